Background: an optimization exercise with open tools, aiming at small area. Do not read the settings as production practice.
Only simulation tests tie the RTL to the original design; equivalence was not proved.
The runs stand in the order in which they began. Some may have run side by side, so a run need not build on the results above it, and the first need not be the original design.
The series may have gaps, and a smaller design here may also do less where the tests do not look.
No driver is modelled on the clock port, so clocking that relies on it looks cheaper here than on a real chip.
Power figures rest on the tool's default switching activity, not on a simulated workload.

### design/flow/config.mk
export PLATFORM = sky130hd
export DESIGN_NAME = regfile_mp
export DESIGN_NICKNAME = regfile_mp
export VERILOG_FILES = /design/flow/design.v
export SDC_FILE = /design/flow/constraint.sdc
export NUM_CORES = 4
export LEC_CHECK = 0
export CAP_MARGIN = 20
export CORE_MARGIN = 2
export CORE_UTILIZATION = 40
export CTS_BUF_LIST = sky130_fd_sc_hd__clkbuf_16
export CTS_CLUSTER_DIAMETER = 100
export CTS_CLUSTER_SIZE = 25
export PLACE_DENSITY = 0.5
export SLEW_MARGIN = 20
export SYNTH_HIERARCHICAL = 1
### design/flow/constraint.sdc
create_clock -name core_clock -period 8.0 [get_ports {clk}]
set_input_delay 1.6000 -clock core_clock [delete_from_list [all_inputs] [get_ports {clk}]]
set_output_delay 1.6000 -clock core_clock [all_outputs]
set_load 0.01 [all_outputs]
### design/flow/design.v
package regfile_pkg;
    localparam int DEF_DATA_WIDTH    = 32;
    localparam int DEF_ADDRESS_WIDTH = 5;
    localparam int DEF_NUM_REGS      = 32;
    localparam int DEF_NUM_RD_PORTS  = 2;
    localparam int DEF_NUM_WR_PORTS  = 2;
    typedef logic [DEF_ADDRESS_WIDTH-1:0] reg_idx_t;
    localparam reg_idx_t ZERO_REG = '0;
endpackage
module regfile_sb_bit (
    input  logic q,
    input  logic hold,
    input  logic set,
    input  logic flush,
    output logic d
);
    assign d = !flush && (set || (q && hold));
endmodule
module regfile_scoreboard
#(
    parameter int ADDRESS_WIDTH = regfile_pkg::DEF_ADDRESS_WIDTH,
    parameter int NUM_REGS      = regfile_pkg::DEF_NUM_REGS
) (
    input  logic                      set_en_i,
    input  logic [ADDRESS_WIDTH-1:0]  set_dest_i,
    input  logic                      flush_i,
    input  logic [NUM_REGS-1:0]       hold_i,       
    input  logic [NUM_REGS-1:0]       busy_q_i,
    output logic [NUM_REGS-1:0]       busy_d_o
);
    assign busy_d_o[0] = 1'b0;
    for (genvar i = 1; i < NUM_REGS; i++) begin : g_flag
        regfile_sb_bit u_bit (
            .q     (busy_q_i[i]),
            .hold  (hold_i[i]),
            .set   (set_en_i && (32'(set_dest_i) == i)),
            .flush (flush_i),
            .d     (busy_d_o[i])
        );
    end
endmodule
module regfile_wbit (
    input  logic s0,
    input  logic s1,
    input  logic h,
    input  logic d0,
    input  logic d1,
    input  logic q,
    output logic y
);
    assign y = (s0 & d0) | (s1 & d1) | (h & q);
endmodule
module regfile_ao3 (
    input  logic [2:0] s,
    input  logic [2:0] d,
    output logic       yn
);
    assign yn = !(|(s & d));
endmodule
module regfile_nand_n #(
    parameter int N = 11
) (
    input  logic [N-1:0] n,
    output logic         y
);
    assign y = !(&n);
endmodule
module regfile_rbit #(
    parameter int N = 31
) (
    input  logic [N-1:0] sel,
    input  logic [N-1:0] d,
    output logic         y
);
    localparam int NG = N / 3;
    localparam int NT = NG + ((N % 3 != 0) ? 1 : 0);
    logic [NT-1:0] part_n;
    for (genvar g = 0; g < NG; g++) begin : g_grp
        regfile_ao3 u_ao3 (
            .s  (sel[3*g +: 3]),
            .d  (d[3*g +: 3]),
            .yn (part_n[g])
        );
    end
    if (N % 3 != 0) begin : g_rest
        assign part_n[NG] = !(|(sel[N-1:3*NG] & d[N-1:3*NG]));
    end
    regfile_nand_n #(.N(NT)) u_or (
        .n (part_n),
        .y (y)
    );
endmodule
module regfile_mp
#(
    parameter int DATA_WIDTH    = regfile_pkg::DEF_DATA_WIDTH,
    parameter int ADDRESS_WIDTH = regfile_pkg::DEF_ADDRESS_WIDTH,
    parameter int NUM_REGS      = regfile_pkg::DEF_NUM_REGS,
    parameter int NUM_RD_PORTS  = regfile_pkg::DEF_NUM_RD_PORTS,
    parameter int NUM_WR_PORTS  = regfile_pkg::DEF_NUM_WR_PORTS
) (
    input  logic                                        clk,
    input  logic                                        rst,
    input  logic [NUM_RD_PORTS-1:0][ADDRESS_WIDTH-1:0]  rg_rd_addr,
    output logic [NUM_RD_PORTS-1:0][DATA_WIDTH-1:0]     rg_rd_data,
    output logic [NUM_RD_PORTS-1:0]                     rg_rd_busy,
    input  logic [NUM_WR_PORTS-1:0]                     rg_wrt_en,
    input  logic [NUM_WR_PORTS-1:0][ADDRESS_WIDTH-1:0]  rg_wrt_dest,
    input  logic [NUM_WR_PORTS-1:0][DATA_WIDTH-1:0]     rg_wrt_data,
    input  logic                                        sb_set_en,
    input  logic [ADDRESS_WIDTH-1:0]                    sb_set_dest,
    input  logic                                        sb_flush,
    output logic [NUM_REGS-1:0]                         busy_vec
);
    localparam int NE = NUM_REGS - 1;    
    logic [NUM_REGS-1:0] sel0, sel1, hold;
    logic [NUM_REGS-1:0] valid_q;
    logic [NUM_REGS-1:0] busy_q, busy_d;
    logic [NUM_REGS-1:0][DATA_WIDTH-1:0] regs_q;
    always_comb begin
        for (int i = 0; i < NUM_REGS; i++) begin
            sel1[i] = rg_wrt_en[1] && (32'(rg_wrt_dest[1]) == i);
            sel0[i] = rg_wrt_en[0] && (32'(rg_wrt_dest[0]) == i) && !sel1[i];
            hold[i] = !(sel0[i] || sel1[i]);
        end
    end
    assign regs_q[0]  = '0;
    assign valid_q[0] = 1'b0;
    assign busy_q[0]  = 1'b0;
    for (genvar i = 1; i < NUM_REGS; i++) begin : g_entry
        logic [DATA_WIDTH-1:0] data_q;
        logic [DATA_WIDTH-1:0] data_d;
        for (genvar b = 0; b < DATA_WIDTH; b++) begin : g_bit
            regfile_wbit u_wbit (
                .s0 (sel0[i]),
                .s1 (sel1[i]),
                .h  (hold[i]),
                .d0 (rg_wrt_data[0][b]),
                .d1 (rg_wrt_data[1][b]),
                .q  (data_q[b]),
                .y  (data_d[b])
            );
        end
        always_ff @(posedge clk) begin
            data_q <= data_d;
        end
        always_ff @(posedge clk or negedge rst) begin
            if (!rst) begin
                valid_q[i] <= 1'b0;
                busy_q[i]  <= 1'b0;
            end else begin
                valid_q[i] <= valid_q[i] | !hold[i];
                busy_q[i]  <= busy_d[i];
            end
        end
        assign regs_q[i] = data_q;
    end
    regfile_scoreboard #(
        .ADDRESS_WIDTH (ADDRESS_WIDTH),
        .NUM_REGS      (NUM_REGS)
    ) u_scoreboard (
        .set_en_i   (sb_set_en),
        .set_dest_i (sb_set_dest),
        .flush_i    (sb_flush),
        .hold_i     (hold),
        .busy_q_i   (busy_q),
        .busy_d_o   (busy_d)
    );
    assign busy_vec = busy_q;
    for (genvar k = 0; k < NUM_RD_PORTS; k++) begin : g_rd
        logic [NE-1:0] rsel;
        always_comb begin
            rg_rd_busy[k] = 1'b0;
            for (int i = 1; i < NUM_REGS; i++) begin
                rsel[i-1] = (32'(rg_rd_addr[k]) == i) && valid_q[i];
                if (32'(rg_rd_addr[k]) == i) begin
                    rg_rd_busy[k] = busy_q[i];
                end
            end
        end
        for (genvar b = 0; b < DATA_WIDTH; b++) begin : g_bit
            logic [NE-1:0] col;
            for (genvar i = 1; i < NUM_REGS; i++) begin : g_col
                assign col[i-1] = regs_q[i][b];
            end
            regfile_rbit #(.N(NE)) u_rbit (
                .sel (rsel),
                .d   (col),
                .y   (rg_rd_data[k][b])
            );
        end
    end
endmodule
### design/flow/flow/run.sh
#!/bin/bash
# The standard layout (standard.sh, unchanged synthesis), with the port
# buffers made from the smallest buffer cell, and padding around a222oi cells in
# every detailed placement (flow/pad.tcl, sourced before detailed placement, CTS
# and global routing).
set -euo pipefail
PAD="$(pwd)/flow/pad.tcl"
bash standard.sh "BUFFER_PORTS_ARGS=-buffer_cell sky130_fd_sc_hd__buf_1" \
  "PRE_DETAIL_PLACE_TCL=$PAD" "PRE_CTS_TCL=$PAD" "PRE_GLOBAL_ROUTE_TCL=$PAD" \
  finish > standard_flow.log 2>&1
### design/flow/flow/pad.tcl
# Keep one free site on each side of every a222oi cell, whose pins are hard to reach
# on met1 when it abuts other cells.
set_placement_padding -masters [get_lib_cells sky130_fd_sc_hd__a222oi_1] -left 1 -right 1
### design/flow/standard.sh
#!/bin/bash
# synth_recipe.tcl (not shown) runs the flow's synth.tcl, then flattens the netlist and writes it again
# the make line also repeats each setting of config.mk as NAME=value (left out here)
make -C /OpenROAD-flow-scripts/flow DESIGN_CONFIG=/design/flow/config.mk WORK_HOME=/design/flow/orfs CLKGATE_MAP_FILE= SYNTH_SCRIPT=/design/flow/synth_recipe.tcl "${@:-finish}"
==> impl_metrics.prom, run 1 <==
# TYPE chip_impl_metric gauge
chip_impl_info{name="flow.stopped_at",value="3_5_place_dp"} 1
chip_impl_metric{name="syn-num-nets",unit=""} 4642
chip_impl_metric{name="port_buffers",unit=""} 191
chip_impl_metric{name="number_of_placed_i_o_pins",unit=""} 193
chip_impl_metric{name="floorplan.rows",unit=""} 124
chip_impl_metric{name="yosysWarnings",unit=""} 7
chip_impl_metric{name="die_w",unit="um"} 344
chip_impl_metric{name="initial_utilization",unit="%"} 40.3
chip_impl_metric{name="gp_routability_congestion",unit=""} 1.01
chip_impl_metric{name="mappedNetlistArea",unit="mm2"} 0.0462
chip_impl_info{name="outcome",value="stopped before the end"} 1
chip_impl_metric{name="syn-instance-count",unit=""} 4547
chip_impl_info{name="error_line",value="[ERROR DPL-0039] \"_00073969fe7e0000_p_LibertyCell\" did not match any masters."} 1
chip_impl_metric{name="die_y",unit="um"} 344
chip_impl_metric{name="post_syn_area_per_cell",unit="um2"} 10.2
## power groups by stage
stage	Sequential (mW)	Combinational [mW]	Clock [mW]
2_1_floorplan	7.35	1.71	0
3_3_place_gp	7.63	2.48	0
## worst max-delay path by stage
| stage | end | slack (ps) | depth (start not counted) |
|---|---|---|---|
| after floorplan | rg_rd_data[32] | 2190 | 6 |
| after global placement | rg_rd_data[6] | 1400 | 9 |
## per-stage QoR
| stage | total power, mW | area, um2 | setup WS (ps) | hold slack (ps) | std cells |
|---|---|---|---|---|---|
| after floorplan | 9.06 | 46200 | 2190 | 445 | 4547 |
| after global placement | 10.1 | 51000 | 1400 | 462 | 6434 |
==> run 2, diff against run 1 <==
--- a/design/flow/design.v
+++ b/design/flow/design.v
@@ -51,19 +51,4 @@
     assign y = (s0 & d0) | (s1 & d1) | (h & q);
 endmodule
-module regfile_ao3 (
-    input  logic [2:0] s,
-    input  logic [2:0] d,
-    output logic       yn
-);
-    assign yn = !(|(s & d));
-endmodule
-module regfile_nand_n #(
-    parameter int N = 11
-) (
-    input  logic [N-1:0] n,
-    output logic         y
-);
-    assign y = !(&n);
-endmodule
 module regfile_rbit #(
     parameter int N = 31
@@ -73,21 +58,5 @@
     output logic         y
 );
-    localparam int NG = N / 3;
-    localparam int NT = NG + ((N % 3 != 0) ? 1 : 0);
-    logic [NT-1:0] part_n;
-    for (genvar g = 0; g < NG; g++) begin : g_grp
-        regfile_ao3 u_ao3 (
-            .s  (sel[3*g +: 3]),
-            .d  (d[3*g +: 3]),
-            .yn (part_n[g])
-        );
-    end
-    if (N % 3 != 0) begin : g_rest
-        assign part_n[NG] = !(|(sel[N-1:3*NG] & d[N-1:3*NG]));
-    end
-    regfile_nand_n #(.N(NT)) u_or (
-        .n (part_n),
-        .y (y)
-    );
+    assign y = |(sel & d);
 endmodule
 module regfile_mp
==> design/flow/flow/run.sh (replaced) <==
#!/bin/bash
# The standard layout (standard.sh) with two changes: the port buffers are
# made from the smallest buffer cell, and a222oi cells, whose pins are hard to reach
# on met1, are added to the platform's don't-use list (synthesis and layout).
set -euo pipefail
DONT_USE="sky130_fd_sc_hd__probe_p_8 sky130_fd_sc_hd__probec_p_8 sky130_fd_sc_hd__lpflow_bleeder_1 sky130_fd_sc_hd__lpflow_clkbufkapwr_1 sky130_fd_sc_hd__lpflow_clkbufkapwr_16 sky130_fd_sc_hd__lpflow_clkbufkapwr_2 sky130_fd_sc_hd__lpflow_clkbufkapwr_4 sky130_fd_sc_hd__lpflow_clkbufkapwr_8 sky130_fd_sc_hd__lpflow_clkinvkapwr_1 sky130_fd_sc_hd__lpflow_clkinvkapwr_16 sky130_fd_sc_hd__lpflow_clkinvkapwr_2 sky130_fd_sc_hd__lpflow_clkinvkapwr_4 sky130_fd_sc_hd__lpflow_clkinvkapwr_8 sky130_fd_sc_hd__lpflow_decapkapwr_12 sky130_fd_sc_hd__lpflow_decapkapwr_3 sky130_fd_sc_hd__lpflow_decapkapwr_4 sky130_fd_sc_hd__lpflow_decapkapwr_6 sky130_fd_sc_hd__lpflow_decapkapwr_8 sky130_fd_sc_hd__lpflow_inputiso0n_1 sky130_fd_sc_hd__lpflow_inputiso0p_1 sky130_fd_sc_hd__lpflow_inputiso1n_1 sky130_fd_sc_hd__lpflow_inputiso1p_1 sky130_fd_sc_hd__lpflow_inputisolatch_1 sky130_fd_sc_hd__lpflow_isobufsrc_1 sky130_fd_sc_hd__lpflow_isobufsrc_16 sky130_fd_sc_hd__lpflow_isobufsrc_2 sky130_fd_sc_hd__lpflow_isobufsrc_4 sky130_fd_sc_hd__lpflow_isobufsrc_8 sky130_fd_sc_hd__lpflow_isobufsrckapwr_16 sky130_fd_sc_hd__lpflow_lsbuf_lh_hl_isowell_tap_1 sky130_fd_sc_hd__lpflow_lsbuf_lh_hl_isowell_tap_2 sky130_fd_sc_hd__lpflow_lsbuf_lh_hl_isowell_tap_4 sky130_fd_sc_hd__lpflow_lsbuf_lh_isowell_4 sky130_fd_sc_hd__lpflow_lsbuf_lh_isowell_tap_1 sky130_fd_sc_hd__lpflow_lsbuf_lh_isowell_tap_2 sky130_fd_sc_hd__lpflow_lsbuf_lh_isowell_tap_4 sky130_fd_sc_hd__a222oi_1"
bash standard.sh "BUFFER_PORTS_ARGS=-buffer_cell sky130_fd_sc_hd__buf_1" \
  "DONT_USE_CELLS=$DONT_USE" finish > standard_flow.log 2>&1
--- a/design/flow/config.mk
+++ b/design/flow/config.mk
@@ -12,5 +12,5 @@
 export CTS_CLUSTER_DIAMETER = 100
 export CTS_CLUSTER_SIZE = 25
-export PLACE_DENSITY = 0.5
+export PLACE_DENSITY = 0.55
 export SLEW_MARGIN = 20
 export SYNTH_HIERARCHICAL = 1
removed: design/flow/flow/pad.tcl
==> impl_metrics.prom, run 2 <==
# TYPE chip_impl_metric gauge
chip_impl_metric{name="timing.critical_path.required",unit="ps"} 6400
chip_impl_metric{name="nNetsFinal",unit=""} 6480
chip_impl_metric{name="rrSetupSlack",unit="ps"} 7070
chip_impl_info{name="cts_tree",value="done"} 1
chip_impl_metric{name="post_cts_resized",unit=""} 0
chip_impl_metric{name="gp_routability_congestion",unit=""} 1.02
chip_impl_metric{name="post_cts.repair.setup_buffers",unit=""} 0
chip_impl_metric{name="fraction_of_layout_instances_using_a_drive_strength_above_1",unit="%"} 8.49
chip_impl_info{name="outcome",value="timing/DRC/antenna clean"} 1
chip_impl_metric{name="placedInstanceArea",unit="mm2"} 0.0545
chip_impl_metric{name="layout_min_cycle_time",unit="ps"} 6920
chip_impl_metric{name="clock_tree.buffer_depth",unit=""} 3
chip_impl_metric{name="tns",unit="ps"} 0
chip_impl_metric{name="critical_path.max_fanout",unit=""} 20
chip_impl_metric{name="worstPathArrival",unit="ps"} 5320
chip_impl_info{name="worstSetupEndpointType",value="primary output"} 1
chip_impl_metric{name="globalRouteOverflowTotal",unit=""} 0
chip_impl_metric{name="min_path_cells",unit=""} 1
chip_impl_metric{name="fmax",unit="MHz"} 144
chip_impl_metric{name="coreArea",unit="mm2"} 0.122
chip_impl_metric{name="post-route-drc-count",unit=""} 0
chip_impl_metric{name="yosysWarnings",unit=""} 7
chip_impl_metric{name="transition_time_at_the_pin_with_the_least_slew_margin",unit="ps"} 1420
chip_impl_metric{name="sequentialPowerShare",unit="%"} 56.7
chip_impl_metric{name="power.density_cell_area",unit="mW/mm2"} 241
chip_impl_metric{name="first_global_vias",unit=""} 53100
chip_impl_metric{name="max-vdd-ir-drop",unit="uV"} 200
chip_impl_metric{name="floorplan.die_area",unit="mm2"} 0.126
chip_impl_metric{name="r2r.worst_path.cells",unit=""} 1
chip_impl_info{name="mostFrequentLayoutCells",value="2071 x sky130_fd_sc_hd__nand2_1, 1826 x sky130_fd_sc_hd__a22oi_1, 992 x sky130_fd_sc_hd__dfxtp_1, 234 x sky130_fd_sc_hd__buf_4, 195 x sky130_fd_sc_hd__nand4_1"} 1
chip_impl_metric{name="syn-instance-count",unit=""} 5936
chip_impl_metric{name="drv_slew",unit=""} 0
chip_impl_info{name="reg_top3",value="g_entry.data_q: 992 flops, busy_q: 31 flops, valid_q: 31 flops"} 1
chip_impl_metric{name="die_w",unit="um"} 355
chip_impl_metric{name="cts_sinks",unit=""} 1054
chip_impl_metric{name="grt_first_pass_wirelength",unit="um"} 426000
chip_impl_metric{name="via_count",unit=""} 59600
chip_impl_metric{name="final_antenna_net_count",unit=""} 0
chip_impl_metric{name="cts_made_buffers",unit=""} 50
chip_impl_metric{name="area.growth.synth_to_final",unit="%"} 13.6
chip_impl_metric{name="via_per_inst",unit=""} 7.41
chip_impl_metric{name="power_switching_share",unit="%"} 34.2
chip_impl_metric{name="detail_route.wl_per_cell",unit="um"} 39.1
chip_impl_metric{name="port_buffers",unit=""} 191
chip_impl_metric{name="clk_pin_slew",unit="ps"} 80
chip_impl_metric{name="postLayoutCellArea",unit="mm2"} 0.0560
chip_impl_metric{name="syn-num-nets",unit=""} 6031
chip_impl_metric{name="p_clk_share",unit="%"} 23.4
chip_impl_metric{name="switchingPower",unit="mW"} 4.62
chip_impl_metric{name="multi_input_area",unit="mm2"} 0.0284
chip_impl_metric{name="antenna_violations_before_repair",unit=""} 24
chip_impl_metric{name="detail_route.first_pass.iterations",unit=""} 13
chip_impl_metric{name="floorplan.rows",unit=""} 128
chip_impl_metric{name="final_min_period_over_clock_period",unit="%"} 86.5
chip_impl_metric{name="detailedRoute.firstIterationViolations",unit=""} 11900
chip_impl_metric{name="report.final.setup_viol",unit=""} 0
chip_impl_metric{name="hold_buffers",unit=""} 0
chip_impl_info{name="final_common_cell",value="sky130_fd_sc_hd__nand2_1"} 1
chip_impl_metric{name="largest_net_degree_at_the_start_of_global_routing",unit=""} 63
chip_impl_metric{name="report.final.hold_viol_count",unit=""} 0
chip_impl_info{name="worst_setup_path_start_kind",value="primary input"} 1
chip_impl_metric{name="intPower",unit="mW"} 8.90
chip_impl_metric{name="gr-usage-all-layers",unit="%"} 47.8
chip_impl_metric{name="place_hpwl",unit="um"} 188000
chip_impl_metric{name="ff_latch_area",unit="mm2"} 0.0214
chip_impl_metric{name="post_syn_area_per_cell",unit="um2"} 8.30
chip_impl_metric{name="cellLeakagePower",unit="nW"} 22.6
chip_impl_metric{name="drv.max_cap_violation_count",unit=""} 0
chip_impl_metric{name="number_of_placed_i_o_pins",unit=""} 193
chip_impl_metric{name="mappedNetlistArea",unit="mm2"} 0.0493
chip_impl_info{name="worst_hold_path_type",value="reg -> reg"} 1
chip_impl_metric{name="clock_latency_on_the_worst_skew_pair",unit="ps"} 740
chip_impl_metric{name="largest_register_ffs",unit=""} 992
chip_impl_metric{name="die_y",unit="um"} 355
chip_impl_metric{name="ctsHtreeMaxLevel",unit=""} 2
chip_impl_info{name="cts-root-buf",value="sky130_fd_sc_hd__clkbuf_16"} 1
chip_impl_metric{name="sum_of_routed_wire_length_over_all_layers",unit="um"} 315000
chip_impl_info{name="unrepaired_setup_endpoints_after_global_routing",value="no"} 1
chip_impl_metric{name="slew_headroom",unit="%"} 5.44
chip_impl_metric{name="fin_worst_skew",unit="ps"} 0
chip_impl_metric{name="comb_power_share",unit="%"} 19.9
chip_impl_metric{name="initial_utilization",unit="%"} 40.4
chip_impl_info{name="register_ranked_first_by_flip_flop_count",value="g_entry.data_q"} 1
chip_impl_metric{name="layout.core_utilization",unit="%"} 45.9
chip_impl_metric{name="layout.filler_cells",unit=""} 12100
chip_impl_info{name="timing.setup.critical_path_class",value="in -> out"} 1
==> run 2: worst paths after layout <==
| check | from | end |
|---|---|---|
| worst min register to register | valid_q[22] | valid_q[22] |
| worst max-delay path | rg_rd_addr[6] | rg_rd_data[44] |
| min in group asynchronous | rst | busy_q[24] |
| max in group asynchronous | rst | valid_q[24] |
| worst min-delay path | valid_q[22] | valid_q[22] |
| worst max register to register | valid_q[5] | valid_q[5] |
==> run 2: through the flow <==
| stage | cells | total power, mW | setup slack (ps) | hold slack [ps] |
|---|---|---|---|---|
| final | 8043 | 13.5 | 1080 | 500 |
| after floorplan | 5936 | 9.12 | 2520 | 445 |
| after CTS | 8022 | 13.3 | 1350 | 494 |
| after global placement | 7957 | 10.2 | 1350 | 464 |
| after global routing | 8024 | 14.0 | 1080 | 516 |
| after detailed placement | 7957 | 10.3 | 1350 | 469 |
==> run 2: per-layer routing <==
metal	vias up	share of wire [%]	track usage, %
met4	24	8.3	31.7
met2	6015	37	61.6
li1	23700	-	-
met1	28300	37	61.3
met5	-	0.076	0.264
met3	1485	18	24.4
==> run 2: layout make-up <==
cell class	count	area share (%)
inverters	9	0.0603
clock buffers	51	2.28
diodes	20	0.0894
multi-input cells	4836	50.7
flip-flops and latches	1054	38.2
well taps	1625	3.63
clock inverters	14	0.214
repair buffers	434	4.77
==> run 2: power groups by stage <==
| stage | clock, mW | combinational, mW | sequential (mW) |
|---|---|---|---|
| after global placement | 0 | 2.52 | 7.70 |
| after global routing | 3.29 | 2.91 | 7.80 |
| after detailed placement | 0 | 2.60 | 7.71 |
| after floorplan | 0 | 1.71 | 7.41 |
| after CTS | 3.12 | 2.60 | 7.61 |
| final | 3.16 | 2.70 | 7.67 |
==> run 2: critical path: stages <==
cell	delay, ps
sky130_fd_sc_hd__buf_1	590
sky130_fd_sc_hd__nor2b_1	320
sky130_fd_sc_hd__and2_1	270
sky130_fd_sc_hd__and3_2	1050
sky130_fd_sc_hd__buf_4	570
sky130_fd_sc_hd__a22oi_1	140
sky130_fd_sc_hd__nand4_1	140
sky130_fd_sc_hd__or4_1	390
sky130_fd_sc_hd__buf_1	220
==> run 3, diff against run 2 <==
--- a/design/flow/design.v
+++ b/design/flow/design.v
@@ -51,4 +51,19 @@
     assign y = (s0 & d0) | (s1 & d1) | (h & q);
 endmodule
+module regfile_ao3 (
+    input  logic [2:0] s,
+    input  logic [2:0] d,
+    output logic       yn
+);
+    assign yn = !(|(s & d));
+endmodule
+module regfile_nand_n #(
+    parameter int N = 11
+) (
+    input  logic [N-1:0] n,
+    output logic         y
+);
+    assign y = !(&n);
+endmodule
 module regfile_rbit #(
     parameter int N = 31
@@ -58,5 +73,21 @@
     output logic         y
 );
-    assign y = |(sel & d);
+    localparam int NG = N / 3;
+    localparam int NT = NG + ((N % 3 != 0) ? 1 : 0);
+    logic [NT-1:0] part_n;
+    for (genvar g = 0; g < NG; g++) begin : g_grp
+        regfile_ao3 u_ao3 (
+            .s  (sel[3*g +: 3]),
+            .d  (d[3*g +: 3]),
+            .yn (part_n[g])
+        );
+    end
+    if (N % 3 != 0) begin : g_rest
+        assign part_n[NG] = !(|(sel[N-1:3*NG] & d[N-1:3*NG]));
+    end
+    regfile_nand_n #(.N(NT)) u_or (
+        .n (part_n),
+        .y (y)
+    );
 endmodule
 module regfile_mp
==> design/flow/flow/run.sh (replaced) <==
#!/bin/bash
# The standard layout (standard.sh, unchanged synthesis), with the port
# buffers made from the smallest buffer cell, and padding around a222oi cells in
# every detailed placement (flow/pad.tcl, sourced before detailed placement, CTS
# and global routing).
set -euo pipefail
PAD="$(pwd)/flow/pad.tcl"
bash standard.sh "BUFFER_PORTS_ARGS=-buffer_cell sky130_fd_sc_hd__buf_1" \
  "PRE_DETAIL_PLACE_TCL=$PAD" "PRE_CTS_TCL=$PAD" "PRE_GLOBAL_ROUTE_TCL=$PAD" \
  finish > standard_flow.log 2>&1
==> design/flow/flow/pad.tcl (new file) <==
# Keep one free site on each side of every a222oi cell, whose pins are hard to reach
# on met1 when it abuts other cells.
set_placement_padding -masters sky130_fd_sc_hd__a222oi_1 -left 1 -right 1
--- a/design/flow/config.mk
+++ b/design/flow/config.mk
@@ -12,5 +12,5 @@
 export CTS_CLUSTER_DIAMETER = 100
 export CTS_CLUSTER_SIZE = 25
-export PLACE_DENSITY = 0.55
+export PLACE_DENSITY = 0.5
 export SLEW_MARGIN = 20
 export SYNTH_HIERARCHICAL = 1
==> impl_metrics.prom, run 3 <==
# TYPE chip_impl_metric gauge
chip_impl_metric{name="port_buffers",unit=""} 191
chip_impl_info{name="worstPathCellList",value="buf_1 -> clkinv_1 -> nor3_1 -> and3_2 -> buf_4 -> a222oi_1 -> nand4_1 -> or3_1 -> buf_1"} 1
chip_impl_metric{name="clock_latency_on_the_worst_skew_pair",unit="ps"} 710
chip_impl_metric{name="syn-instance-count",unit=""} 4547
chip_impl_metric{name="power.density_cell_area",unit="mW/mm2"} 254
chip_impl_info{name="worst_hold_path_type",value="reg -> reg"} 1
chip_impl_metric{name="stdcell_count",unit=""} 6506
chip_impl_metric{name="initial_utilization",unit="%"} 40.3
chip_impl_metric{name="slew_headroom",unit="%"} 16.1
chip_impl_metric{name="largest_register_ffs",unit=""} 992
chip_impl_metric{name="transition_time_at_the_pin_with_the_least_slew_margin",unit="ps"} 1260
chip_impl_metric{name="coreArea",unit="mm2"} 0.115
chip_impl_metric{name="layout_min_cycle_time",unit="ps"} 6970
chip_impl_metric{name="die_y",unit="um"} 344
chip_impl_metric{name="final_min_period_over_clock_period",unit="%"} 87.1
chip_impl_metric{name="sequentialPowerShare",unit="%"} 57.2
chip_impl_metric{name="drv.max_cap_violation_count",unit=""} 0
chip_impl_info{name="cp_slowest_cell",value="sky130_fd_sc_hd__and3_2"} 1
chip_impl_info{name="reg_top3",value="g_entry.data_q: 992 flops, busy_q: 31 flops, valid_q: 31 flops"} 1
chip_impl_metric{name="place_hpwl",unit="um"} 155000
chip_impl_info{name="cts_tree",value="done"} 1
chip_impl_metric{name="layout.filler_cells",unit=""} 11900
chip_impl_metric{name="fin_worst_skew",unit="ps"} 0
chip_impl_info{name="worst_setup_path_start_kind",value="primary input"} 1
chip_impl_metric{name="detail_route.first_pass.iterations",unit=""} 17
chip_impl_metric{name="comb_power_share",unit="%"} 19.8
chip_impl_metric{name="grt_first_pass_wirelength",unit="um"} 365000
chip_impl_metric{name="fmax",unit="MHz"} 143
chip_impl_metric{name="detailedRoute.firstIterationViolations",unit=""} 15700
chip_impl_metric{name="detail_route.wl_per_cell",unit="um"} 41.0
chip_impl_metric{name="via_per_inst",unit=""} 8.00
chip_impl_metric{name="post_cts.repair.setup_buffers",unit=""} 0
chip_impl_metric{name="floorplan.rows",unit=""} 124
chip_impl_metric{name="drv_slew",unit=""} 0
chip_impl_metric{name="fraction_of_layout_instances_using_a_drive_strength_above_1",unit="%"} 8.92
chip_impl_metric{name="p_clk_share",unit="%"} 23.0
chip_impl_metric{name="timing.critical_path.required",unit="ps"} 6400
chip_impl_metric{name="dp_cells",unit=""} 6434
chip_impl_metric{name="globalRouteOverflowTotal",unit=""} 0
chip_impl_metric{name="gr-usage-all-layers",unit="%"} 42.7
chip_impl_metric{name="post-route-drc-count",unit=""} 0
chip_impl_metric{name="sum_of_routed_wire_length_over_all_layers",unit="um"} 267000
chip_impl_metric{name="max-vdd-ir-drop",unit="uV"} 232
chip_impl_metric{name="hold_buffers",unit=""} 0
chip_impl_metric{name="final_antenna_net_count",unit=""} 0
chip_impl_metric{name="yosysWarnings",unit=""} 7
chip_impl_metric{name="cts_made_buffers",unit=""} 49
chip_impl_metric{name="area.growth.synth_to_final",unit="%"} 13.5
chip_impl_metric{name="first_global_vias",unit=""} 47700
chip_impl_metric{name="post_syn_area_per_cell",unit="um2"} 10.2
chip_impl_metric{name="switchingPower",unit="mW"} 4.39
chip_impl_info{name="timing.setup.critical_path_class",value="in -> out"} 1
chip_impl_metric{name="largest_net_degree_at_the_start_of_global_routing",unit=""} 63
chip_impl_metric{name="clk_pin_slew",unit="ps"} 110
chip_impl_metric{name="worst_slack",unit="ps"} 1030
chip_impl_info{name="worstSetupEndpointType",value="primary output"} 1
chip_impl_metric{name="mappedNetlistArea",unit="mm2"} 0.0462
chip_impl_metric{name="gp_routability_congestion",unit=""} 1.01
chip_impl_metric{name="report.final.hold_viol_count",unit=""} 0
chip_impl_metric{name="via_count",unit=""} 52000
chip_impl_metric{name="nNetsFinal",unit=""} 5069
chip_impl_metric{name="place_worst_setup_slack",unit="ps"} 1280
chip_impl_metric{name="syn-num-nets",unit=""} 4642
chip_impl_info{name="unrepaired_setup_endpoints_after_global_routing",value="no"} 1
chip_impl_metric{name="report.final.setup_viol",unit=""} 0
chip_impl_metric{name="total_power",unit="mW"} 13.3
chip_impl_metric{name="antenna_violations_before_repair",unit=""} 12
chip_impl_metric{name="power_switching_share",unit="%"} 33.0
chip_impl_metric{name="timing.critical_path.slowest_cell_delay",unit="ps"} 1010
chip_impl_metric{name="cellLeakagePower",unit="nW"} 23.6
chip_impl_info{name="outcome",value="timing/DRC/antenna clean"} 1
chip_impl_metric{name="number_of_placed_i_o_pins",unit=""} 193
chip_impl_metric{name="critical_path.max_fanout",unit=""} 22
chip_impl_metric{name="post_cts_resized",unit=""} 0
chip_impl_metric{name="intPower",unit="mW"} 8.90
chip_impl_info{name="register_ranked_first_by_flip_flop_count",value="g_entry.data_q"} 1
chip_impl_metric{name="die_w",unit="um"} 344
chip_impl_info{name="critPathMostFrequentCell",value="sky130_fd_sc_hd__buf_1"} 1
chip_impl_metric{name="floorplan.die_area",unit="mm2"} 0.118
chip_impl_metric{name="tns",unit="ps"} 0
chip_impl_metric{name="worstPathArrival",unit="ps"} 5370
chip_impl_metric{name="cts_sinks",unit=""} 1054
chip_impl_info{name="mostFrequentLayoutCells",value="1633 x sky130_fd_sc_hd__a222oi_1, 1006 x sky130_fd_sc_hd__inv_1, 992 x sky130_fd_sc_hd__dfxtp_1, 216 x sky130_fd_sc_hd__buf_4, 187 x sky130_fd_sc_hd__buf_1"} 1
chip_impl_info{name="final_common_cell",value="sky130_fd_sc_hd__a222oi_1"} 1
chip_impl_metric{name="timing.hold.ws",unit="ps"} 489
-- run 3: power by group through the flow --
stage	logic [mW]	clock network [mW]	registers [mW]
finish	2.64	3.05	7.60
global placement	2.48	0	7.63
detailed placement	2.56	0	7.65
CTS	2.56	3.08	7.54
floorplan	1.71	0	7.35
global route	2.85	3.23	7.73
-- run 3: critical path, delay by kind of cell --
family	cells	cell delay, ps
AND/OR/NAND/NOR	4	2360
AO/OA/AOI/OAI	1	90
buffers and inverters	4	1290
-- run 3: through the flow --
| step | util, % | cell area, um2 |
|---|---|---|
| detailed placement | 44.5 | 51000 |
| global route | 45.8 | 52400 |
| global placement | 44.5 | 51000 |
| finish | 45.8 | 52400 |
| floorplan | - | 46200 |
| CTS | 45.7 | 52400 |
-- run 3: final cells by class --
cell class | instances | area (um2) | share of cell area [%]
clock inverters | 14 | 86.3 | 0.165
diodes | 6 | 15.0 | 0.0287
clock buffers | 51 | 1280 | 2.44
multi-input cells | 2458 | 21600 | 41.2
inverters | 1002 | 3760 | 7.18
repair buffers | 409 | 2380 | 4.55
flip-flops and latches | 1054 | 21400 | 40.9
well taps | 1512 | 1890 | 3.61
-- run 3: worst paths after layout --
kind	cells after the start	startpoint	endpoint	slack [ps]
max	9	rg_rd_addr[4]	rg_rd_data[5]	1030
min	1	valid_q[25]	valid_q[25]	490
max reg2reg	1	valid_q[6]	valid_q[6]	7060
min reg2reg	1	valid_q[25]	valid_q[25]	490
max in group asynchronous	2	rst	busy_q[15]	6270
min in group asynchronous	2	rst	busy_q[5]	1070
-- run 3: per-layer routing --
layer	global-route usage, %	wire (um)
met3	12.9	41900
met2	61.7	109000
met1	56.2	97600
met5	0	69
met4	25.2	17700
==> run 4, diff against run 3 <==
==> design/flow/flow/run.sh (replaced) <==
#!/bin/bash
# The standard layout (standard.sh, unchanged synthesis), with the port
# buffers made from buf_2 (which drives the wide input fanouts without extra
# buffers), and padding around a222oi cells in
# every detailed placement (flow/pad.tcl, sourced before detailed placement, CTS
# and global routing).
set -euo pipefail
PAD="$(pwd)/flow/pad.tcl"
bash standard.sh "BUFFER_PORTS_ARGS=-buffer_cell sky130_fd_sc_hd__buf_2" \
  "PRE_DETAIL_PLACE_TCL=$PAD" "PRE_CTS_TCL=$PAD" "PRE_GLOBAL_ROUTE_TCL=$PAD" \
  finish > standard_flow.log 2>&1
--- a/design/flow/config.mk
+++ b/design/flow/config.mk
@@ -10,6 +10,6 @@
 export CORE_UTILIZATION = 40
 export CTS_BUF_LIST = sky130_fd_sc_hd__clkbuf_16
-export CTS_CLUSTER_DIAMETER = 100
-export CTS_CLUSTER_SIZE = 25
+export CTS_CLUSTER_DIAMETER = 80
+export CTS_CLUSTER_SIZE = 22
 export PLACE_DENSITY = 0.5
 export SLEW_MARGIN = 20
==> impl_metrics.prom, run 4 <==
# TYPE chip_impl_metric gauge
chip_impl_info{name="outcome",value="timing/DRC/antenna clean"} 1
chip_impl_metric{name="port_buffers",unit=""} 191
chip_impl_metric{name="initial_utilization",unit="%"} 40.3
chip_impl_info{name="final_common_cell",value="sky130_fd_sc_hd__a222oi_1"} 1
chip_impl_info{name="mostFrequentLayoutCells",value="1633 x sky130_fd_sc_hd__a222oi_1, 1010 x sky130_fd_sc_hd__inv_1, 992 x sky130_fd_sc_hd__dfxtp_1, 191 x sky130_fd_sc_hd__buf_2, 133 x sky130_fd_sc_hd__nand4_1"} 1
chip_impl_metric{name="fraction_of_layout_instances_using_a_drive_strength_above_1",unit="%"} 11.3
chip_impl_info{name="reg_top3",value="g_entry.data_q: 992 flops, busy_q: 31 flops, valid_q: 31 flops"} 1
chip_impl_metric{name="grt_first_pass_wirelength",unit="um"} 368000
chip_impl_metric{name="clk_pin_slew",unit="ps"} 100
chip_impl_metric{name="floorplan.die_area",unit="mm2"} 0.118
chip_impl_metric{name="gr-usage-all-layers",unit="%"} 43.0
chip_impl_metric{name="antenna_violations_before_repair",unit=""} 13
chip_impl_metric{name="post_cts.repair.setup_buffers",unit=""} 0
chip_impl_metric{name="stdcell_count",unit=""} 6443
chip_impl_metric{name="transition_time_at_the_pin_with_the_least_slew_margin",unit="ps"} 1260
chip_impl_metric{name="postLayoutCellArea",unit="mm2"} 0.0524
chip_impl_metric{name="detailedRoute.firstIterationViolations",unit=""} 14800
chip_impl_metric{name="power.density_cell_area",unit="mW/mm2"} 263
chip_impl_metric{name="max-vdd-ir-drop",unit="uV"} 208
chip_impl_metric{name="via_per_inst",unit=""} 8.06
chip_impl_info{name="worst_setup_path_start_kind",value="primary input"} 1
chip_impl_metric{name="report.final.setup_viol",unit=""} 0
chip_impl_metric{name="tns",unit="ps"} 0
chip_impl_metric{name="timing.hold.ws",unit="ps"} 492
chip_impl_metric{name="final_antenna_net_count",unit=""} 0
chip_impl_metric{name="cellLeakagePower",unit="nW"} 24.0
chip_impl_metric{name="critical_path.max_fanout",unit=""} 32
chip_impl_metric{name="timing.critical_path.required",unit="ps"} 6400
chip_impl_metric{name="dp_cells",unit=""} 6341
chip_impl_info{name="unrepaired_setup_endpoints_after_global_routing",value="no"} 1
chip_impl_metric{name="floorplan.rows",unit=""} 124
chip_impl_metric{name="fmax",unit="MHz"} 148
chip_impl_metric{name="largest_net_degree_at_the_start_of_global_routing",unit=""} 63
chip_impl_metric{name="number_of_placed_i_o_pins",unit=""} 193
chip_impl_metric{name="cts_made_buffers",unit=""} 59
chip_impl_metric{name="worstPathArrival",unit="ps"} 5150
chip_impl_metric{name="nNetsFinal",unit=""} 4986
chip_impl_metric{name="largest_register_ffs",unit=""} 992
chip_impl_metric{name="hold_buffers",unit=""} 0
chip_impl_metric{name="detail_route.wl_per_cell",unit="um"} 41.6
chip_impl_metric{name="cts_sinks",unit=""} 1054
chip_impl_metric{name="sum_of_routed_wire_length_over_all_layers",unit="um"} 268000
chip_impl_metric{name="fin_worst_skew",unit="ps"} 0
chip_impl_info{name="worst_hold_path_type",value="reg -> reg"} 1
chip_impl_metric{name="report.final.hold_viol_count",unit=""} 0
chip_impl_metric{name="slew_headroom",unit="%"} 16.0
chip_impl_metric{name="area.growth.synth_to_final",unit="%"} 13.4
chip_impl_metric{name="post-route-drc-count",unit=""} 0
chip_impl_info{name="cts_tree",value="done"} 1
chip_impl_metric{name="layout_min_cycle_time",unit="ps"} 6750
chip_impl_metric{name="post_cts_resized",unit=""} 0
chip_impl_metric{name="coreArea",unit="mm2"} 0.115
chip_impl_metric{name="yosysWarnings",unit=""} 7
chip_impl_metric{name="syn-num-nets",unit=""} 4642
chip_impl_metric{name="clock_latency_on_the_worst_skew_pair",unit="ps"} 720
chip_impl_metric{name="first_global_vias",unit=""} 47700
chip_impl_metric{name="globalRouteOverflowTotal",unit=""} 0
chip_impl_metric{name="drv_slew",unit=""} 0
chip_impl_metric{name="via_count",unit=""} 51900
chip_impl_metric{name="syn-instance-count",unit=""} 4547
chip_impl_info{name="worstSetupEndpointType",value="primary output"} 1
chip_impl_metric{name="mappedNetlistArea",unit="mm2"} 0.0462
chip_impl_metric{name="drv.max_cap_violation_count",unit=""} 0
chip_impl_metric{name="place_hpwl",unit="um"} 154000
chip_impl_metric{name="die_y",unit="um"} 344
chip_impl_metric{name="post_syn_area_per_cell",unit="um2"} 10.2
chip_impl_metric{name="placedInstanceArea",unit="mm2"} 0.0505
chip_impl_metric{name="die_w",unit="um"} 344
chip_impl_metric{name="detail_route.first_pass.iterations",unit=""} 17
chip_impl_metric{name="final_min_period_over_clock_period",unit="%"} 84.4
chip_impl_metric{name="gp_routability_congestion",unit=""} 0.998
chip_impl_info{name="timing.setup.critical_path_class",value="in -> out"} 1
chip_impl_info{name="register_ranked_first_by_flip_flop_count",value="g_entry.data_q"} 1
-- run 4: cell count changes in the layout (fill, tap and decap cells not counted), sizes merged, moves of 2 or more --
cell / delta
inv: +8
clkinv: +4
diode: +4
buf: -90
bufinv: +2
clkbuf: +8
-- run 4: worst paths after layout --
check / from / endpoint / slack, ps / depth (start not counted)
max: rg_rd_addr[4] / rg_rd_data[10] / 1250 / 8
min reg2reg: valid_q[25] / valid_q[25] / 490 / 1
min in group asynchronous: rst / busy_q[1] / 1030 / 2
max reg2reg: valid_q[5] / valid_q[5] / 7030 / 1
max in group asynchronous: rst / busy_q[15] / 6320 / 2
min: valid_q[25] / valid_q[25] / 490 / 1
-- run 4: layout make-up --
type	count	area [um2]
clock buffer	62	1550
sequential	1054	21400
fill	12000	62100
antenna	10	25.0
clock inverter	29	245
tap	1512	1890
timing repair buffer	316	1910
inverter	1002	3760
multi-input combinational	2458	21600
-- run 4: critical path, stage by stage --
cell and delay (ps):
sky130_fd_sc_hd__buf_2 230, sky130_fd_sc_hd__clkinv_1 280, sky130_fd_sc_hd__nor3_1 760, sky130_fd_sc_hd__and3_2 1020, sky130_fd_sc_hd__a222oi_1 270, sky130_fd_sc_hd__nand4_1 410
sky130_fd_sc_hd__or3_1 340, sky130_fd_sc_hd__buf_2 190
-- run 4: through the flow --
stage                     util [%]  power (mW)  worst slack [ps]
final                         45.7        13.8              1250
after detailed placement      44.1        10.2              1580
after global placement        44.1        10.1              1550
after floorplan                  -        9.06              2190
after CTS                     45.7        13.6              1580
after global routing          45.7        14.3              1360
-- run 4: power breakdown --
group	leakage [nW]	switching [mW]	internal (mW)
clock	0.910	2.01	1.48
sequential	9.04	1.07	6.56
combinational	14.1	1.45	1.19
-- run 4: per-layer routing --
| layer | wire length, um | vias to the layer above | GRT usage (%) |
|---|---|---|---|
| li1 | - | 20700 | - |
| met1 | 98800 | 25700 | 56.5 |
| met2 | 110000 | 4562 | 61.8 |
| met3 | 40200 | 842 | 12.2 |
| met4 | 18800 | 10 | 26.8 |
| met5 | 112 | - | 0.441 |
==> run 5, diff against run 4 <==
--- a/design/flow/config.mk
+++ b/design/flow/config.mk
@@ -8,9 +8,9 @@
 export CAP_MARGIN = 20
 export CORE_MARGIN = 2
-export CORE_UTILIZATION = 40
+export CORE_UTILIZATION = 50
 export CTS_BUF_LIST = sky130_fd_sc_hd__clkbuf_16
 export CTS_CLUSTER_DIAMETER = 80
 export CTS_CLUSTER_SIZE = 22
-export PLACE_DENSITY = 0.5
+export PLACE_DENSITY = 0.6
 export SLEW_MARGIN = 20
 export SYNTH_HIERARCHICAL = 1
==> impl_metrics.prom, run 5 <==
# TYPE chip_impl_metric gauge
chip_impl_metric{name="post_syn_area_per_cell",unit="um2"} 10.2
chip_impl_info{name="worstPathCellList",value="buf_2 -> clkinv_1 -> nor3_1 -> and3_2 -> a222oi_1 -> nand4_1 -> or3_1 -> buf_2"} 1
chip_impl_metric{name="layout_min_cycle_time",unit="ps"} 6830
chip_impl_metric{name="worstSetupPathDepth",unit=""} 8
chip_impl_metric{name="cts_sinks",unit=""} 1054
chip_impl_metric{name="detail_route.first_pass.iterations",unit=""} 19
chip_impl_metric{name="nNetsFinal",unit=""} 4955
chip_impl_metric{name="tns",unit="ps"} 0
chip_impl_metric{name="floorplan.die_area",unit="mm2"} 0.0948
chip_impl_metric{name="syn-num-nets",unit=""} 4642
chip_impl_metric{name="coreArea",unit="mm2"} 0.0917
chip_impl_metric{name="clk_pin_slew",unit="ps"} 100
chip_impl_metric{name="number_of_placed_i_o_pins",unit=""} 193
chip_impl_metric{name="antenna_violations_before_repair",unit=""} 16
chip_impl_metric{name="max-vdd-ir-drop",unit="uV"} 195
chip_impl_metric{name="cts_made_buffers",unit=""} 55
chip_impl_metric{name="die_y",unit="um"} 308
chip_impl_info{name="critical_path.reg2reg.endpoint",value="valid_q[17]"} 1
chip_impl_info{name="worst_setup_path_start_kind",value="primary input"} 1
chip_impl_metric{name="drv_slew",unit=""} 0
chip_impl_metric{name="initial_utilization",unit="%"} 50.4
chip_impl_info{name="cts_tree",value="done"} 1
chip_impl_metric{name="final_antenna_net_count",unit=""} 0
chip_impl_metric{name="slew_headroom",unit="%"} 14.2
chip_impl_metric{name="via_count",unit=""} 52400
chip_impl_info{name="register_ranked_first_by_flip_flop_count",value="g_entry.data_q"} 1
chip_impl_metric{name="cellLeakagePower",unit="nW"} 23.8
chip_impl_metric{name="detail_route.wl_per_cell",unit="um"} 40.7
chip_impl_info{name="hold_end",value="valid_q[3]"} 1
chip_impl_metric{name="fraction_of_layout_instances_using_a_drive_strength_above_1",unit="%"} 10.5
chip_impl_metric{name="layout.core_utilization",unit="%"} 56.4
chip_impl_metric{name="rrSetupSlack",unit="ps"} 7050
chip_impl_info{name="critPathMostFrequentCell",value="sky130_fd_sc_hd__buf_2"} 1
chip_impl_metric{name="detailedRoute.firstIterationViolations",unit=""} 17000
chip_impl_metric{name="grt_first_pass_wirelength",unit="um"} 344000
chip_impl_metric{name="multi_input_area",unit="mm2"} 0.0216
chip_impl_metric{name="report.final.hold_viol_count",unit=""} 0
chip_impl_metric{name="largest_register_ffs",unit=""} 992
chip_impl_metric{name="power.density_cell_area",unit="mW/mm2"} 259
chip_impl_info{name="hp-start",value="valid_q[3]"} 1
chip_impl_info{name="mostFrequentLayoutCells",value="1633 x sky130_fd_sc_hd__a222oi_1, 1008 x sky130_fd_sc_hd__inv_1, 992 x sky130_fd_sc_hd__dfxtp_1, 191 x sky130_fd_sc_hd__buf_2, 133 x sky130_fd_sc_hd__nand4_1"} 1
chip_impl_metric{name="first_global_vias",unit=""} 48100
chip_impl_info{name="worstSetupEndpointType",value="primary output"} 1
chip_impl_metric{name="timing.critical_path.slowest_cell_delay",unit="ps"} 1100
chip_impl_metric{name="largest_net_degree_at_the_start_of_global_routing",unit=""} 63
chip_impl_metric{name="area.growth.synth_to_final",unit="%"} 11.9
chip_impl_metric{name="r2r.worst_path.cells",unit=""} 1
chip_impl_info{name="timing.setup.critical_path_class",value="in -> out"} 1
chip_impl_info{name="final_common_cell",value="sky130_fd_sc_hd__a222oi_1"} 1
chip_impl_info{name="reg_top3",value="g_entry.data_q: 992 flops, busy_q: 31 flops, valid_q: 31 flops"} 1
chip_impl_metric{name="post_cts_resized",unit=""} 0
chip_impl_metric{name="final_min_period_over_clock_period",unit="%"} 85.4
chip_impl_metric{name="port_buffers",unit=""} 191
chip_impl_metric{name="sum_of_routed_wire_length_over_all_layers",unit="um"} 247000
chip_impl_metric{name="timing.critical_path.required",unit="ps"} 6400
chip_impl_metric{name="ff_latch_area",unit="mm2"} 0.0214
chip_impl_metric{name="gr-usage-all-layers",unit="%"} 49.3
chip_impl_metric{name="die_w",unit="um"} 308
chip_impl_metric{name="layout.filler_cells",unit=""} 9140
chip_impl_metric{name="post_cts.repair.setup_buffers",unit=""} 0
chip_impl_info{name="cp_slowest_cell",value="sky130_fd_sc_hd__and3_2"} 1
chip_impl_metric{name="critical_path.max_fanout",unit=""} 32
chip_impl_metric{name="hold_buffers",unit=""} 0
chip_impl_metric{name="via_per_inst",unit=""} 8.63
chip_impl_metric{name="place_hpwl",unit="um"} 141000
chip_impl_metric{name="report.final.setup_viol",unit=""} 0
chip_impl_metric{name="clock_latency_on_the_worst_skew_pair",unit="ps"} 710
chip_impl_info{name="outcome",value="timing/DRC/antenna clean"} 1
chip_impl_metric{name="transition_time_at_the_pin_with_the_least_slew_margin",unit="ps"} 1290
chip_impl_metric{name="syn-instance-count",unit=""} 4547
chip_impl_metric{name="drv.max_cap_violation_count",unit=""} 0
chip_impl_metric{name="min_path_cells",unit=""} 1
chip_impl_info{name="critPathTopFamily",value="simple AND/OR/NAND/NOR gates"} 1
chip_impl_metric{name="gp_routability_congestion",unit=""} 1.01
chip_impl_info{name="worst_hold_path_type",value="reg -> reg"} 1
chip_impl_metric{name="critPathBufInv",unit=""} 3
chip_impl_info{name="unrepaired_setup_endpoints_after_global_routing",value="no"} 1
chip_impl_metric{name="post-route-drc-count",unit=""} 0
chip_impl_metric{name="worstPathArrival",unit="ps"} 5230
chip_impl_info{name="worst_flop_to_flop_path_startpoint",value="valid_q[17]"} 1
chip_impl_metric{name="fmax",unit="MHz"} 146
chip_impl_metric{name="yosysWarnings",unit=""} 7
chip_impl_metric{name="globalRouteOverflowTotal",unit=""} 0
chip_impl_metric{name="fin_worst_skew",unit="ps"} 0
chip_impl_metric{name="mappedNetlistArea",unit="mm2"} 0.0462
chip_impl_metric{name="floorplan.rows",unit=""} 111
[run 5: metrics by stage]
| step | hold WS [ps] | area, um2 | std cells | worst slack [ps] | power (mW) |
|---|---|---|---|---|---|
| final | 494 | 51700 | 6074 | 1170 | 13.4 |
| after global routing | 509 | 51700 | 6070 | 1330 | 13.9 |
| after CTS | 490 | 51400 | 6054 | 1610 | 13.2 |
| after detailed placement | 468 | 49900 | 5979 | 1620 | 10.2 |
| after global placement | 463 | 49800 | 5977 | 1670 | 10.0 |
| after floorplan | 445 | 46200 | 4547 | 2190 | 9.06 |
[run 5: area by class of cell]
| cell class | instances | share of cell area [%] |
|---|---|---|
| clock inverters | 19 | 0.215 |
| multi-input cells | 2458 | 41.8 |
| repair buffers | 289 | 3.64 |
| flip-flops and latches | 1054 | 41.4 |
| well taps | 1186 | 2.87 |
| clock buffers | 56 | 2.71 |
| diodes | 10 | 0.0484 |
| inverters | 1002 | 7.28 |
[run 5: metal layers]
layer / vias up / wire length [um] / GRT usage [%]
met2: 5388 / 98500 / 69.4
met1: 25300 / 83500 / 61.1
li1: 20700 / - / -
met3: 1106 / 43900 / 20.0
met5: - / 253 / 0.775
met4: 12 / 20900 / 33.9
[run 5: worst max path at each step]
stage,from,end,slack [ps]
final,rg_rd_addr[4],rg_rd_data[0],1170
after global placement,rg_rd_addr[4],rg_rd_data[0],1670
after detailed placement,rg_rd_addr[4],rg_rd_data[11],1620
after CTS,rg_rd_addr[4],rg_rd_data[18],1610
after global routing,rg_rd_addr[4],rg_rd_data[0],1330
after floorplan,rg_rd_addr[9],rg_rd_data[32],2190
[run 5: where the power goes]
| group | switching [mW] | total, mW | internal, mW |
|---|---|---|---|
| Sequential | 1.04 | 7.60 | 6.56 |
| Clock | 1.88 | 3.15 | 1.27 |
| Combinational | 1.44 | 2.63 | 1.19 |
| Total | 4.37 | 13.4 | 9.01 |
==> run 6, diff against run 5 <==
==> design/flow/flow/run.sh (replaced) <==
#!/bin/bash
set -euo pipefail
PAD="$(pwd)/flow/pad.tcl"
CTS="-sink_clustering_enable -repair_clock_nets -sink_clustering_size 25"
CTS+=" -sink_clustering_max_diameter 100 -buf_list sky130_fd_sc_hd__clkbuf_16"
CTS+=" -dont_use_dummy_load"
bash standard.sh "BUFFER_PORTS_ARGS=-buffer_cell sky130_fd_sc_hd__buf_2" \
  "PRE_DETAIL_PLACE_TCL=$PAD" "PRE_CTS_TCL=$PAD" "PRE_GLOBAL_ROUTE_TCL=$PAD" \
  "CTS_ARGS=$CTS" finish > standard_flow.log 2>&1
--- a/design/flow/config.mk
+++ b/design/flow/config.mk
@@ -8,9 +8,9 @@
 export CAP_MARGIN = 20
 export CORE_MARGIN = 2
-export CORE_UTILIZATION = 50
+export CORE_UTILIZATION = 40
 export CTS_BUF_LIST = sky130_fd_sc_hd__clkbuf_16
-export CTS_CLUSTER_DIAMETER = 80
-export CTS_CLUSTER_SIZE = 22
-export PLACE_DENSITY = 0.6
+export CTS_CLUSTER_DIAMETER = 100
+export CTS_CLUSTER_SIZE = 25
+export PLACE_DENSITY = 0.5
 export SLEW_MARGIN = 20
 export SYNTH_HIERARCHICAL = 1
==> impl_metrics.prom, run 6 <==
# TYPE chip_impl_metric gauge
chip_impl_metric{name="first_global_vias",unit=""} 47500
chip_impl_metric{name="gp_routability_congestion",unit=""} 0.998
chip_impl_metric{name="largest_register_ffs",unit=""} 992
chip_impl_metric{name="cts_sinks",unit=""} 1054
chip_impl_metric{name="floorplan.die_area",unit="mm2"} 0.118
chip_impl_metric{name="tns",unit="ps"} 0
chip_impl_metric{name="hold_buffers",unit=""} 0
chip_impl_metric{name="fmax",unit="MHz"} 148
chip_impl_metric{name="clk_pin_slew",unit="ps"} 80
chip_impl_info{name="cts_tree",value="done"} 1
chip_impl_metric{name="globalRouteOverflowTotal",unit=""} 0
chip_impl_metric{name="drv.max_cap_violation_count",unit=""} 0
chip_impl_info{name="unrepaired_setup_endpoints_after_global_routing",value="no"} 1
chip_impl_metric{name="die_y",unit="um"} 344
chip_impl_metric{name="mappedNetlistArea",unit="mm2"} 0.0462
chip_impl_metric{name="slew_headroom",unit="%"} 15.5
chip_impl_metric{name="post-route-drc-count",unit=""} 0
chip_impl_metric{name="cellLeakagePower",unit="nW"} 23.7
chip_impl_metric{name="sum_of_routed_wire_length_over_all_layers",unit="um"} 267000
chip_impl_info{name="reg_top3",value="g_entry.data_q: 992 flops, busy_q: 31 flops, valid_q: 31 flops"} 1
chip_impl_metric{name="power.density_cell_area",unit="mW/mm2"} 255
chip_impl_metric{name="worstPathArrival",unit="ps"} 5140
chip_impl_metric{name="place_worst_setup_slack",unit="ps"} 1580
chip_impl_metric{name="area.growth.synth_to_final",unit="%"} 12.3
chip_impl_metric{name="via_count",unit=""} 51900
chip_impl_info{name="outcome",value="timing/DRC/antenna clean"} 1
chip_impl_metric{name="transition_time_at_the_pin_with_the_least_slew_margin",unit="ps"} 1270
chip_impl_metric{name="largest_net_degree_at_the_start_of_global_routing",unit=""} 63
chip_impl_info{name="final_common_cell",value="sky130_fd_sc_hd__a222oi_1"} 1
chip_impl_info{name="worstPathCellList",value="buf_2 -> nor3b_1 -> and3_2 -> a222oi_1 -> nand4_1 -> or3_1 -> buf_2"} 1
chip_impl_metric{name="postLayoutCellArea",unit="mm2"} 0.0519
chip_impl_metric{name="placedInstanceArea",unit="mm2"} 0.0505
chip_impl_metric{name="syn-instance-count",unit=""} 4547
chip_impl_info{name="critPathMostFrequentCell",value="sky130_fd_sc_hd__buf_2"} 1
chip_impl_info{name="worst_setup_path_start_kind",value="primary input"} 1
chip_impl_metric{name="ff_latch_area",unit="mm2"} 0.0214
chip_impl_metric{name="place_hpwl",unit="um"} 154000
chip_impl_metric{name="timing.critical_path.required",unit="ps"} 6400
chip_impl_metric{name="floorplan.rows",unit=""} 124
chip_impl_metric{name="grt_first_pass_wirelength",unit="um"} 367000
chip_impl_metric{name="cts_made_buffers",unit=""} 51
chip_impl_metric{name="report.final.hold_viol_count",unit=""} 0
chip_impl_metric{name="die_w",unit="um"} 344
chip_impl_metric{name="drv_slew",unit=""} 0
chip_impl_metric{name="yosysWarnings",unit=""} 7
chip_impl_metric{name="initial_utilization",unit="%"} 40.3
chip_impl_metric{name="gr-usage-all-layers",unit="%"} 42.9
chip_impl_info{name="worstSetupEndpointType",value="primary output"} 1
chip_impl_metric{name="fraction_of_layout_instances_using_a_drive_strength_above_1",unit="%"} 10.9
chip_impl_metric{name="number_of_placed_i_o_pins",unit=""} 193
chip_impl_metric{name="layout.filler_cells",unit=""} 12000
chip_impl_metric{name="final_antenna_net_count",unit=""} 0
chip_impl_metric{name="post_syn_area_per_cell",unit="um2"} 10.2
chip_impl_metric{name="detail_route.wl_per_cell",unit="um"} 41.7
chip_impl_metric{name="final_min_period_over_clock_period",unit="%"} 84.2
chip_impl_info{name="cp_slowest_cell",value="sky130_fd_sc_hd__and3_2"} 1
chip_impl_info{name="worst_hold_path_type",value="reg -> reg"} 1
chip_impl_metric{name="syn-num-nets",unit=""} 4642
chip_impl_info{name="register_ranked_first_by_flip_flop_count",value="g_entry.data_q"} 1
chip_impl_metric{name="timing.critical_path.slowest_cell_delay",unit="ps"} 1110
chip_impl_metric{name="critical_path.max_fanout",unit=""} 32
chip_impl_metric{name="clock_latency_on_the_worst_skew_pair",unit="ps"} 700
chip_impl_info{name="timing.setup.critical_path_class",value="in -> out"} 1
chip_impl_metric{name="multi_input_area",unit="mm2"} 0.0216
chip_impl_metric{name="detail_route.first_pass.iterations",unit=""} 17
chip_impl_metric{name="port_buffers",unit=""} 191
chip_impl_metric{name="post_cts_resized",unit=""} 0
chip_impl_metric{name="fin_worst_skew",unit="ps"} 0
chip_impl_metric{name="nNetsFinal",unit=""} 4978
chip_impl_metric{name="via_per_inst",unit=""} 8.10
chip_impl_metric{name="detailedRoute.firstIterationViolations",unit=""} 14900
chip_impl_metric{name="post_cts.repair.setup_buffers",unit=""} 0
chip_impl_info{name="mostFrequentLayoutCells",value="1633 x sky130_fd_sc_hd__a222oi_1, 1001 x sky130_fd_sc_hd__inv_1, 992 x sky130_fd_sc_hd__dfxtp_1, 191 x sky130_fd_sc_hd__buf_2, 133 x sky130_fd_sc_hd__nand4_1"} 1
chip_impl_metric{name="report.final.setup_viol",unit=""} 0
chip_impl_metric{name="coreArea",unit="mm2"} 0.115
chip_impl_metric{name="layout_min_cycle_time",unit="ps"} 6740
chip_impl_metric{name="worst_slack",unit="ps"} 1260
chip_impl_metric{name="antenna_violations_before_repair",unit=""} 11
chip_impl_metric{name="max-vdd-ir-drop",unit="uV"} 175
## run 6: worst max-delay path, delay by kind of cell
family                 cells  cell delay (ps)
AND/OR/NAND/NOR            4             2710
AO/OA/AOI/OAI              1              310
buffers and inverters      2              460
## run 6: per-layer routing
layer  global-route usage, %  wire length [um]
met1                    56.7             98600
met2                    62.2            111000
met3                    11.8             39700
met4                    25.5             18100
met5                       0                30
## run 6: metrics by stage
step                      instances  util, %  total power [mW]  hold slack [ps]
after global placement         6340     44.1              10.1              467
after floorplan                4547        -              9.06              445
after global routing           6397     45.3              13.8              503
after CTS                      6392     45.3              13.1              484
final                          6405     45.3              13.2              488
after detailed placement       6341     44.1              10.2              462
## run 6: cell type report
class	count	share of cell area [%]
multi-input combinational	2458	41.6
sequential	1054	41.3
inverter	1002	7.25
timing repair buffer	316	3.68
tap	1512	3.65
clock buffer	51	2.46
antenna	12	0.0579
## run 6: final timing paths
| path | from | to | slack, ps | cells past startpoint |
|---|---|---|---|---|
| setup / recovery | rg_rd_addr[9] | rg_rd_data[37] | 1260 | 7 |
| hold / removal | valid_q[25] | valid_q[25] | 490 | 1 |
| setup reg to reg | valid_q[5] | valid_q[5] | 7030 | 1 |
| hold reg to reg | valid_q[25] | valid_q[25] | 490 | 1 |
| max in group asynchronous | rst | busy_q[14] | 6290 | 2 |
| min in group asynchronous | rst | busy_q[2] | 1070 | 2 |
## run 6: power breakdown
| part | internal [mW] | switching (mW) |
|---|---|---|
| Combinational | 1.19 | 1.44 |
| Sequential | 6.56 | 1.07 |
| Clock | 1.14 | 1.84 |
==> run 7, diff against run 6 <==
--- a/design/flow/config.mk
+++ b/design/flow/config.mk
@@ -8,9 +8,9 @@
 export CAP_MARGIN = 20
 export CORE_MARGIN = 2
-export CORE_UTILIZATION = 40
+export CORE_UTILIZATION = 50
 export CTS_BUF_LIST = sky130_fd_sc_hd__clkbuf_16
 export CTS_CLUSTER_DIAMETER = 100
 export CTS_CLUSTER_SIZE = 25
-export PLACE_DENSITY = 0.5
+export PLACE_DENSITY = 0.6
 export SLEW_MARGIN = 20
 export SYNTH_HIERARCHICAL = 1
==> impl_metrics.prom, run 7 <==
# TYPE chip_impl_metric gauge
chip_impl_metric{name="detail_route.wl_per_cell",unit="um"} 40.6
chip_impl_metric{name="post_cts.repair.setup_buffers",unit=""} 0
chip_impl_info{name="unrepaired_setup_endpoints_after_global_routing",value="no"} 1
chip_impl_info{name="final_common_cell",value="sky130_fd_sc_hd__a222oi_1"} 1
chip_impl_metric{name="syn-instance-count",unit=""} 4547
chip_impl_metric{name="first_global_vias",unit=""} 47900
chip_impl_metric{name="drv_slew",unit=""} 0
chip_impl_metric{name="initial_utilization",unit="%"} 50.4
chip_impl_metric{name="drv.max_cap_violation_count",unit=""} 0
chip_impl_metric{name="gp_routability_congestion",unit=""} 1.01
chip_impl_metric{name="die_y",unit="um"} 308
chip_impl_metric{name="tns",unit="ps"} 0
chip_impl_metric{name="report.final.hold_viol_count",unit=""} 0
chip_impl_metric{name="place_hpwl",unit="um"} 141000
chip_impl_metric{name="port_buffers",unit=""} 191
chip_impl_metric{name="switchingPower",unit="mW"} 4.27
chip_impl_metric{name="worst_slack",unit="ps"} 1220
chip_impl_metric{name="syn-num-nets",unit=""} 4642
chip_impl_metric{name="gr-usage-all-layers",unit="%"} 49.2
chip_impl_metric{name="grt_first_pass_wirelength",unit="um"} 343000
chip_impl_metric{name="fmax",unit="MHz"} 147
chip_impl_metric{name="slew_headroom",unit="%"} 12.2
chip_impl_metric{name="fraction_of_layout_instances_using_a_drive_strength_above_1",unit="%"} 10.3
chip_impl_metric{name="area.growth.synth_to_final",unit="%"} 11.2
chip_impl_metric{name="post-route-drc-count",unit=""} 0
chip_impl_metric{name="clk_pin_slew",unit="ps"} 60
chip_impl_metric{name="mappedNetlistArea",unit="mm2"} 0.0462
chip_impl_metric{name="comb_power_share",unit="%"} 20.1
chip_impl_metric{name="globalRouteOverflowTotal",unit=""} 0
chip_impl_metric{name="transition_time_at_the_pin_with_the_least_slew_margin",unit="ps"} 1310
chip_impl_info{name="outcome",value="timing/DRC/antenna clean"} 1
chip_impl_metric{name="intPower",unit="mW"} 8.82
chip_impl_metric{name="detailedRoute.firstIterationViolations",unit=""} 16900
chip_impl_metric{name="power_switching_share",unit="%"} 32.6
chip_impl_metric{name="via_count",unit=""} 52200
chip_impl_info{name="reg_top3",value="g_entry.data_q: 992 flops, busy_q: 31 flops, valid_q: 31 flops"} 1
chip_impl_metric{name="sum_of_routed_wire_length_over_all_layers",unit="um"} 246000
chip_impl_metric{name="place_worst_setup_slack",unit="ps"} 1620
chip_impl_metric{name="antenna_violations_before_repair",unit=""} 18
chip_impl_metric{name="cts_made_buffers",unit=""} 48
chip_impl_metric{name="post_syn_area_per_cell",unit="um2"} 10.2
chip_impl_metric{name="floorplan.rows",unit=""} 111
chip_impl_info{name="mostFrequentLayoutCells",value="1633 x sky130_fd_sc_hd__a222oi_1, 1001 x sky130_fd_sc_hd__inv_1, 992 x sky130_fd_sc_hd__dfxtp_1, 191 x sky130_fd_sc_hd__buf_2, 133 x sky130_fd_sc_hd__nand4_1"} 1
chip_impl_metric{name="nNetsFinal",unit=""} 4948
chip_impl_info{name="register_ranked_first_by_flip_flop_count",value="g_entry.data_q"} 1
chip_impl_metric{name="die_w",unit="um"} 308
chip_impl_metric{name="worstPathArrival",unit="ps"} 5180
chip_impl_info{name="cts_tree",value="done"} 1
chip_impl_info{name="timing.setup.critical_path_class",value="in -> out"} 1
chip_impl_metric{name="layout.filler_cells",unit=""} 9167
chip_impl_info{name="worst_setup_path_start_kind",value="primary input"} 1
chip_impl_metric{name="timing.critical_path.required",unit="ps"} 6400
chip_impl_metric{name="hold_buffers",unit=""} 0
chip_impl_metric{name="number_of_placed_i_o_pins",unit=""} 193
chip_impl_metric{name="post_cts_resized",unit=""} 0
chip_impl_metric{name="power.density_cell_area",unit="mW/mm2"} 255
chip_impl_metric{name="clock_latency_on_the_worst_skew_pair",unit="ps"} 690
chip_impl_metric{name="detail_route.first_pass.iterations",unit=""} 22
chip_impl_metric{name="layout_min_cycle_time",unit="ps"} 6780
chip_impl_metric{name="via_per_inst",unit=""} 8.63
chip_impl_metric{name="cts_sinks",unit=""} 1054
chip_impl_metric{name="final_min_period_over_clock_period",unit="%"} 84.8
chip_impl_metric{name="largest_register_ffs",unit=""} 992
chip_impl_metric{name="critical_path.max_fanout",unit=""} 32
chip_impl_metric{name="fin_worst_skew",unit="ps"} 0
chip_impl_metric{name="max-vdd-ir-drop",unit="uV"} 198
chip_impl_metric{name="floorplan.die_area",unit="mm2"} 0.0948
chip_impl_metric{name="largest_net_degree_at_the_start_of_global_routing",unit=""} 63
chip_impl_metric{name="coreArea",unit="mm2"} 0.0917
chip_impl_metric{name="yosysWarnings",unit=""} 7
chip_impl_info{name="worstSetupEndpointType",value="primary output"} 1
chip_impl_info{name="worst_hold_path_type",value="reg -> reg"} 1
chip_impl_metric{name="layout.core_utilization",unit="%"} 56.0
chip_impl_metric{name="cellLeakagePower",unit="nW"} 23.6
chip_impl_metric{name="report.final.setup_viol",unit=""} 0
chip_impl_metric{name="p_clk_share",unit="%"} 21.9
chip_impl_metric{name="sequentialPowerShare",unit="%"} 58.0
chip_impl_metric{name="final_antenna_net_count",unit=""} 0
## run 7: layout make-up
cell class / instances / area (um2) / share of cell area [%]
repair buffers: 289 / 1870 / 3.63
flip-flops and latches: 1054 / 21400 / 41.7
inverters: 1002 / 3760 / 7.32
diodes: 15 / 37.5 / 0.0731
multi-input cells: 2458 / 21600 / 42.1
well taps: 1186 / 1480 / 2.89
clock buffers: 48 / 1200 / 2.34
## run 7: worst max-delay path, cell delays in order
cell                       delay [ps]
sky130_fd_sc_hd__buf_2            240
sky130_fd_sc_hd__clkinv_1         270
sky130_fd_sc_hd__nor3_1           770
sky130_fd_sc_hd__and3_2          1090
sky130_fd_sc_hd__a222oi_1         290
sky130_fd_sc_hd__nand4_1          520
sky130_fd_sc_hd__or3_1            220
sky130_fd_sc_hd__buf_2            150
## run 7: path summary, 6_finish.rpt
check | slack [ps] | cells past startpoint | to | from
setup / recovery | 1220 | 8 | rg_rd_data[18] | rg_rd_addr[4]
hold / removal | 480 | 1 | valid_q[3] | valid_q[3]
setup reg to reg | 7070 | 1 | valid_q[9] | valid_q[9]
hold reg to reg | 480 | 1 | valid_q[3] | valid_q[3]
max in group asynchronous | 6310 | 2 | busy_q[28] | rst
min in group asynchronous | 1050 | 2 | busy_q[4] | rst
## run 7: power groups by stage
stage                     registers (mW)  clock network, mW  logic, mW
after floorplan                     7.35                  0       1.71
after CTS                           7.53               2.86       2.53
after global routing                7.72               3.03       2.82
final                               7.59               2.86       2.63
after detailed placement            7.64                  0       2.52
after global placement              7.60                  0       2.43
## run 7: routing by layer
metal	wire [um]	track usage, %	vias to the layer above	part of all wire, %
met4	20500	33.1	12	8.4
met1	83200	61.7	25200	34
li1	-	-	20600	-
met2	98600	69.4	5282	40
met3	43000	18.9	1117	17
met5	430	3.36	-	0.17
## run 7: per-stage QoR
step           hold slack (ps)  cells  instance area, um2  power, mW
6_report                   481   6052               51400       13.1
3_3_place_gp               463   5977               49800       10.0
2_1_floorplan              445   4547               46200       9.06
5_1_grt                    500   6044               51300       13.6
4_1_cts                    481   6027               51100       12.9
3_5_place_dp               468   5979               49900       10.2

-- port drivers added, routing unchanged --
How much do the figures lean on ideal ports? The routed layouts below were timed once more, with nothing changed but the port constraints.
Step 1: set_driving_cell puts a clkbuf_16 on clk and a buf_2 on each other input, an assumption about the parent block.
Step 2 also shifts input and output timing later by t, the mid clock arrival at the registers, as if the neighbouring blocks saw the same clock.
Three values: ideal ports, drivers, drivers and shift; two values: the first two.
run | shift t [ns] | setup slack, ns | worst setup path at the end | clock arrival spread, ns | worst slew at a driven data input, ns
run 2 | 0.818 | 1.078 / 1.046 / 1.046 | input to output | 0.049 / 0.050 | 0.32
run 3 | 0.786 | 1.031 / 1.003 / 1.003 | input to output | 0.037 / 0.037 | 0.18
run 4 | 0.806 | 1.245 / 1.223 / 1.223 | input to output | 0.031 / 0.031 | 0.14
run 5 | 0.794 | 1.168 / 1.144 / 1.144 | input to output | 0.050 / 0.050 | 0.10
run 6 | 0.786 | 1.261 / 1.234 / 1.234 | input to output | 0.045 / 0.045 | 0.15
run 7 | 0.778 | 1.215 / 1.190 / 1.190 | input to output | 0.048 / 0.048 | 0.10
After both steps setup and hold are still met in every run listed. The setup slack of run 2, which loses most, moves by -0.032 ns with the drivers and by -0.032 ns with both steps.
